From an optimization exercise on the open Yosys and OpenROAD flow, aimed at small area; shortcuts taken in it are not production practice. The RTL was checked by simulation tests, not by an equivalence proof against the original design. The runs stand in the order in which they began. Some may have run side by side, so a run need not build on the results above it, and the first need not be the original design. Not every run is shown, and edits may drop behaviour that the tests do not exercise. No activity file was given, so power comes from the tool's default toggle rates.

**flow/design.v**
```verilog
`default_nettype none
package aos_sr_responder_pkg;
  localparam int          SR_IDX_MAX_W    = 16;
  localparam logic [63:0] SR_TIMEOUT_DATA = 64'hFFFF_FFFF_FFFF_FFFF;
  typedef enum logic {SR_CONFIG = 1'b0, SR_APP = 1'b1} sr_region_t;
  typedef enum logic {SR_IDLE = 1'b0, SR_APP_WAIT = 1'b1} sr_resp_state_t;
  typedef struct packed {
    logic        valid;
    logic        isWrite;
    logic [31:0] addr;
    logic [63:0] data;
  } SoftRegReq;
  typedef struct packed {
    logic        valid;
    logic [63:0] data;
  } SoftRegResp;
  typedef struct packed {
    logic                    isApp;
    logic [SR_IDX_MAX_W-1:0] idx;
    logic [63:0]             snap;
  } SRPendEntry;
endpackage
`default_nettype wire
`default_nettype none
module aos_sr_responder_fifo #(
  parameter int WIDTH     = 8,
  parameter int LOG_DEPTH = 2
) (
  input  logic             clk,
  input  logic             rst,
  input  logic             enq,
  input  logic [WIDTH-1:0] enq_data,
  input  logic             deq,
  output logic [WIDTH-1:0] deq_data,
  output logic             full,
  output logic             empty
);
  localparam int               DEPTH    = 1 << LOG_DEPTH;
  localparam logic [LOG_DEPTH:0] CNT_FULL = (LOG_DEPTH + 1)'(DEPTH);
  logic [WIDTH-1:0]     mem_q [DEPTH];
  logic [LOG_DEPTH-1:0] wr_ptr_q, wr_ptr_d, rd_ptr_q, rd_ptr_d;
  logic [LOG_DEPTH:0]   count_q, count_d;
  logic                 do_enq, do_deq;
  assign full     = (count_q == CNT_FULL);
  assign empty    = (count_q == '0);
  assign do_deq   = deq && !empty;
  assign do_enq   = enq && (!full || do_deq);
  assign deq_data = mem_q[rd_ptr_q];
  always_comb begin
    wr_ptr_d = wr_ptr_q;
    rd_ptr_d = rd_ptr_q;
    count_d  = count_q;
    if (do_enq) wr_ptr_d = wr_ptr_q + 1'b1;
    if (do_deq) rd_ptr_d = rd_ptr_q + 1'b1;
    case ({do_enq, do_deq})
      2'b10:   count_d = count_q + 1'b1;
      2'b01:   count_d = count_q - 1'b1;
      default: count_d = count_q;
    endcase
  end
  always_ff @(posedge clk or posedge rst) begin
    if (rst) begin
      wr_ptr_q <= '0;
      rd_ptr_q <= '0;
      count_q  <= '0;
    end else begin
      wr_ptr_q <= wr_ptr_d;
      rd_ptr_q <= rd_ptr_d;
      count_q  <= count_d;
    end
  end
  always_ff @(posedge clk) begin
    if (do_enq) mem_q[wr_ptr_q] <= enq_data;
  end
endmodule
`default_nettype wire
`default_nettype none
module aos_sr_responder #(
  parameter int  NUM_REGS       = 16,
  parameter int  PEND_LOG_DEPTH = 2,
  parameter int  APP_TIMEOUT    = 255,
  localparam int IDX_W          = $clog2(NUM_REGS)
) (
  input  logic                      clk,
  input  logic                      rst,
  input  aos_sr_responder_pkg::SoftRegReq  sr_req,
  output aos_sr_responder_pkg::SoftRegResp sr_resp,
  output logic [NUM_REGS-1:0][63:0] cfg_regs,
  output logic                      app_wr_valid,
  output logic [IDX_W-1:0]          app_wr_idx,
  output logic [63:0]               app_wr_data,
  output logic                      app_rd_valid,
  output logic [IDX_W-1:0]          app_rd_idx,
  input  logic                      app_rd_ack,
  input  logic [63:0]               app_rd_data,
  output logic                      err_sticky,
  output logic [15:0]               drop_count
);
  localparam int               TMR_W   = $clog2(APP_TIMEOUT + 1);
  localparam logic [TMR_W-1:0] TMR_MAX = TMR_W'(APP_TIMEOUT);
  logic [NUM_REGS-1:0][63:0] cfg_q, cfg_d;
  aos_sr_responder_pkg::SoftRegResp                resp_q, resp_d;
  logic                      app_wr_valid_q, app_wr_valid_d;
  logic [IDX_W-1:0]          app_wr_idx_q, app_wr_idx_d;
  logic [63:0]               app_wr_data_q, app_wr_data_d;
  logic                      app_rd_valid_q, app_rd_valid_d;
  logic [IDX_W-1:0]          app_rd_idx_q, app_rd_idx_d;
  logic                      err_q, err_d;
  logic [15:0]               drop_q, drop_d;
  aos_sr_responder_pkg::sr_resp_state_t            state_q, state_d;
  logic [TMR_W-1:0]          timer_q, timer_d;
  logic [IDX_W-1:0] req_idx;
  aos_sr_responder_pkg::sr_region_t       req_region;
  logic             req_oor, rd_req, enq, pop, fifo_full, fifo_empty;
  aos_sr_responder_pkg::SRPendEntry       enq_entry, head_entry;
  logic             unused_head_idx;
  assign req_idx         = sr_req.addr[IDX_W-1:0];
  assign req_region      = aos_sr_responder_pkg::sr_region_t'(sr_req.addr[IDX_W]);
  assign req_oor         = |sr_req.addr[31:IDX_W+1];
  assign rd_req          = sr_req.valid && !sr_req.isWrite;
  assign enq             = rd_req && (!fifo_full || pop);
  assign unused_head_idx = ^head_entry.idx;
  always_comb begin
    cfg_d          = cfg_q;
    app_wr_valid_d = 1'b0;
    app_wr_idx_d   = app_wr_idx_q;
    app_wr_data_d  = app_wr_data_q;
    if (sr_req.valid && sr_req.isWrite && !req_oor) begin
      if (req_region == aos_sr_responder_pkg::SR_CONFIG) begin
        cfg_d[req_idx] = sr_req.data;
      end else begin
        app_wr_valid_d = 1'b1;
        app_wr_idx_d   = req_idx;
        app_wr_data_d  = sr_req.data;
      end
    end
  end
  always_comb begin
    enq_entry                  = '0;
    enq_entry.isApp            = !req_oor && (req_region == aos_sr_responder_pkg::SR_APP);
    enq_entry.idx[IDX_W-1:0]   = req_idx;
    if (!req_oor && (req_region == aos_sr_responder_pkg::SR_CONFIG)) enq_entry.snap = cfg_q[req_idx];
  end
  always_comb begin
    state_d        = state_q;
    timer_d        = timer_q;
    pop            = 1'b0;
    resp_d.valid   = 1'b0;
    resp_d.data    = resp_q.data;
    app_rd_valid_d = app_rd_valid_q;
    app_rd_idx_d   = app_rd_idx_q;
    err_d          = err_q;
    drop_d         = drop_q;
    case (state_q)
      aos_sr_responder_pkg::SR_IDLE: begin
        if (!fifo_empty) begin
          if (head_entry.isApp) begin
            app_rd_valid_d = 1'b1;
            app_rd_idx_d   = head_entry.idx[IDX_W-1:0];
            timer_d        = '0;
            state_d        = aos_sr_responder_pkg::SR_APP_WAIT;
          end else begin
            pop          = 1'b1;
            resp_d.valid = 1'b1;
            resp_d.data  = head_entry.snap;
          end
        end
      end
      aos_sr_responder_pkg::SR_APP_WAIT: begin
        if (app_rd_ack) begin
          pop            = 1'b1;
          resp_d.valid   = 1'b1;
          resp_d.data    = app_rd_data;
          app_rd_valid_d = 1'b0;
          state_d        = aos_sr_responder_pkg::SR_IDLE;
        end else if (timer_q == TMR_MAX) begin
          pop            = 1'b1;
          resp_d.valid   = 1'b1;
          resp_d.data    = aos_sr_responder_pkg::SR_TIMEOUT_DATA;
          err_d          = 1'b1;
          app_rd_valid_d = 1'b0;
          state_d        = aos_sr_responder_pkg::SR_IDLE;
        end else begin
          timer_d = timer_q + TMR_W'(1);
        end
      end
      default: state_d = aos_sr_responder_pkg::SR_IDLE;
    endcase
    if (rd_req && fifo_full && !pop) begin
      err_d = 1'b1;
      if (drop_q != 16'hFFFF) drop_d = drop_q + 16'd1;
    end
  end
  always_ff @(posedge clk or posedge rst) begin
    if (rst) begin
      cfg_q          <= '0;
      resp_q         <= '0;
      app_wr_valid_q <= 1'b0;
      app_wr_idx_q   <= '0;
      app_wr_data_q  <= '0;
      app_rd_valid_q <= 1'b0;
      app_rd_idx_q   <= '0;
      err_q          <= 1'b0;
      drop_q         <= '0;
      state_q        <= aos_sr_responder_pkg::SR_IDLE;
      timer_q        <= '0;
    end else begin
      cfg_q          <= cfg_d;
      resp_q         <= resp_d;
      app_wr_valid_q <= app_wr_valid_d;
      app_wr_idx_q   <= app_wr_idx_d;
      app_wr_data_q  <= app_wr_data_d;
      app_rd_valid_q <= app_rd_valid_d;
      app_rd_idx_q   <= app_rd_idx_d;
      err_q          <= err_d;
      drop_q         <= drop_d;
      state_q        <= state_d;
      timer_q        <= timer_d;
    end
  end
  aos_sr_responder_fifo #(
    .WIDTH     ($bits(enq_entry)),
    .LOG_DEPTH (PEND_LOG_DEPTH)
  ) u_pend_fifo (
    .clk      (clk),
    .rst      (rst),
    .enq      (enq),
    .enq_data (enq_entry),
    .deq      (pop),
    .deq_data (head_entry),
    .full     (fifo_full),
    .empty    (fifo_empty)
  );
  assign sr_resp      = resp_q;
  assign cfg_regs     = cfg_q;
  assign app_wr_valid = app_wr_valid_q;
  assign app_wr_idx   = app_wr_idx_q;
  assign app_wr_data  = app_wr_data_q;
  assign app_rd_valid = app_rd_valid_q;
  assign app_rd_idx   = app_rd_idx_q;
  assign err_sticky   = err_q;
  assign drop_count   = drop_q;
endmodule
`default_nettype wire
`default_nettype none
module aos_sr_top (
  input  logic          clk,
  input  logic          rst,
  input  logic          sr_req_valid,
  input  logic          sr_req_iswrite,
  input  logic [31:0]   sr_req_addr,
  input  logic [63:0]   sr_req_data,
  output logic          sr_resp_valid,
  output logic [63:0]   sr_resp_data,
  output logic [1023:0] cfg_regs,
  output logic          app_wr_valid,
  output logic [3:0]    app_wr_idx,
  output logic [63:0]   app_wr_data,
  output logic          app_rd_valid,
  output logic [3:0]    app_rd_idx,
  input  logic          app_rd_ack,
  input  logic [63:0]   app_rd_data,
  output logic          err_sticky,
  output logic [15:0]   drop_count
);
  aos_sr_responder_pkg::SoftRegReq             req;
  aos_sr_responder_pkg::SoftRegResp            resp;
  logic [15:0][63:0]     cfg;
  assign req.valid   = sr_req_valid;
  assign req.isWrite = sr_req_iswrite;
  assign req.addr    = sr_req_addr;
  assign req.data    = sr_req_data;
  assign sr_resp_valid = resp.valid;
  assign sr_resp_data  = resp.data;
  assign cfg_regs      = cfg;
  aos_sr_responder #(
    .NUM_REGS       (16),
    .PEND_LOG_DEPTH (2),
    .APP_TIMEOUT    (255)
  ) u_resp (
    .clk          (clk),
    .rst          (rst),
    .sr_req       (req),
    .sr_resp      (resp),
    .cfg_regs     (cfg),
    .app_wr_valid (app_wr_valid),
    .app_wr_idx   (app_wr_idx),
    .app_wr_data  (app_wr_data),
    .app_rd_valid (app_rd_valid),
    .app_rd_idx   (app_rd_idx),
    .app_rd_ack   (app_rd_ack),
    .app_rd_data  (app_rd_data),
    .err_sticky   (err_sticky),
    .drop_count   (drop_count)
  );
endmodule
`default_nettype wire
```
**flow/constraint.sdc**
```tcl
create_clock -name core_clock -period 5.0 [get_ports {clk}]
set_input_delay 1.0000 -clock core_clock [delete_from_list [all_inputs] [get_ports {clk}]]
set_output_delay 1.0000 -clock core_clock [all_outputs]
set_load 0.01 [all_outputs]
```
**flow/run.sh**
```bash
#!/bin/bash
# synth_recipe.tcl (not shown) runs the flow's synth.tcl, then flattens the netlist and writes it again
# the make line also repeats each setting of config.mk as NAME=value (left out here)
make -C /OpenROAD-flow-scripts/flow DESIGN_CONFIG=/design/flow/config.mk WORK_HOME=/design/flow/orfs CLKGATE_MAP_FILE= SYNTH_SCRIPT=/design/flow/synth_recipe.tcl finish
```
**flow/config.mk**
```make
export PLATFORM = sky130hd
export DESIGN_NAME = aos_sr_top
export DESIGN_NICKNAME = aos_sr_top
export VERILOG_FILES = /design/flow/design.v
export SDC_FILE = /design/flow/constraint.sdc
export NUM_CORES = 4
export LEC_CHECK = 0
export CAP_MARGIN = 20
export CORE_MARGIN = 2
export CORE_UTILIZATION = 40
export SLEW_MARGIN = 20
```
==> results by group, run 1 <==
Synthesis
  – Fraction of the mapped netlist area in adder cells: 0.002693
  – Synthesized flop and latch total: 1,472
  – Warnings from Yosys: 2
  – Multiplexer fraction of the synthesized cell area: 0.1985
  – Number of enable-type register cells in the synthesized netlist: between 200 and 300
  – Combinational family with the most area after synthesis: multiplexers
  – Fraction of the mapped netlist area in simple logic gates: 0.05290
  – Sequential cell area fraction in the yosys report: 0.6049
  – Cells after Synth: 4,197
  – Most common flop cell mapped by yosys: sky130_fd_sc_hd__dfrtp_1
  – Fraction of registers with async set/reset: 0.8125
  – Area of the mapped netlist: 63,180 µm²
  – Area share of the largest cell type after synthesis: 0.4737
  – Average cell area after synthesis: roughly 15 µm²
  – Top post-synthesis cells by area: sky130_fd_sc_hd__dfrtp_1, sky130_fd_sc_hd__mux4_2, sky130_fd_sc_hd__edfxtp_1
  – Synthesized netlist net count: 4,375
  – Xor and xnor fraction of the mapped netlist area: 0.003743
  – Synth cell types: 58
  – Largest area contributor in the netlist: sky130_fd_sc_hd__dfrtp_1
  – Post-synthesis compound-gate area fraction: 0.1072

Global routing
  – Gr usage total: 0.3884
  – Antenna violations before repair: 50
  – Maximum number of pins on one net before global-route repair: ~160
  – Grt met2 use: 0.5546
  – Most used routing layer in global routing: met2
  – Met3 layer usage reported by global route: 0.1439
  – Congestion Overflow GR: 0
  – Global-route wire length before repair: approximately 430,000 µm
  – GRT met1 Usage: 0.5084
  – Vias in the first global route: 47,330

CTS
  – Number of buffers inserted to repair setup after CTS: 0
  – Clk buf depth: 3
  – CTS Hold Buffers Added: 0
  – Clock tree root buffer cell: sky130_fd_sc_hd__clkbuf_16
  – Sink count of the clock tree: approximately 1,500
  – Post-cts sizing count: 0
  – Reg clk slew, reported paths: ~0.060 ns
  – Clk Latency, worst-skew pair: between 0.8 and 0.9 ns
  – Number of buffers created by CTS: between 150 and 200
  – CTS tree: done
  – Total number of H-tree levels: 4

Pwr
  – Static leakage power: around 34 nW
  – Post-layout power: 30.92 mW
  – Power density over the cells: 365.7 nW/µm²
  – P_int: between 20 and 25 mW
  – Share of total power in combinational logic: 0.164
  – Worst VDD drop: approximately 0.32 mV
  – Net switching power: ~8.7 mW
  – Clk network pwr share: 0.407
  – Sw Ratio: 0.2828
  – Proportion of power drawn by flip-flops and latches: 0.429

Critical path
  – Arrival time of the worst setup path: roughly 4.5 ns
  – Startpoint types: input pin
  – Worst-path fanout max: 34
  – Path type of the worst setup path: in -> reg
  – Critical path data required time: ~5.7 ns
  – Sort of element at the end of the critical path: flip-flop

Cells and area
  – Final cell count without fillers: 7,672
  – Most frequent cells in the layout: sky130_fd_sc_hd__clkdlybuf4s50_1, sky130_fd_sc_hd__dfrtp_1, sky130_fd_sc_hd__o2bb2ai_1
  – Area occupied by registers: between 30,000 and 40,000 µm²
  – Number of fillers in the final layout: 13,180
  – Leading cell type in the layout, fill and taps excluded: sky130_fd_sc_hd__clkdlybuf4s50_1
  – Layout net count: between 5,000 and 6,000
  – Area used by multi-input combinational logic: ~23,000 µm²
  – Fraction of final layout cells with drive strength greater than 1: 0.1716
  – P&R area growth vs syn: 33.81%
  – Core occupancy in the finished layout: 0.5399

Drt
  – First-pass iteration count of the detailed router: 6
  – # DRC: 0
  – Routed via count: a little under 50,000
  – Overall routed net length: between 300,000 and 400,000 µm
  – Residual antenna-violating net count after detailed routing: 0
  – Final routed wire length divided by cell count: ~41 µm
  – Initial DRC count: between 5,000 and 6,000
  – Via-per-instance ratio: approximately 6.3

Place
  – DP Wirelength: approximately 220,000 µm
  – Number of placed cells counting well taps: approximately 7,400
  – Count of buffers from port buffering: roughly 1,300
  – Final GP Congestion: 0.9494

Floorplan
  – Overall die height: 401.4 µm
  – Number of rows created at floorplan: ~150
  – Top-Level Pins: 1,345
  – Overall die width: approximately 400 µm
  – Core footprint: between 150,000 and 200,000 µm²
  – Die area: roughly 160,000 µm²
  – Initial Utilization: 0.4035

Timing
  – Hold violation count in the final report: 0
  – Slew Limit Fails: 0
  – Final Skew: 0.05318 ns
  – TNS Setup: 0 ns
  – Max-Slew Margin vs Limit: 0.2431
  – Worst Tran Pin Value: approximately 1.1 ns
  – Final critical-path required period: 3.821 ns
  – Share of the cycle needed by the critical path after routing: 0.7643
  – RSZ-0062 raised after global routing: no
  – Count of endpoints failing setup in the final report: 0
  – Maximum clock frequency: ~260 MHz

Worst hold path
  – Path class of the lowest-slack min-delay path: reg -> reg

Run status
  – Status: timing/DRC/antenna clean

Run
  – Max Cap Viol: 0
## power by group through the flow
stage                     combinational [mW]  clock, mW  sequential [mW]
after global placement                  5.03          0             13.5
after CTS                               5.10       12.7             13.3
after global routing                    5.36       13.2             13.3
after detailed placement                5.09          0             13.5
final                                   5.06       12.6             13.3
after floorplan                         2.75          0             13.5
## metrics by stage
step	hold WS, ns	setup WS (ns)	area (µm²)
floorplan	0.4391	-12.52	63180
global placement	0.4600	0.1428	78920
detailed placement	0.4683	0.4237	78920
CTS	0.4832	1.276	84490
global route	0.5100	1.297	84510
finish	0.4794	1.179	84540
## state kept, by name, summed over array words and instances (netlist names)
name,flops
u_resp.app_rd_idx_q,4
u_resp.app_rd_valid_q,1
u_resp.app_wr_data_q,64
u_resp.app_wr_idx_q,4
u_resp.app_wr_valid_q,1
u_resp.cfg_q,1024
u_resp.drop_q,16
u_resp.err_q,1
u_resp.resp_q,65
u_resp.state_q,1
u_resp.timer_q,8
u_resp.u_pend_fifo.count_q,3
u_resp.u_pend_fifo.mem_q,276
u_resp.u_pend_fifo.rd_ptr_q,2
u_resp.u_pend_fifo.wr_ptr_q,2
## layout make-up
| cell class | count | share of cell area |
|---|---|---|
| tap | 2058 | 0.03046 |
| antenna | 20 | 0.0005920 |
| multi-input combinational | 2359 | 0.2745 |
| clock buffer | 245 | 0.05831 |
| sequential | 1472 | 0.4522 |
| clock inverter | 55 | 0.007519 |
| timing repair buffer | 1447 | 0.1756 |
| inverter | 16 | 0.0007844 |
## synthesized netlist by cell type (4+ instances only)
cell,count
sky130_fd_sc_hd__dfrtp_1,1196
sky130_fd_sc_hd__o2bb2ai_1,591
sky130_fd_sc_hd__nand2_1,406
sky130_fd_sc_hd__mux4_2,388
sky130_fd_sc_hd__edfxtp_1,276
sky130_fd_sc_hd__clkbuf_1,196
sky130_fd_sc_hd__mux2_1,175
sky130_fd_sc_hd__nor3_1,154
sky130_fd_sc_hd__mux2_2,148
sky130_fd_sc_hd__o21ai_1,142
sky130_fd_sc_hd__buf_2,78
sky130_fd_sc_hd__o21ai_0,72
sky130_fd_sc_hd__nor2b_1,68
sky130_fd_sc_hd__buf_6,50
sky130_fd_sc_hd__o22ai_1,49
sky130_fd_sc_hd__nor2_1,19
sky130_fd_sc_hd__a21oi_1,16
sky130_fd_sc_hd__inv_1,15
sky130_fd_sc_hd__xnor2_1,15
sky130_fd_sc_hd__buf_4,14
sky130_fd_sc_hd__nand4_1,13
sky130_fd_sc_hd__buf_1,12
sky130_fd_sc_hd__ha_1,12
sky130_fd_sc_hd__xor2_1,12
sky130_fd_sc_hd__nand3_1,11
sky130_fd_sc_hd__mux2_4,9
sky130_fd_sc_hd__nor4_1,7
sky130_fd_sc_hd__and2_1,5
sky130_fd_sc_hd__or3_1,5
sky130_fd_sc_hd__and3_1,4
## routing by layer
metal,up-vias,share of wire
met5,-,0.00068
met1,25740,0.38
met3,707,0.12
li1,18820,-
met2,3287,0.43
met4,34,0.067
## worst paths after layout
kind	startpoint	to	slack, ns	depth (start not counted)
max	sr_req_addr[20]	u_resp.cfg_q[881]	1.18	8
min reg2reg	u_resp.err_q	u_resp.err_q	0.48	2
max reg2reg	u_resp.state_q	u_resp.u_pend_fifo.mem_q[1][53]	1.50	6
max in group asynchronous	rst	u_resp.cfg_q[828]	2.92	4
min in group asynchronous	rst	u_resp.cfg_q[526]	0.99	3
min	u_resp.err_q	u_resp.err_q	0.48	2
## critical path, cell delays in order
cell,delay [ns]
sky130_fd_sc_hd__clkdlybuf4s50_1,0.49
sky130_fd_sc_hd__nor4_1,0.90
sky130_fd_sc_hd__nand3_1,0.47
sky130_fd_sc_hd__nor4_2,0.41
sky130_fd_sc_hd__buf_4,0.22
sky130_fd_sc_hd__nand2_4,0.34
sky130_fd_sc_hd__buf_12,0.34
sky130_fd_sc_hd__o2bb2ai_1,0.20
## cells by family after synthesis
group / Yosys count
buffers and inverters: 366
adder cells (fa/ha/maj): 13
multiplexers: 723
XOR/XNOR: 27
AO/OA/AOI/OAI: 880
flip-flops: 1472
AND/OR/NAND/NOR: 716
==> run 2, diff against run 1 <==
==> flow/design.v (replaced) <==
`default_nettype none
package aos_sr_responder_pkg;
  localparam logic [63:0] SR_TIMEOUT_DATA = 64'hFFFF_FFFF_FFFF_FFFF;
endpackage
`default_nettype wire
`default_nettype none
module aos_sr_responder_fifo #(
  parameter int WIDTH = 65
) (
  input  logic             clk,
  input  logic             rst,
  input  logic             enq,        
  input  logic [WIDTH-1:0] enq_data,
  input  logic             deq,        
  output logic [WIDTH-1:0] deq_data,
  output logic             full,
  output logic             empty
);
  logic [WIDTH-1:0] mem_q [4];
  logic [2:0]       wr_ptr_q, rd_ptr_q;
  logic             do_enq;
  assign empty    = (wr_ptr_q == rd_ptr_q);
  assign full     = (wr_ptr_q[1:0] == rd_ptr_q[1:0]) && (wr_ptr_q[2] != rd_ptr_q[2]);
  assign do_enq   = enq && (!full || deq);
  assign deq_data = mem_q[rd_ptr_q[1:0]];
  always_ff @(posedge clk or posedge rst) begin
    if (rst) begin
      wr_ptr_q <= '0;
      rd_ptr_q <= '0;
    end else begin
      if (do_enq) wr_ptr_q <= wr_ptr_q + 3'd1;
      if (deq)    rd_ptr_q <= rd_ptr_q + 3'd1;
    end
  end
  always_ff @(posedge clk) begin
    if (do_enq) mem_q[wr_ptr_q[1:0]] <= enq_data;
  end
endmodule
`default_nettype wire
`default_nettype none
module aos_sr_responder (
  input  logic          clk,
  input  logic          rst,
  input  logic          req_valid,
  input  logic          req_iswrite,
  input  logic [31:0]   req_addr,
  input  logic [63:0]   req_data,
  output logic          resp_valid,
  output logic [63:0]   resp_data,
  output logic [1023:0] cfg_regs,
  output logic          app_wr_valid,
  output logic [3:0]    app_wr_idx,
  output logic [63:0]   app_wr_data,
  output logic          app_rd_valid,
  output logic [3:0]    app_rd_idx,
  input  logic          app_rd_ack,
  input  logic [63:0]   app_rd_data,
  output logic          err_sticky,
  output logic [15:0]   drop_count
);
  logic [63:0] cfg_q [16];
  logic        resp_valid_q;
  logic [63:0] resp_data_q;
  logic        app_wr_valid_q;
  logic [3:0]  app_wr_idx_q;
  logic [63:0] app_wr_data_q;
  logic        wait_q;           
  logic [7:0]  timer_q;
  logic        err_q;
  logic [15:0] drop_q;
  logic [3:0]  req_idx;
  logic        in_range, is_cfg, is_app, rd_req, wr_req;
  logic [15:0] cfg_sel;          
  logic [63:0] snap;
  logic [64:0] enq_entry, head_entry;
  logic        fifo_full, fifo_empty, pop, start_wait, timeout;
  assign req_idx  = req_addr[3:0];
  assign in_range = ~|req_addr[31:5];
  assign is_cfg   = in_range && !req_addr[4];
  assign is_app   = in_range &&  req_addr[4];
  assign rd_req   = req_valid && !req_iswrite;
  assign wr_req   = req_valid &&  req_iswrite;
  always_comb begin
    for (int i = 0; i < 16; i++) cfg_sel[i] = is_cfg && (req_idx == 4'(i));
  end
  always_comb begin
    snap = '0;
    for (int i = 0; i < 16; i++) snap = snap | ({64{cfg_sel[i]}} & cfg_q[i]);
  end
  assign enq_entry = {is_app, snap[63:4], snap[3:0] | ({4{is_app}} & req_idx)};
  always_ff @(posedge clk or posedge rst) begin
    if (rst) begin
      for (int i = 0; i < 16; i++) cfg_q[i] <= '0;
    end else begin
      for (int i = 0; i < 16; i++)
        if (wr_req && cfg_sel[i]) cfg_q[i] <= req_data;
    end
  end
  always_ff @(posedge clk or posedge rst) begin
    if (rst) app_wr_valid_q <= 1'b0;
    else     app_wr_valid_q <= wr_req && is_app;
  end
  always_ff @(posedge clk) begin
    app_wr_idx_q  <= req_idx;
    app_wr_data_q <= req_data;
  end
  assign start_wait = !wait_q && !fifo_empty &&  head_entry[64];
  assign timeout    = (timer_q == 8'hFF);
  assign pop        = wait_q ? (app_rd_ack || timeout) : (!fifo_empty && !head_entry[64]);
  always_ff @(posedge clk or posedge rst) begin
    if (rst) begin
      resp_valid_q <= 1'b0;
      wait_q       <= 1'b0;
      err_q        <= 1'b0;
      drop_q       <= '0;
    end else begin
      resp_valid_q <= pop;
      if (start_wait)  wait_q <= 1'b1;
      else if (pop)    wait_q <= 1'b0;
      if ((wait_q && !app_rd_ack && timeout) || (rd_req && fifo_full && !pop)) err_q <= 1'b1;
      if (rd_req && fifo_full && !pop && drop_q != 16'hFFFF) drop_q <= drop_q + 16'd1;
    end
  end
  always_ff @(posedge clk) begin
    timer_q <= wait_q ? timer_q + 8'd1 : 8'd0;
  end
  always_ff @(posedge clk) begin
    resp_data_q <= wait_q ? (app_rd_data | {64{!app_rd_ack}}) : head_entry[63:0];
  end
  aos_sr_responder_fifo #(
    .WIDTH (65)
  ) u_pend_fifo (
    .clk      (clk),
    .rst      (rst),
    .enq      (rd_req),
    .enq_data (enq_entry),
    .deq      (pop),
    .deq_data (head_entry),
    .full     (fifo_full),
    .empty    (fifo_empty)
  );
  always_comb begin
    for (int i = 0; i < 16; i++) cfg_regs[64*i +: 64] = cfg_q[i];
  end
  assign resp_valid   = resp_valid_q;
  assign resp_data    = resp_data_q;
  assign app_wr_valid = app_wr_valid_q;
  assign app_wr_idx   = app_wr_idx_q;
  assign app_wr_data  = app_wr_data_q;
  assign app_rd_valid = wait_q;
  assign app_rd_idx   = head_entry[3:0];
  assign err_sticky   = err_q;
  assign drop_count   = drop_q;
endmodule
`default_nettype wire
`default_nettype none
module aos_sr_top (
  input  logic          clk,
  input  logic          rst,
  input  logic          sr_req_valid,
  input  logic          sr_req_iswrite,
  input  logic [31:0]   sr_req_addr,
  input  logic [63:0]   sr_req_data,
  output logic          sr_resp_valid,
  output logic [63:0]   sr_resp_data,
  output logic [1023:0] cfg_regs,
  output logic          app_wr_valid,
  output logic [3:0]    app_wr_idx,
  output logic [63:0]   app_wr_data,
  output logic          app_rd_valid,
  output logic [3:0]    app_rd_idx,
  input  logic          app_rd_ack,
  input  logic [63:0]   app_rd_data,
  output logic          err_sticky,
  output logic [15:0]   drop_count
);
  aos_sr_responder u_resp (
    .clk          (clk),
    .rst          (rst),
    .req_valid    (sr_req_valid),
    .req_iswrite  (sr_req_iswrite),
    .req_addr     (sr_req_addr),
    .req_data     (sr_req_data),
    .resp_valid   (sr_resp_valid),
    .resp_data    (sr_resp_data),
    .cfg_regs     (cfg_regs),
    .app_wr_valid (app_wr_valid),
    .app_wr_idx   (app_wr_idx),
    .app_wr_data  (app_wr_data),
    .app_rd_valid (app_rd_valid),
    .app_rd_idx   (app_rd_idx),
    .app_rd_ack   (app_rd_ack),
    .app_rd_data  (app_rd_data),
    .err_sticky   (err_sticky),
    .drop_count   (drop_count)
  );
endmodule
`default_nettype wire
==> flow/flow/run.sh (new file) <==
#!/bin/bash
# Standard ORFS layout (standard.sh, standard synthesis unchanged), with the
# port buffers made of the smallest buffer cell instead of the resizer's default pick.
set -euo pipefail
cat >> config.mk <<'EOC'
export BUFFER_PORTS_ARGS = -buffer_cell sky130_fd_sc_hd__buf_1
EOC
bash standard.sh synth > synth.log 2>&1
bash standard.sh finish > layout.log 2>&1
==> flow/standard.sh (new file) <==
#!/bin/bash
# synth_recipe.tcl (not shown) runs the flow's synth.tcl, then flattens the netlist and writes it again
# the make line also repeats each setting of config.mk as NAME=value (left out here)
make -C /OpenROAD-flow-scripts/flow DESIGN_CONFIG=/design/flow/config.mk WORK_HOME=/design/flow/orfs CLKGATE_MAP_FILE= SYNTH_SCRIPT=/design/flow/synth_recipe.tcl "${@:-finish}"
--- a/flow/config.mk
+++ b/flow/config.mk
@@ -7,2 +7,3 @@
 export LEC_CHECK = 0
+export ABC_AREA = 1
 export CAP_MARGIN = 20
@@ -10,2 +11,4 @@
 export CORE_UTILIZATION = 40
+export CTS_BUF_LIST = sky130_fd_sc_hd__clkbuf_4 sky130_fd_sc_hd__clkbuf_8
 export SLEW_MARGIN = 20
+export BUFFER_PORTS_ARGS = -buffer_cell sky130_fd_sc_hd__buf_1
removed: flow/run.sh
==> run 2 against run 1 <==
Compared with the run above:
- count of clock-buffer cells in the layout up 215
- global-route usage is 2.7 points higher
- largest cell class unchanged
- area after synthesis shrank 4.9%
- clock skew increased by 0.030 ns
- worst setup slack worse by 0.21 ns
- synthesized cell count is 61% higher
- sequential share of layout area rose by 5.1 points
- clock power about the same
- worst hold slack lost 0.37 ns
- critical path depth down 4
==> results by group, run 2 <==
Run status
  – Status: timing/DRC/antenna clean (unchanged)

Synthesis
  – Cells after Synth: 6,776 (was 4,197)
  – Number of enable-type register cells in the synthesized netlist: 260 (was 276)
  – Area share of the largest cell type after synthesis: 0.4373 (was 0.4737)
  – Synthesized flop and latch total: 1,450 (was 1,472)
  – Largest area contributor in the netlist: sky130_fd_sc_hd__dfrtp_1 (unchanged)
  – Commonest cells in the synthesized netlist: sky130_fd_sc_hd__nand2_1, sky130_fd_sc_hd__dfrtp_1, sky130_fd_sc_hd__nor2_1, sky130_fd_sc_hd__o21ai_1, sky130_fd_sc_hd__inv_1 (was sky130_fd_sc_hd__dfrtp_1, sky130_fd_sc_hd__o2bb2ai_1, sky130_fd_sc_hd__nand2_1, sky130_fd_sc_hd__mux4_2, sky130_fd_sc_hd__edfxtp_1)
  – Top post-synthesis cells by area: sky130_fd_sc_hd__dfrtp_1, sky130_fd_sc_hd__edfxtp_1, sky130_fd_sc_hd__nand2_1 (was sky130_fd_sc_hd__dfrtp_1, sky130_fd_sc_hd__mux4_2, sky130_fd_sc_hd__edfxtp_1)
  – Synth cell types: 37 (was 58)
  – Average cell area after synthesis: 8.867 µm² (was 15.05 µm²)
  – Synthesized netlist net count: 6,948 (was 4,375)
  – Most common flop cell mapped by yosys: sky130_fd_sc_hd__dfrtp_1 (unchanged)
  – Warnings from Yosys: 3 (was 2)
  – Sequential cell area fraction in the yosys report: 0.6139 (was 0.6049)
  – Fraction of registers with async set/reset: 0.7241 (was 0.8125)
  – Area of the mapped netlist: 60,090 µm² (was 63,180 µm²)
  – Most used standard cell by instance count after synthesis: sky130_fd_sc_hd__nand2_1 (was sky130_fd_sc_hd__dfrtp_1)

Global routing
  – Global-route wire length before repair: 436,100 µm (was 430,900 µm)
  – Maximum number of pins on one net before global-route repair: 129 (was 156)
  – Gr usage total: 0.4154 (was 0.3884)
  – Congestion Overflow GR: 0 (unchanged)
  – Vias in the first global route: 52,370 (was 47,330)
  – Antenna violations before repair: 48 (was 50)

Critical path
  – Crit path max-delay family: compound AO/OA/AOI/OAI gates (was simple AND/OR/NAND/NOR gates)
  – Reg2Reg Capture Point: u_resp.u_pend_fifo.mem_q[3][29] (was u_resp.u_pend_fifo.mem_q[1][53])
  – Number of buffer and inverter instances along the worst setup path: 2 (was 3)
  – Critical path data required time: 4.00 ns (was 5.65 ns)
  – Worst-path fanout max: 54 (was 34)
  – Slack of the worst reg-to-reg path: 1.17 ns (was 1.50 ns)
  – Slowest library cell on the worst path: sky130_fd_sc_hd__o22ai_1 (was sky130_fd_sc_hd__nor4_1)
  – Slowest stage delay, CP: 0.68 ns (was 0.90 ns)
  – Worst path cell trace: buf_4 > o21ai_0 > o22ai_1 > buf_1 (was clkdlybuf4s50_1 > nor4_1 > nand3_1 > nor4_2 > buf_4 > nand2_4 > buf_12 > o2bb2ai_1)
  – Path type of the worst setup path: reg -> out (was in -> reg)
  – Crit path depth: 4 (was 8)
  – Startpoint types: flip-flop (was input pin)
  – Worst-case reg-to-reg path depth: 12 (was 6)
  – Arrival time of the worst setup path: 3.03 ns (was 4.47 ns)
  – Worst flop-to-flop path startpoint: u_resp.timer_q[0] (was u_resp.state_q)
  – Sort of element at the end of the critical path: output port (was flip-flop)

CTS
  – Reg clk slew, reported paths: 0.06 ns (about the same)
  – CTS tree: done (unchanged)
  – Clk Latency, worst-skew pair: 1.01 ns (was 0.81 ns)
  – Clock tree root buffer cell: sky130_fd_sc_hd__clkbuf_8 (was sky130_fd_sc_hd__clkbuf_16)
  – Number of buffers created by CTS: 276 (was 164)
  – Total number of H-tree levels: 5 (was 4)
  – Sink count of the clock tree: 1,450 (was 1,472)
  – Clk buf depth: 4 (was 3)

Pwr
  – Static leakage power: 30.59 nW (was 34.20 nW)
  – Power density over the cells: 401.3 nW/µm² (was 365.7 nW/µm²)
  – Post-layout power: 29.42 mW (was 30.92 mW)
  – Worst VDD drop: 0.3145 mV (was 0.3249 mV)

Cells and area
  – Flip-flop count of the largest register, all copies and words added: 1,024 (unchanged)
  – Leading cell type in the layout, fill and taps excluded: sky130_fd_sc_hd__nand2_1 (was sky130_fd_sc_hd__clkdlybuf4s50_1)
  – P&R area growth vs syn: 22.02% (was 33.81%)
  – Core occupancy in the finished layout: 0.4907 (was 0.5399)
  – Fraction of final layout cells with drive strength greater than 1: 0.08526 (was 0.1716)
  – Most flops, register: u_resp.cfg_q (unchanged)
  – Most frequent cells in the layout: sky130_fd_sc_hd__nand2_1, sky130_fd_sc_hd__buf_1, sky130_fd_sc_hd__dfrtp_1 (was sky130_fd_sc_hd__clkdlybuf4s50_1, sky130_fd_sc_hd__dfrtp_1, sky130_fd_sc_hd__o2bb2ai_1)
  – Layout net count: 8,287 (was 5,638)

Timing
  – Worst Tran Pin Value: 1.250 ns (was 1.135 ns)
  – Slew Limit Fails: 0 (unchanged)
  – Hold violation count in the final report: 0 (unchanged)
  – Final critical-path required period: 4.030 ns (was 3.821 ns)
  – Share of the cycle needed by the critical path after routing: 0.8061 (was 0.7643)
  – Final Skew: 0.08359 ns (was 0.05318 ns)
  – RSZ-0062 raised after global routing: no (unchanged)
  – Max-Slew Margin vs Limit: 0.1668 (was 0.2431)
  – Maximum clock frequency: 248.1 MHz (was 261.7 MHz)
  – Count of endpoints failing setup in the final report: 0 (unchanged)
  – TNS Setup: 0 ns (unchanged)

Worst hold path
  – Worst Hold Endpoint: u_resp.app_wr_data_q[35] (was u_resp.err_q)
  – Path class of the lowest-slack min-delay path: in -> reg (was reg -> reg)
  – Min-Delay Path Depth: 1 (was 2)
  – Min-Delay Startpoint: sr_req_data[35] (was u_resp.err_q)

Drt
  – # DRC: 0 (unchanged)
  – Final routed wire length divided by cell count: 31.58 µm (was 41.26 µm)
  – Routed via count: 58,270 (was 48,590)
  – Overall routed net length: 327,200 µm (was 316,500 µm)
  – Residual antenna-violating net count after detailed routing: 0 (unchanged)
  – Initial DRC count: 7,784 (was 5,936)
  – Via-per-instance ratio: 5.624 (was 6.333)
  – First-pass iteration count of the detailed router: 8 (was 6)

Floorplan
  – Initial Utilization: 0.4021 (was 0.4035)
  – Overall die height: 391.6 µm (was 401.4 µm)
  – Number of rows created at floorplan: 142 (was 145)
  – Top-Level Pins: 1,345 (unchanged)
  – Die area: 153,300 µm² (was 161,100 µm²)
  – Overall die width: 391.6 µm (was 401.4 µm)
  – Core footprint: 149,400 µm² (was 156,600 µm²)

Place
  – Count of buffers from port buffering: 1,344 (unchanged)
  – Final GP Congestion: 1.065 (was 0.9494)
  – DP Wirelength: 234,500 µm (was 221,000 µm)

Run
  – Max Cap Viol: 0 (unchanged)
run 2: changes by cell type in the layout (fill, tap and decap cells not counted), sizes merged, moves of 187 or more:
cell           previous run  this run
buf                     107      1506
mux4                    388         0
o2bb2ai                 591         0
nor2                     20       899
inv                      22       528
o21ai                   214      1177
clkdlybuf4s50          1340         0
clkbuf                  245       461
nand3                    13       200
nand2                   409      1803
mux2                    332         0
run 2: repair_timing:
action                                  in CTS  in global routing
hold buffers                                 1                  0
setup buffers                                0                  0
endpoints found under the setup margin       0                  0
gates resized for setup                      0                  0
hold endpoints to repair                     2                  0
run 2: how the worst max path moves through the flow:
| stage | slack (ns) | start | end |
|---|---|---|---|
| 6_report | 0.97 | u_resp.u_pend_fifo.rd_ptr_q[0] | app_rd_idx[0] |
| 5_1_grt | 0.86 | u_resp.u_pend_fifo.rd_ptr_q[0] | app_rd_idx[0] |
| 4_1_cts | 0.92 | u_resp.u_pend_fifo.rd_ptr_q[0] | app_rd_idx[0] |
| 3_5_place_dp | 0.71 | sr_req_addr[12] | u_resp.u_pend_fifo.mem_q[1][49] |
| 3_3_place_gp | 0.76 | sr_req_addr[12] | u_resp.u_pend_fifo.mem_q[1][59] |
| 2_1_floorplan | -10.48 | rst | u_resp.app_wr_valid_q |
run 2: kinds of logic (layout without fill, tap and decap cells):
group	after synthesis	in the layout	share of synthesized area
adder cells (fa/ha/maj)	7	7	0.001458
XOR/XNOR	19	19	0.002770
buffers and inverters	984	2524	0.06726
flip-flops	1450	1450	0.6139
other	0	30	0
AO/OA/AOI/OAI	1315	1315	0.1150
AND/OR/NAND/NOR	3001	3001	0.1996
run 2: report_power, final:
part	internal (mW)	switching, mW
registers	12.6	0.200
logic	0.911	3.34
clock network	7.10	5.24
run 2: cell type report:
| cell class | count | area (µm²) |
|---|---|---|
| fillers | 14620 | 76100 |
| flip-flops and latches | 1450 | 36890 |
| multi-input cells | 4342 | 19340 |
| repair buffers | 1508 | 6688 |
| clock buffers | 460 | 5624 |
| well taps | 2016 | 2522 |
| inverters | 537 | 2047 |
| clock inverters | 19 | 125.1 |
| diodes | 30 | 75.07 |
run 2: worst register-to-register path, cell delays in order (launching register included):
cell and delay [ns]:
sky130_fd_sc_hd__dfxtp_1 0.35, sky130_fd_sc_hd__ha_1 0.18, sky130_fd_sc_hd__nand2_1 0.06, sky130_fd_sc_hd__inv_1 0.09, sky130_fd_sc_hd__nand4_1 0.14, sky130_fd_sc_hd__nor3_1 0.60, sky130_fd_sc_hd__o21ai_0 0.16, sky130_fd_sc_hd__nand2_1 0.38
sky130_fd_sc_hd__inv_1 0.23, sky130_fd_sc_hd__nand2_1 0.15, sky130_fd_sc_hd__nand2_1 0.31, sky130_fd_sc_hd__nor2_4 0.19, sky130_fd_sc_hd__buf_4 0.55
run 2: metrics by stage:
step                      setup WS (ns)  hold WS (ns)  instances  instance area, µm²
final                            0.9696        0.1083      10360               73320
after global routing             0.8618       0.05997      10350               73290
after CTS                        0.9185       0.02963      10330               73200
after detailed placement         0.7115        0.4379       9851               67440
after global placement           0.7557        0.4327       9851               67440
after floorplan                  -10.48        0.4176       6776               60090
run 2: per-layer routing:
| metal | GRT usage | wire length, µm | vias to the layer above |
|---|---|---|---|
| met5 | 0 | 99 | - |
| met4 | 0.2520 | 23920 | 14 |
| met3 | 0.1571 | 46040 | 910 |
| met2 | 0.5872 | 135300 | 4362 |
| met1 | 0.5378 | 121900 | 28380 |
| li1 | - | - | 24610 |
==> run 3, diff against run 2 <==
==> flow/run.sh (new file) <==
#!/bin/bash
# synth_recipe.tcl (not shown) runs the flow's synth.tcl, then flattens the netlist and writes it again
# the make line also repeats each setting of config.mk as NAME=value (left out here)
make -C /OpenROAD-flow-scripts/flow DESIGN_CONFIG=/design/flow/config.mk WORK_HOME=/design/flow/orfs CLKGATE_MAP_FILE= SYNTH_SCRIPT=/design/flow/synth_recipe.tcl finish
--- a/flow/config.mk
+++ b/flow/config.mk
@@ -11,4 +11,2 @@
 export CORE_UTILIZATION = 40
-export CTS_BUF_LIST = sky130_fd_sc_hd__clkbuf_4 sky130_fd_sc_hd__clkbuf_8
 export SLEW_MARGIN = 20
-export BUFFER_PORTS_ARGS = -buffer_cell sky130_fd_sc_hd__buf_1
removed: flow/flow/run.sh
removed: flow/standard.sh
==> run 3 against run 2 <==
Compared with the run above:
- still clean
- via count shrank 2.0%
- routed wire length rose by 3.8%
- register-to-register slack got worse by 0.03 ns
- critical path depth unchanged
- synthesized cell count unchanged
- die area is the same
- worst hold slack gained 0.36 ns
- count of clock-buffer cells in the layout shrank 217
- sequential share of layout area is 5.1 points lower
- global-route usage rose by 2.0 points
- area after synthesis unchanged
- largest cell class unchanged
==> results by group, run 3 <==
Drt
  – # DRC: 0 (unchanged)
  – Overall routed net length: 339,800 µm (was 327,200 µm)
  – Post-route met1 wirelength: 126,200 µm (was 121,900 µm)
  – Met3 layer wire length in the routed design: 43,420 µm (was 46,040 µm)
  – Uppermost layer routed: met5 (unchanged)
  – Via-per-instance ratio: 5.623 (was 5.624)
  – Initial DRC count: 7,784 (unchanged)
  – Residual antenna-violating net count after detailed routing: 0 (unchanged)
  – Met2 wire length: 144,400 µm (was 135,300 µm)
  – First-pass iteration count of the detailed router: 7 (was 8)
  – Routed via count: 57,110 (was 58,270)
  – Final routed wire length divided by cell count: 33.46 µm (was 31.58 µm)

Pwr
  – Net switching power: 8.534 mW (was 8.784 mW)
  – Sw Ratio: 0.2860 (was 0.2986)
  – Power density over the cells: 365.7 nW/µm² (was 401.3 nW/µm²)
  – P_int: 21.31 mW (was 20.63 mW)
  – Post-layout power: 29.84 mW (was 29.42 mW)
  – Share of total power in combinational logic: 0.150 (was 0.144)
  – Worst VDD drop: 0.2536 mV (was 0.3145 mV)
  – Proportion of power drawn by flip-flops and latches: 0.433 (was 0.436)
  – Clk network pwr share: 0.418 (was 0.419)
  – Static leakage power: 33.36 nW (was 30.59 nW)

Cells and area
  – Fraction of final layout cells with drive strength greater than 1: 0.05783 (was 0.08526)
  – Leading cell type in the layout, fill and taps excluded: sky130_fd_sc_hd__nand2_1 (unchanged)
  – Most flops, register: u_resp.cfg_q (unchanged)
  – Most frequent cells in the layout: sky130_fd_sc_hd__nand2_1, sky130_fd_sc_hd__clkdlybuf4s50_1, sky130_fd_sc_hd__dfrtp_1 (was sky130_fd_sc_hd__nand2_1, sky130_fd_sc_hd__buf_1, sky130_fd_sc_hd__dfrtp_1)
  – Final cell count without fillers: 10,160 (was 10,360)
  – P&R area growth vs syn: 35.78% (was 22.02%)
  – Number of fillers in the final layout: 13,640 (was 14,620)
  – Post-route standard cell area excluding fillers: 81,590 µm² (was 73,320 µm²)
  – Flip-flop count of the largest register, all copies and words added: 1,024 (unchanged)
  – Layout net count: 8,159 (was 8,287)

Timing
  – TNS Setup: 0 ns (unchanged)
  – Maximum clock frequency: 237.2 MHz (was 248.1 MHz)
  – Max-Slew Margin vs Limit: 0.1746 (was 0.1668)
  – Share of the cycle needed by the critical path after routing: 0.8431 (was 0.8061)
  – Final critical-path required period: 4.215 ns (was 4.030 ns)
  – Hold violation count in the final report: 0 (unchanged)
  – RSZ-0062 raised after global routing: no (unchanged)
  – Count of endpoints failing setup in the final report: 0 (unchanged)
  – Worst Tran Pin Value: 1.238 ns (was 1.250 ns)
  – Slew Limit Fails: 0 (unchanged)
  – Final Skew: 0.02803 ns (was 0.08359 ns)

CTS
  – Total number of H-tree levels: 4 (was 5)
  – Post-cts sizing count: 0 (unchanged)
  – CTS Hold Buffers Added: 0 (was 1)
  – Clk buf depth: 3 (was 4)
  – Sink count of the clock tree: 1,450 (unchanged)
  – Reg clk slew, reported paths: 0.05 ns (was 0.06 ns)
  – Number of buffers inserted to repair setup after CTS: 0 (unchanged)
  – Number of buffers created by CTS: 162 (was 276)
  – Clock tree root buffer cell: sky130_fd_sc_hd__clkbuf_16 (was sky130_fd_sc_hd__clkbuf_8)
  – Clk Latency, worst-skew pair: 0.80 ns (was 1.01 ns)
  – CTS tree: done (unchanged)

Critical path
  – Arrival time of the worst setup path: 3.22 ns (was 3.03 ns)
  – Worst-case reg-to-reg path depth: 11 (was 12)
  – Worst path cell trace: inv_2 > o21ai_0 > o22ai_1 > clkdlybuf4s50_1 (was buf_4 > o21ai_0 > o22ai_1 > buf_1)
  – Worst-path fanout max: 26 (was 54)
  – Path type of the worst setup path: reg -> out (unchanged)
  – Slack of the worst reg-to-reg path: 1.14 ns (was 1.17 ns)
  – Reg2Reg Capture Point: u_resp.u_pend_fifo.mem_q[3][46] (was u_resp.u_pend_fifo.mem_q[3][29])
  – Sort of element at the end of the critical path: output port (unchanged)
  – Worst flop-to-flop path startpoint: u_resp.u_pend_fifo.rd_ptr_q[1] (was u_resp.timer_q[0])
  – Slowest stage delay, CP: 0.66 ns (was 0.68 ns)
  – Critical path data required time: 4.00 ns (about the same)
  – Startpoint types: flip-flop (unchanged)
  – Slowest library cell on the worst path: sky130_fd_sc_hd__clkdlybuf4s50_1 (was sky130_fd_sc_hd__o22ai_1)

Synthesis
  – Fraction of the mapped netlist area in adder cells: 0.001458 (unchanged)
  – Cells after Synth: 6,776 (unchanged)
  – Most used standard cell by instance count after synthesis: sky130_fd_sc_hd__nand2_1 (unchanged)
  – Fraction of registers with async set/reset: 0.7241 (unchanged)
  – Post-synthesis compound-gate area fraction: 0.1150 (unchanged)
  – Warnings from Yosys: 3 (unchanged)
  – Combinational family with the most area after synthesis: simple AND/OR/NAND/NOR gates (unchanged)
  – Commonest cells in the synthesized netlist: sky130_fd_sc_hd__nand2_1, sky130_fd_sc_hd__dfrtp_1, sky130_fd_sc_hd__nor2_1, sky130_fd_sc_hd__o21ai_1, sky130_fd_sc_hd__inv_1 (unchanged)
  – Top post-synthesis cells by area: sky130_fd_sc_hd__dfrtp_1, sky130_fd_sc_hd__edfxtp_1, sky130_fd_sc_hd__nand2_1 (unchanged)
  – Synthesized netlist net count: 6,948 (unchanged)
  – Xor and xnor fraction of the mapped netlist area: 0.002770 (unchanged)
  – Area share of the largest cell type after synthesis: 0.4373 (unchanged)
  – Multiplexer fraction of the synthesized cell area: 0 (unchanged)
  – Sequential cell area fraction in the yosys report: 0.6139 (unchanged)
  – Average cell area after synthesis: 8.867 µm² (unchanged)
  – Largest area contributor in the netlist: sky130_fd_sc_hd__dfrtp_1 (unchanged)
  – Most common flop cell mapped by yosys: sky130_fd_sc_hd__dfrtp_1 (unchanged)
  – Area of the mapped netlist: 60,090 µm² (unchanged)
  – Number of enable-type register cells in the synthesized netlist: 260 (unchanged)
  – Synthesized flop and latch total: 1,450 (unchanged)
  – Synth cell types: 37 (unchanged)
  – Fraction of the mapped netlist area in simple logic gates: 0.1996 (unchanged)

Floorplan
  – Die area: 153,300 µm² (unchanged)
  – Top-Level Pins: 1,345 (unchanged)
  – Core footprint: 149,400 µm² (unchanged)
  – Number of rows created at floorplan: 142 (unchanged)
  – Overall die width: 391.6 µm (unchanged)
  – Initial Utilization: 0.4021 (unchanged)
  – Overall die height: 391.6 µm (unchanged)

Place
  – DP Wirelength: 244,800 µm (was 234,500 µm)
  – Area after detailed placement: 76,060 µm² (was 67,440 µm²)
  – Count of buffers from port buffering: 1,344 (unchanged)
  – Final GP Congestion: 1.056 (was 1.065)
  – Number of placed cells counting well taps: 9,839 (was 9,851)

Worst hold path
  – Worst Hold Endpoint: u_resp.timer_q[0] (was u_resp.app_wr_data_q[35])
  – Min-Delay Path Depth: 1 (unchanged)
  – Path class of the lowest-slack min-delay path: reg -> reg (was in -> reg)
  – Min-Delay Startpoint: u_resp.timer_q[0] (was sr_req_data[35])

Global routing
  – Antenna violations before repair: 32 (was 48)
  – Congestion Overflow GR: 0 (unchanged)
  – Maximum number of pins on one net before global-route repair: 104 (was 129)
  – Global-route wire length before repair: 456,100 µm (was 436,100 µm)
  – Vias in the first global route: 53,230 (was 52,370)
  – Gr usage total: 0.4357 (was 0.4154)

Run
  – Max Cap Viol: 0 (unchanged)

Run status
  – Status: timing/DRC/antenna clean (unchanged)
==> run 3: worst max path at each step <==
stage | from | end | slack [ns] | cells past startpoint
2_1_floorplan | rst | u_resp.app_wr_valid_q | -10.48 | 1
3_3_place_gp | sr_req_addr[30] | u_resp.u_pend_fifo.mem_q[3][53] | 0.29 | 12
3_5_place_dp | sr_req_addr[30] | u_resp.u_pend_fifo.mem_q[0][53] | 0.27 | 12
4_1_cts | u_resp.u_pend_fifo.rd_ptr_q[1] | app_rd_idx[0] | 0.74 | 4
5_1_grt | u_resp.u_pend_fifo.rd_ptr_q[0] | app_rd_idx[0] | 0.65 | 4
6_report | u_resp.u_pend_fifo.rd_ptr_q[1] | app_rd_idx[0] | 0.78 | 4
==> run 3: power groups by stage <==
stage	Sequential, mW	Clock, mW	Combinational [mW]
2_1_floorplan	13.2	0	1.82
3_5_place_dp	13.1	0	4.41
5_1_grt	12.9	13.0	4.69
3_3_place_gp	13.1	0	4.37
6_report	12.9	12.5	4.46
4_1_cts	12.9	12.5	4.42
==> run 3: area by class of cell <==
cell class / instances / area [µm²] / share of cell area
Multi-Input combinational cell: 4342 / 19330 / 0.2369
Inverter: 537 / 2042 / 0.02503
Clock inverter: 61 / 726.9 / 0.008910
Tap cell: 2016 / 2522 / 0.03092
Antenna cell: 13 / 32.53 / 0.0003987
Timing Repair Buffer: 1494 / 15280 / 0.1873
Sequential cell: 1450 / 36890 / 0.4522
Clock buffer: 243 / 4765 / 0.05840
==> run 3: routing by layer <==
layer  up-vias  GRT usage
met2      4012     0.6306
met3       881     0.1523
met4        16     0.2710
met1     27930     0.5575
li1      24280          -
met5         -          0
==> run 3: cell families (layout without fill, tap and decap cells) <==
group           after synthesis  count (layout)
xor+xnor                     19              19
fa+ha+maj                     7               7
other cells                   0              13
flops                      1450            1450
compound gates             1315            1315
simple gates               3001            3001
buf+inv                     984            2335
==> run 3: critical path: cells and delay by family, from the launching register on <==
family | cells | cell delay [ns]
AO/OA/AOI/OAI | 2 | 0.68
buffers and inverters | 2 | 1.18
flip-flops | 1 | 0.57
==> run 3: through the flow <==
| stage | util | setup WS [ns] | hold slack (ns) |
|---|---|---|---|
| floorplan | - | -10.48 | 0.4176 |
| global placement | 0.5090 | 0.2864 | 0.4347 |
| detailed placement | 0.5090 | 0.2679 | 0.4555 |
| CTS | 0.5458 | 0.7389 | 0.4629 |
| global route | 0.5459 | 0.6472 | 0.4839 |
| finish | 0.5460 | 0.7845 | 0.4643 |
==> run 4, diff against run 3 <==
--- a/flow/design.v
+++ b/flow/design.v
@@ -6,2 +6,74 @@
 `default_nettype none
+module aos_sr_hold_reg #(
+  parameter int W     = 64,
+  parameter bit RESET = 1'b1    
+) (
+  input  logic         clk,
+  input  logic         rst,
+  input  logic         ld,
+  input  logic         hold,
+  input  logic [W-1:0] d,
+  output logic [W-1:0] q
+);
+  logic [W-1:0] nxt;
+  assign nxt = ({W{ld}} & d) | ({W{hold}} & q);
+  if (RESET) begin : g_rst
+    always_ff @(posedge clk or posedge rst) begin
+      if (rst) q <= '0;
+      else     q <= nxt;
+    end
+  end else begin : g_norst
+    always_ff @(posedge clk) q <= nxt;
+  end
+endmodule
+module aos_sr_aoi222 #(
+  parameter int W = 64
+) (
+  input  logic         s0, s1, s2,
+  input  logic [W-1:0] d0, d1, d2,
+  output logic [W-1:0] y
+);
+  assign y = ~(({W{s0}} & d0) | ({W{s1}} & d1) | ({W{s2}} & d2));
+endmodule
+module aos_sr_aoi22 #(
+  parameter int W = 64
+) (
+  input  logic         s0, s1,
+  input  logic [W-1:0] d0, d1,
+  output logic [W-1:0] y
+);
+  assign y = ~(({W{s0}} & d0) | ({W{s1}} & d1));
+endmodule
+module aos_sr_onehot_mux #(
+  parameter int N = 4,
+  parameter int W = 64
+) (
+  input  logic [N-1:0]   sel,
+  input  logic [N*W-1:0] din,
+  output logic [W-1:0]   dout
+);
+  always_comb begin
+    dout = '0;
+    for (int i = 0; i < N; i++) dout = dout | ({W{sel[i]}} & din[W*i +: W]);
+  end
+endmodule
+module aos_sr_onehot_mux16 #(
+  parameter int W = 64
+) (
+  input  logic [15:0]   sel,
+  input  logic [16*W-1:0] din,
+  output logic [W-1:0]  dout
+);
+  logic [W-1:0] t [6];
+  for (genvar g = 0; g < 5; g++) begin : g_aoi
+    aos_sr_aoi222 #(.W(W)) u_aoi (
+      .s0 (sel[3*g]),   .d0 (din[W*(3*g)   +: W]),
+      .s1 (sel[3*g+1]), .d1 (din[W*(3*g+1) +: W]),
+      .s2 (sel[3*g+2]), .d2 (din[W*(3*g+2) +: W]),
+      .y  (t[g])
+    );
+  end
+  assign t[5] = ~({W{sel[15]}} & din[W*15 +: W]);
+  assign dout = ~(t[0] & t[1] & t[2] & t[3] & t[4] & t[5]);
+endmodule
 module aos_sr_responder_fifo #(
@@ -9,18 +81,18 @@
 ) (
-  input  logic             clk,
-  input  logic             rst,
-  input  logic             enq,        
-  input  logic [WIDTH-1:0] enq_data,
-  input  logic             deq,        
-  output logic [WIDTH-1:0] deq_data,
-  output logic             full,
-  output logic             empty
-);
-  logic [WIDTH-1:0] mem_q [4];
-  logic [2:0]       wr_ptr_q, rd_ptr_q;
-  logic             do_enq;
-  assign empty    = (wr_ptr_q == rd_ptr_q);
-  assign full     = (wr_ptr_q[1:0] == rd_ptr_q[1:0]) && (wr_ptr_q[2] != rd_ptr_q[2]);
-  assign do_enq   = enq && (!full || deq);
-  assign deq_data = mem_q[rd_ptr_q[1:0]];
+  input  logic               clk,
+  input  logic               rst,
+  input  logic               enq,        
+  input  logic [WIDTH-1:0]   enq_data,
+  input  logic               deq,        
+  output logic [4*WIDTH-1:0] slots,      
+  output logic [3:0]         rd_sel,     
+  output logic               full,
+  output logic               empty
+);
+  logic [2:0] wr_ptr_q, rd_ptr_q;
+  logic       do_enq;
+  logic [3:0] ld;
+  assign empty  = (wr_ptr_q == rd_ptr_q);
+  assign full   = (wr_ptr_q[1:0] == rd_ptr_q[1:0]) && (wr_ptr_q[2] != rd_ptr_q[2]);
+  assign do_enq = enq && (!full || deq);
   always_ff @(posedge clk or posedge rst) begin
@@ -34,4 +106,13 @@
   end
-  always_ff @(posedge clk) begin
-    if (do_enq) mem_q[wr_ptr_q[1:0]] <= enq_data;
+  for (genvar i = 0; i < 4; i++) begin : g_slot
+    assign ld[i]     = do_enq && (wr_ptr_q[1:0] == 2'(i));
+    assign rd_sel[i] = (rd_ptr_q[1:0] == 2'(i));
+    aos_sr_hold_reg #(.W(WIDTH), .RESET(1'b0)) u_slot (
+      .clk  (clk),
+      .rst  (rst),
+      .ld   (ld[i]),
+      .hold (!ld[i]),
+      .d    (enq_data),
+      .q    (slots[WIDTH*i +: WIDTH])
+    );
   end
@@ -60,3 +141,3 @@
 );
-  logic [63:0] cfg_q [16];
+  logic [1023:0] cfg_q;           
   logic        resp_valid_q;
@@ -73,4 +154,13 @@
   logic [15:0] cfg_sel;          
+  logic [15:0] cfg_we;
   logic [63:0] snap;
-  logic [64:0] enq_entry, head_entry;
+  logic [64:0] enq_entry;
+  logic [4:0]  head_ctrl;        
+  logic [259:0] slots;
+  logic [19:0] slots_ctrl;
+  logic [255:0] slots_data;
+  logic [3:0]  rd_sel, resp_sel;
+  logic [63:0] resp_d;
+  logic        wait_nack;
+  logic [63:0] t_slot, t_app;
   logic        fifo_full, fifo_empty, pop, start_wait, timeout;
@@ -85,14 +175,18 @@
   end
-  always_comb begin
-    snap = '0;
-    for (int i = 0; i < 16; i++) snap = snap | ({64{cfg_sel[i]}} & cfg_q[i]);
-  end
+  aos_sr_onehot_mux16 #(.W(64)) u_snap_mux (
+    .sel  (cfg_sel),
+    .din  (cfg_q),
+    .dout (snap)
+  );
   assign enq_entry = {is_app, snap[63:4], snap[3:0] | ({4{is_app}} & req_idx)};
-  always_ff @(posedge clk or posedge rst) begin
-    if (rst) begin
-      for (int i = 0; i < 16; i++) cfg_q[i] <= '0;
-    end else begin
-      for (int i = 0; i < 16; i++)
-        if (wr_req && cfg_sel[i]) cfg_q[i] <= req_data;
-    end
+  for (genvar i = 0; i < 16; i++) begin : g_cfg
+    assign cfg_we[i] = wr_req && cfg_sel[i];
+    aos_sr_hold_reg #(.W(64), .RESET(1'b1)) u_reg (
+      .clk  (clk),
+      .rst  (rst),
+      .ld   (cfg_we[i]),
+      .hold (!cfg_we[i]),
+      .d    (req_data),
+      .q    (cfg_q[64*i +: 64])
+    );
   end
@@ -106,5 +200,5 @@
   end
-  assign start_wait = !wait_q && !fifo_empty &&  head_entry[64];
+  assign start_wait = !wait_q && !fifo_empty &&  head_ctrl[4];
   assign timeout    = (timer_q == 8'hFF);
-  assign pop        = wait_q ? (app_rd_ack || timeout) : (!fifo_empty && !head_entry[64]);
+  assign pop        = wait_q ? (app_rd_ack || timeout) : (!fifo_empty && !head_ctrl[4]);
   always_ff @(posedge clk or posedge rst) begin
@@ -126,4 +220,18 @@
   end
+  assign resp_sel  = rd_sel & {4{!wait_q}};
+  assign wait_nack = wait_q && !app_rd_ack;
+  aos_sr_aoi222 #(.W(64)) u_resp_aoi0 (
+    .s0 (resp_sel[0]), .d0 (slots_data[0   +: 64]),
+    .s1 (resp_sel[1]), .d1 (slots_data[64  +: 64]),
+    .s2 (resp_sel[2]), .d2 (slots_data[128 +: 64]),
+    .y  (t_slot)
+  );
+  aos_sr_aoi22 #(.W(64)) u_resp_aoi1 (
+    .s0 (resp_sel[3]), .d0 (slots_data[192 +: 64]),
+    .s1 (wait_q),      .d1 (app_rd_data),
+    .y  (t_app)
+  );
+  assign resp_d = ~(t_slot & t_app & {64{!wait_nack}});
   always_ff @(posedge clk) begin
-    resp_data_q <= wait_q ? (app_rd_data | {64{!app_rd_ack}}) : head_entry[63:0];
+    resp_data_q <= resp_d;
   end
@@ -137,3 +245,4 @@
     .deq      (pop),
-    .deq_data (head_entry),
+    .slots    (slots),
+    .rd_sel   (rd_sel),
     .full     (fifo_full),
@@ -141,5 +250,12 @@
   );
-  always_comb begin
-    for (int i = 0; i < 16; i++) cfg_regs[64*i +: 64] = cfg_q[i];
-  end
+  for (genvar i = 0; i < 4; i++) begin : g_split
+    assign slots_data[64*i +: 64] = slots[65*i +: 64];
+    assign slots_ctrl[5*i +: 5]   = {slots[65*i + 64], slots[65*i +: 4]};
+  end
+  aos_sr_onehot_mux #(.N(4), .W(5)) u_head_mux (
+    .sel  (rd_sel),
+    .din  (slots_ctrl),
+    .dout (head_ctrl)
+  );
+  assign cfg_regs     = cfg_q;
   assign resp_valid   = resp_valid_q;
@@ -150,3 +266,3 @@
   assign app_rd_valid = wait_q;
-  assign app_rd_idx   = head_entry[3:0];
+  assign app_rd_idx   = head_ctrl[3:0];
   assign err_sticky   = err_q;
==> flow/flow/run.sh (new file) <==
#!/bin/bash
# Layout: the standard ORFS flow (standard.sh, with the standard synthesis unchanged),
# with two changes to how the layout is built:
#  - port buffers use the smallest buffer cell (buf_1) instead of the resizer's default pick;
#  - CTS clusters more sinks per leaf buffer and inserts no dummy balancing loads.
set -euo pipefail
cat >> config.mk <<'EOC'
export BUFFER_PORTS_ARGS = -buffer_cell sky130_fd_sc_hd__buf_1
export CTS_ARGS = -sink_clustering_enable -repair_clock_nets -dont_use_dummy_load -buf_list sky130_fd_sc_hd__clkbuf_16 -sink_clustering_size 30 -sink_clustering_max_diameter 80
EOC
bash standard.sh synth > synth.log 2>&1
bash standard.sh finish > layout.log 2>&1
==> flow/standard.sh (new file) <==
#!/bin/bash
# synth_recipe.tcl (not shown) runs the flow's synth.tcl, then flattens the netlist and writes it again
# the make line also repeats each setting of config.mk as NAME=value (left out here)
make -C /OpenROAD-flow-scripts/flow DESIGN_CONFIG=/design/flow/config.mk WORK_HOME=/design/flow/orfs CLKGATE_MAP_FILE= SYNTH_SCRIPT=/design/flow/synth_recipe.tcl "${@:-finish}"
--- a/flow/config.mk
+++ b/flow/config.mk
@@ -7,6 +7,8 @@
 export LEC_CHECK = 0
-export ABC_AREA = 1
 export CAP_MARGIN = 20
 export CORE_MARGIN = 2
-export CORE_UTILIZATION = 40
+export CORE_UTILIZATION = 35
 export SLEW_MARGIN = 20
+export SYNTH_HIERARCHICAL = 1
+export BUFFER_PORTS_ARGS = -buffer_cell sky130_fd_sc_hd__buf_1
+export CTS_ARGS = -sink_clustering_enable -repair_clock_nets -dont_use_dummy_load -buf_list sky130_fd_sc_hd__clkbuf_16 -sink_clustering_size 30 -sink_clustering_max_diameter 80
removed: flow/run.sh
==> run 4 against run 3 <==
Compared with the run above:
- worst hold slack got worse by 0.013 ns
- largest cell class unchanged
- utilization fell by 15 points
- critical path depth rose by 8
- worst setup slack improved by 0.011 ns
- flip-flop and latch count did not move
- critical path type is now in -> reg
- clock skew rose by 0.10 ns
- routed wire length fell by 4.8%
- synthesized cell count fell by 39%
- first-iteration DRC count rose by 42%
- still clean on timing, DRC and antenna
- cell count fell by 26%
- sequential power fell by 9%
==> results by group, run 4 <==
CTS
  – Number of buffers created by CTS: 81 (was 162)
  – CTS Hold Buffers Added: 0 (unchanged)
  – Clk Latency, worst-skew pair: 0.76 ns (was 0.80 ns)
  – Clock tree root buffer cell: sky130_fd_sc_hd__clkbuf_16 (unchanged)
  – Total number of H-tree levels: 3 (was 4)
  – Number of buffers inserted to repair setup after CTS: 0 (unchanged)
  – Sink count of the clock tree: 1,450 (unchanged)
  – Reg clk slew, reported paths: 0.12 ns (was 0.05 ns)
  – CTS tree: done (unchanged)
  – Post-cts sizing count: 0 (unchanged)
  – Clk buf depth: 3 (unchanged)

Critical path
  – Number of buffer and inverter instances along the worst setup path: 4 (was 2)
  – Sort of element at the end of the critical path: flip-flop (was output port)
  – Crit path max-delay family: simple AND/OR/NAND/NOR gates (was buffers and inverters)
  – Slowest stage delay, CP: 0.66 ns (about the same)
  – Startpoint types: input pin (was flip-flop)
  – Slack of the worst reg-to-reg path: 1.16 ns (was 1.14 ns)
  – Slowest library cell on the worst path: sky130_fd_sc_hd__nor2_4 (was sky130_fd_sc_hd__clkdlybuf4s50_1)
  – Path type of the worst setup path: in -> reg (was reg -> out)
  – Worst-path fanout max: 30 (was 26)
  – Reg2Reg Capture Point: u_resp.u_pend_fifo.g_slot[0].u_slot.q[7] (was u_resp.u_pend_fifo.mem_q[3][46])
  – Critical path data required time: 5.59 ns (was 4.00 ns)
  – Worst flop-to-flop path startpoint: u_resp.u_pend_fifo.wr_ptr_q[2] (was u_resp.u_pend_fifo.rd_ptr_q[1])
  – Worst path cell trace: buf_1 > nor4_1 > nand4_1 > nor2_1 > buf_4 > nand3_1 > nor2_4 > buf_12 > buf_4 > a222oi_1 > nand4_1 > a22o_1 (was inv_2 > o21ai_0 > o22ai_1 > clkdlybuf4s50_1)
  – Worst-case reg-to-reg path depth: 9 (was 11)
  – Arrival time of the worst setup path: 4.79 ns (was 3.22 ns)

Synthesis
  – Sequential cell area fraction in the yosys report: 0.5979 (was 0.6139)
  – Average cell area after synthesis: 13.87 µm² (was 8.867 µm²)
  – Area share of the largest cell type after synthesis: 0.4582 (was 0.4373)
  – Top post-synthesis cells by area: sky130_fd_sc_hd__dfrtp_1, sky130_fd_sc_hd__a22o_1, sky130_fd_sc_hd__dfxtp_1 (was sky130_fd_sc_hd__dfrtp_1, sky130_fd_sc_hd__edfxtp_1, sky130_fd_sc_hd__nand2_1)
  – Cells after Synth: 4,135 (was 6,776)
  – Commonest cells in the synthesized netlist: sky130_fd_sc_hd__a22o_1, sky130_fd_sc_hd__dfrtp_1, sky130_fd_sc_hd__dfxtp_1, sky130_fd_sc_hd__a222oi_1, sky130_fd_sc_hd__buf_6 (was sky130_fd_sc_hd__nand2_1, sky130_fd_sc_hd__dfrtp_1, sky130_fd_sc_hd__nor2_1, sky130_fd_sc_hd__o21ai_1, sky130_fd_sc_hd__inv_1)
  – Area of the mapped netlist: 57,340 µm² (was 60,090 µm²)
  – Number of enable-type register cells in the synthesized netlist: 0 (was 260)
  – Warnings from Yosys: 13 (was 3)
  – Largest area contributor in the netlist: sky130_fd_sc_hd__dfrtp_1 (unchanged)
  – Fraction of registers with async set/reset: 0.7241 (unchanged)
  – Synth cell types: 42 (was 37)
  – Most used standard cell by instance count after synthesis: sky130_fd_sc_hd__a22o_1 (was sky130_fd_sc_hd__nand2_1)
  – Synthesized netlist net count: 4,310 (was 6,948)
  – Most common flop cell mapped by yosys: sky130_fd_sc_hd__dfrtp_1 (unchanged)
  – Synthesized flop and latch total: 1,450 (unchanged)

Drt
  – Initial DRC count: 11,070 (was 7,784)
  – Via-per-instance ratio: 6.946 (was 5.623)
  – Routed via count: 52,060 (was 57,110)
  – # DRC: 0 (unchanged)
  – First-pass iteration count of the detailed router: 12 (was 7)
  – Final routed wire length divided by cell count: 43.18 µm (was 33.46 µm)
  – Residual antenna-violating net count after detailed routing: 0 (unchanged)
  – Overall routed net length: 323,600 µm (was 339,800 µm)

Floorplan
  – Die area: 167,100 µm² (was 153,300 µm²)
  – Overall die height: 408.8 µm (was 391.6 µm)
  – Overall die width: 408.8 µm (was 391.6 µm)
  – Number of rows created at floorplan: 148 (was 142)
  – Core footprint: 162,800 µm² (was 149,400 µm²)
  – Initial Utilization: 0.3523 (was 0.4021)
  – Top-Level Pins: 1,345 (unchanged)

Place
  – Number of placed cells counting well taps: 7,394 (was 9,839)
  – DP Wirelength: 224,400 µm (was 244,800 µm)
  – Final GP Congestion: 0.9637 (was 1.056)
  – Count of buffers from port buffering: 1,344 (unchanged)

Cells and area
  – Final cell count without fillers: 7,495 (was 10,160)
  – Core occupancy in the finished layout: 0.3999 (was 0.5460)
  – Fraction of final layout cells with drive strength greater than 1: 0.07034 (was 0.05783)
  – P&R area growth vs syn: 13.53% (was 35.78%)
  – Most frequent cells in the layout: sky130_fd_sc_hd__buf_1, sky130_fd_sc_hd__a22o_1, sky130_fd_sc_hd__dfrtp_1 (was sky130_fd_sc_hd__nand2_1, sky130_fd_sc_hd__clkdlybuf4s50_1, sky130_fd_sc_hd__dfrtp_1)
  – Number of fillers in the final layout: 15,760 (was 13,640)
  – Layout net count: 5,480 (was 8,159)
  – Leading cell type in the layout, fill and taps excluded: sky130_fd_sc_hd__buf_1 (was sky130_fd_sc_hd__nand2_1)
  – Most flops, register: u_resp.g_cfg.u_reg.q (was u_resp.cfg_q)
  – Flip-flop count of the largest register, all copies and words added: 1,024 (unchanged)

Timing
  – Maximum clock frequency: 237.9 MHz (was 237.2 MHz)
  – Final critical-path required period: 4.204 ns (was 4.215 ns)
  – TNS Setup: 0 ns (unchanged)
  – Share of the cycle needed by the critical path after routing: 0.8408 (was 0.8431)
  – RSZ-0062 raised after global routing: no (unchanged)
  – Slew Limit Fails: 0 (unchanged)
  – Worst Tran Pin Value: 1.264 ns (was 1.238 ns)
  – Hold violation count in the final report: 0 (unchanged)
  – Final Skew: 0.1297 ns (was 0.02803 ns)
  – Tightest hold margin: 0.4509 ns (was 0.4643 ns)
  – Count of endpoints failing setup in the final report: 0 (unchanged)
  – Max-Slew Margin vs Limit: 0.1575 (was 0.1746)

Worst hold path
  – Worst Hold Endpoint: u_resp.resp_data_q[6] (was u_resp.timer_q[0])
  – Path class of the lowest-slack min-delay path: in -> reg (was reg -> reg)
  – Min-Delay Path Depth: 3 (was 1)
  – Min-Delay Startpoint: app_rd_data[6] (was u_resp.timer_q[0])

Pwr
  – Static leakage power: 27.95 nW (was 33.36 nW)
  – Post-layout power: 20.63 mW (was 29.84 mW)
  – Power density over the cells: 316.9 nW/µm² (was 365.7 nW/µm²)
  – Worst VDD drop: 0.2585 mV (was 0.2536 mV)

Global routing
  – Gr usage total: 0.3692 (was 0.4357)
  – Antenna violations before repair: 28 (was 32)
  – Vias in the first global route: 48,460 (was 53,230)
  – Global-route wire length before repair: 430,900 µm (was 456,100 µm)
  – Maximum number of pins on one net before global-route repair: 67 (was 104)
  – Congestion Overflow GR: 0 (unchanged)

Run status
  – Status: timing/DRC/antenna clean (unchanged)

Run
  – Max Cap Viol: 0 (unchanged)
## run 4: metal layers
metal / GRT usage / vias to the layer above / wire (µm)
met4: 0.2392 / 6 / 25310
met3: 0.1271 / 1045 / 44260
met2: 0.5493 / 5275 / 140600
met5: 0 / - / 67
met1: 0.4554 / 26600 / 113400
li1: - / 19130 / -
## run 4: report_power, final
group | leakage, nW | switching (mW) | internal (mW)
Combinational | 9.06 | 1.68 | 0.305
Clock | 0.998 | 3.97 | 2.89
Sequential | 17.9 | 0.0530 | 11.7
Total | 28.0 | 5.70 | 14.9
## run 4: how the worst max path moves through the flow
stage                     cells after the start  slack [ns]            start                                   endpoint
after global routing                         13        0.62  sr_req_addr[10]  u_resp.u_pend_fifo.g_slot[0].u_slot.q[31]
after global placement                       13        0.13  sr_req_addr[10]   u_resp.u_pend_fifo.g_slot[0].u_slot.q[0]
after floorplan                              12        1.96   sr_req_addr[7]   u_resp.u_pend_fifo.g_slot[0].u_slot.q[3]
after CTS                                    13        0.89  sr_req_addr[10]   u_resp.u_pend_fifo.g_slot[0].u_slot.q[0]
after detailed placement                     13        0.12  sr_req_addr[10]   u_resp.u_pend_fifo.g_slot[0].u_slot.q[0]
final                                        12        0.80  sr_req_addr[10]  u_resp.u_pend_fifo.g_slot[3].u_slot.q[29]
## run 4: metrics by stage
step	setup slack, ns	instance area [µm²]
2_1_floorplan	1.961	57340
3_3_place_gp	0.1293	62940
3_5_place_dp	0.1233	62960
4_1_cts	0.8930	64990
5_1_grt	0.6177	65090
6_report	0.7960	65100
## run 4: worst reg2reg max path, delay by kind of cell (launching register included)
family | cells | cell delay [ns]
AND/OR/NAND/NOR | 5 | 1.91
XOR/XNOR | 1 | 0.48
AO/OA/AOI/OAI | 2 | 0.48
buffers and inverters | 1 | 0.43
flip-flops | 1 | 0.42
## run 4: cell type report
cell class	instances	area, µm²	share of cell area
diodes	17	42.54	0.0006535
inverters	30	167.7	0.002575
well taps	2175	2721	0.04180
multi-input cells	2215	18820	0.2891
flip-flops and latches	1450	34290	0.5267
repair buffers	1527	7030	0.1080
clock buffers	81	2027	0.03114
## run 4: logic make-up (layout without fill, tap and decap cells)
family	count (synthesis)	in the layout	synth area share
compound gates	1757	1757	0.2760
xor+xnor	24	24	0.003666
fa+ha+maj	10	10	0.002182
buf+inv	470	1638	0.08134
flops	1450	1450	0.5979
mux	4	4	0.0007855
other cells	0	17	0
simple gates	420	420	0.03821
==> run 5, diff against run 4 <==
--- a/flow/config.mk
+++ b/flow/config.mk
@@ -10,2 +10,3 @@
 export CORE_UTILIZATION = 35
+export PLACE_DENSITY = 0.8
 export SLEW_MARGIN = 20
==> run 5 against run 4 <==
Compared with the run above:
- still clean
- first-iteration DRC count is 22% higher
- register-to-register slack worse by 0.12 ns
- area after synthesis stayed put
- flip-flop and latch count stayed put
- worst hold slack worse by 0.013 ns
- total power is 0.40% higher
- largest cell class unchanged
==> results by group, run 5 <==
Run status
  – Status: timing/DRC/antenna clean (unchanged)

Global routing
  – Met3 layer usage reported by global route: 0.1878 (was 0.1271)
  – Congestion Overflow GR: 0 (unchanged)
  – Most used routing layer in global routing: met2 (unchanged)
  – GRT met1 Usage: 0.4290 (was 0.4554)
  – Gr usage total: 0.3753 (was 0.3692)
  – Global-route wire length before repair: 438,600 µm (was 430,900 µm)
  – Antenna violations before repair: 54 (was 28)
  – Maximum number of pins on one net before global-route repair: 67 (unchanged)
  – Vias in the first global route: 50,000 (was 48,460)
  – Grt met2 use: 0.5366 (was 0.5493)

Cells and area
  – Fraction of final layout cells with drive strength greater than 1: 0.06936 (was 0.07034)
  – Layout net count: 5,468 (was 5,480)
  – Leading cell type in the layout, fill and taps excluded: sky130_fd_sc_hd__buf_1 (unchanged)
  – Most flops, register: u_resp.g_cfg.u_reg.q (unchanged)
  – P&R area growth vs syn: 13.43% (was 13.53%)
  – Flip-flop count of the largest register, all copies and words added: 1,024 (unchanged)
  – Number of fillers in the final layout: 15,540 (was 15,760)
  – Most frequent cells in the layout: sky130_fd_sc_hd__buf_1, sky130_fd_sc_hd__a22o_1, sky130_fd_sc_hd__dfrtp_1 (unchanged)

Floorplan
  – Overall die height: 408.8 µm (unchanged)
  – Top-Level Pins: 1,345 (unchanged)
  – Die area: 167,100 µm² (unchanged)
  – Number of rows created at floorplan: 148 (unchanged)
  – Initial Utilization: 0.3523 (unchanged)
  – Overall die width: 408.8 µm (unchanged)
  – Core footprint: 162,800 µm² (unchanged)

CTS
  – Clk Latency, worst-skew pair: 0.75 ns (was 0.76 ns)
  – Number of buffers inserted to repair setup after CTS: 0 (unchanged)
  – Total number of H-tree levels: 3 (unchanged)
  – Clk buf depth: 3 (unchanged)
  – CTS tree: done (unchanged)
  – Post-cts sizing count: 0 (unchanged)
  – Clock tree root buffer cell: sky130_fd_sc_hd__clkbuf_16 (unchanged)
  – Number of buffers created by CTS: 82 (was 81)
  – Sink count of the clock tree: 1,450 (unchanged)
  – Reg clk slew, reported paths: 0.11 ns (was 0.12 ns)
  – CTS Hold Buffers Added: 0 (unchanged)

Critical path
  – Worst-path fanout max: 23 (was 30)
  – Critical path origin: sr_req_addr[11] (was sr_req_addr[10])
  – Critical path data required time: 5.61 ns (was 5.59 ns)
  – Worst flop-to-flop path startpoint: u_resp.u_pend_fifo.rd_ptr_q[0] (was u_resp.u_pend_fifo.wr_ptr_q[2])
  – Arrival time of the worst setup path: 5.22 ns (was 4.79 ns)
  – Sort of element at the end of the critical path: flip-flop (unchanged)
  – Startpoint types: input pin (unchanged)
  – Path type of the worst setup path: in -> reg (unchanged)

Place
  – DP Wirelength: 231,300 µm (was 224,400 µm)
  – Final GP Congestion: 1.051 (was 0.9637)
  – Count of buffers from port buffering: 1,344 (unchanged)

Synthesis
  – Number of enable-type register cells in the synthesized netlist: 0 (unchanged)
  – Synth cell types: 42 (unchanged)
  – Largest area contributor in the netlist: sky130_fd_sc_hd__dfrtp_1 (unchanged)
  – Area share of the largest cell type after synthesis: 0.4582 (unchanged)
  – Fraction of registers with async set/reset: 0.7241 (unchanged)
  – Warnings from Yosys: 13 (unchanged)
  – Sequential cell area fraction in the yosys report: 0.5979 (unchanged)
  – Top post-synthesis cells by area: sky130_fd_sc_hd__dfrtp_1, sky130_fd_sc_hd__a22o_1, sky130_fd_sc_hd__dfxtp_1 (unchanged)
  – Most common flop cell mapped by yosys: sky130_fd_sc_hd__dfrtp_1 (unchanged)
  – Area of the mapped netlist: 57,340 µm² (unchanged)
  – Synthesized flop and latch total: 1,450 (unchanged)
  – Cells after Synth: 4,135 (unchanged)
  – Commonest cells in the synthesized netlist: sky130_fd_sc_hd__a22o_1, sky130_fd_sc_hd__dfrtp_1, sky130_fd_sc_hd__dfxtp_1, sky130_fd_sc_hd__a222oi_1, sky130_fd_sc_hd__buf_6 (unchanged)
  – Synthesized netlist net count: 4,310 (unchanged)
  – Average cell area after synthesis: 13.87 µm² (unchanged)
  – Most used standard cell by instance count after synthesis: sky130_fd_sc_hd__a22o_1 (unchanged)

Pwr
  – Power density over the cells: 318.5 nW/µm² (was 316.9 nW/µm²)
  – Post-layout power: 20.71 mW (was 20.63 mW)
  – Worst VDD drop: 0.2797 mV (was 0.2585 mV)
  – Static leakage power: 27.87 nW (was 27.95 nW)

Drt
  – First-pass iteration count of the detailed router: 19 (was 12)
  – Overall routed net length: 329,800 µm (was 323,600 µm)
  – Routed via count: 54,320 (was 52,060)
  – # DRC: 0 (unchanged)
  – Final routed wire length divided by cell count: 43.97 µm (was 43.18 µm)
  – Via-per-instance ratio: 7.240 (was 6.946)
  – Initial DRC count: 13,520 (was 11,070)
  – Residual antenna-violating net count after detailed routing: 0 (unchanged)

Timing
  – Hold violation count in the final report: 0 (unchanged)
  – Count of endpoints failing setup in the final report: 0 (unchanged)
  – Maximum clock frequency: 217.0 MHz (was 237.9 MHz)
  – Slew Limit Fails: 0 (unchanged)
  – Max-Slew Margin vs Limit: 0.09668 (was 0.1575)
  – Tightest hold margin: 0.4381 ns (was 0.4509 ns)
  – Share of the cycle needed by the critical path after routing: 0.9215 (was 0.8408)
  – Final Skew: 0.1187 ns (was 0.1297 ns)
  – Final critical-path required period: 4.607 ns (was 4.204 ns)
  – Worst Tran Pin Value: 1.355 ns (was 1.264 ns)
  – TNS Setup: 0 ns (unchanged)
  – RSZ-0062 raised after global routing: no (unchanged)

Worst hold path
  – Min-Delay Startpoint: u_resp.u_pend_fifo.g_slot[2].u_slot.q[6] (was app_rd_data[6])
  – Path class of the lowest-slack min-delay path: reg -> reg (was in -> reg)

Run
  – Max Cap Viol: 0 (unchanged)
run 5: final cells by class:
type / count / area [µm²] / area share
sequential: 1450 / 34290 / 0.5271
clock buffer: 82 / 2052 / 0.03155
multi-input combinational: 2215 / 18850 / 0.2898
tap: 2175 / 2721 / 0.04184
antenna: 36 / 90.09 / 0.001385
timing repair buffer: 1514 / 6878 / 0.1057
inverter: 30 / 170.2 / 0.002616
run 5: cell families (layout without fill, tap and decap cells):
logic type               after synthesis  in the layout  synth area share
AO/OA/AOI/OAI                       1757           1757            0.2760
flip-flops                          1450           1450            0.5979
buffers and inverters                470           1626           0.08134
AND/OR/NAND/NOR                      420            420           0.03821
XOR/XNOR                              24             24          0.003666
adder cells (fa/ha/maj)               10             10          0.002182
multiplexers                           4              4         0.0007855
other                                  0             36                 0
run 5: path summary, 6_finish.rpt:
check / to / slack (ns) / depth (start not counted)
max in group asynchronous: u_resp.g_cfg[2].u_reg.q[49] / 2.49 / 3
worst max-delay path: u_resp.u_pend_fifo.g_slot[1].u_slot.q[30] / 0.39 / 12
worst max register to register: u_resp.u_pend_fifo.g_slot[2].u_slot.q[62] / 1.04 / 10
min in group asynchronous: u_resp.g_cfg[8].u_reg.q[14] / 1.00 / 2
worst min-delay path: u_resp.resp_data_q[6] / 0.44 / 2
worst min register to register: u_resp.resp_data_q[6] / 0.44 / 2
run 5: per-layer routing:
metal | up-vias | share of wire | wire, µm
li1 | 19160 | - | -
met1 | 26720 | 0.32 | 105600
met2 | 6671 | 0.41 | 135600
met3 | 1731 | 0.17 | 55030
met4 | 32 | 0.10 | 33360
met5 | - | 0.00092 | 305
run 5: power by group:
part | total, mW | leakage (nW) | switching, mW | internal [mW]
Combinational | 2.07 | 8.97 | 1.75 | 0.319
Sequential | 11.8 | 17.9 | 0.0525 | 11.7
Clock | 6.86 | 1.01 | 3.94 | 2.92
run 5: critical path: stages:
cell                       delay (ns)
sky130_fd_sc_hd__buf_1           0.28
sky130_fd_sc_hd__nor4_1          0.75
sky130_fd_sc_hd__nand4_1         0.26
sky130_fd_sc_hd__nor2_1          0.40
sky130_fd_sc_hd__nand3b_1        0.38
sky130_fd_sc_hd__nor2_4          0.22
sky130_fd_sc_hd__buf_4           0.37
sky130_fd_sc_hd__buf_4           0.54
sky130_fd_sc_hd__a222oi_1        0.31
sky130_fd_sc_hd__and3_1          0.24
sky130_fd_sc_hd__nand4_1         0.18
sky130_fd_sc_hd__a22o_1          0.18
run 5: stage by stage:
stage	area, µm²	std cells	util	setup WS [ns]
finish	65040	7502	0.3996	0.3927
detailed placement	62800	7380	0.3858	-0.1883
floorplan	57340	4135	-	1.961
global route	65000	7484	0.3993	0.2590
global placement	62720	7376	0.3853	-1.160
CTS	64850	7462	0.3984	0.5257
==> run 6, diff against run 5 <==
--- a/flow/flow/run.sh
+++ b/flow/flow/run.sh
@@ -8,3 +8,3 @@
 export BUFFER_PORTS_ARGS = -buffer_cell sky130_fd_sc_hd__buf_1
-export CTS_ARGS = -sink_clustering_enable -repair_clock_nets -dont_use_dummy_load -buf_list sky130_fd_sc_hd__clkbuf_16 -sink_clustering_size 30 -sink_clustering_max_diameter 80
+export CTS_ARGS = -sink_clustering_enable -repair_clock_nets -dont_use_dummy_load -buf_list sky130_fd_sc_hd__clkbuf_16 -sink_clustering_size 30 -sink_clustering_max_diameter 70
 EOC
--- a/flow/config.mk
+++ b/flow/config.mk
@@ -10,3 +10,2 @@
 export CORE_UTILIZATION = 35
-export PLACE_DENSITY = 0.8
 export SLEW_MARGIN = 20
@@ -14,2 +13,2 @@
 export BUFFER_PORTS_ARGS = -buffer_cell sky130_fd_sc_hd__buf_1
-export CTS_ARGS = -sink_clustering_enable -repair_clock_nets -dont_use_dummy_load -buf_list sky130_fd_sc_hd__clkbuf_16 -sink_clustering_size 30 -sink_clustering_max_diameter 80
+export CTS_ARGS = -sink_clustering_enable -repair_clock_nets -dont_use_dummy_load -buf_list sky130_fd_sc_hd__clkbuf_16 -sink_clustering_size 30 -sink_clustering_max_diameter 70
==> run 6 against run 5 <==
Compared with the run above:
- highest routed layer unchanged
- total power grew 2.9%
- die area stayed put
- synthesized cell count unchanged
- still clean on timing, DRC and antenna
- register-to-register slack hardly changed
- critical endpoint is now u_resp.u_pend_fifo.g_slot[3].u_slot.q[29]
- clock power grew about 10%
- global-route usage fell by 0.65 points
- cell area increased by 0.73%
- largest cell class unchanged
- via count fell by 4.1%
==> results by group, run 6 <==
CTS
  – Sink count of the clock tree: 1,450 (unchanged)
  – Number of buffers created by CTS: 97 (was 82)
  – Clk Latency, worst-skew pair: 0.79 ns (was 0.75 ns)
  – CTS Hold Buffers Added: 0 (unchanged)
  – Clk buf depth: 3 (unchanged)
  – Post-cts sizing count: 0 (unchanged)
  – Reg clk slew, reported paths: 0.12 ns (was 0.11 ns)
  – Clock tree root buffer cell: sky130_fd_sc_hd__clkbuf_16 (unchanged)
  – CTS tree: done (unchanged)
  – Number of buffers inserted to repair setup after CTS: 0 (unchanged)
  – Total number of H-tree levels: 3 (unchanged)

Cells and area
  – Fraction of final layout cells with drive strength greater than 1: 0.07350 (was 0.06936)
  – Most flops, register: u_resp.g_cfg.u_reg.q (unchanged)
  – Most frequent cells in the layout: sky130_fd_sc_hd__buf_1, sky130_fd_sc_hd__a22o_1, sky130_fd_sc_hd__dfrtp_1 (unchanged)
  – Flip-flop count of the largest register, all copies and words added: 1,024 (unchanged)
  – Core occupancy in the finished layout: 0.4025 (was 0.3996)
  – Number of fillers in the final layout: 15,740 (was 15,540)
  – P&R area growth vs syn: 14.26% (was 13.43%)
  – Layout net count: 5,497 (was 5,468)
  – Leading cell type in the layout, fill and taps excluded: sky130_fd_sc_hd__buf_1 (unchanged)

Drt
  – # DRC: 0 (unchanged)
  – Final routed wire length divided by cell count: 43.00 µm (was 43.97 µm)
  – Routed via count: 52,100 (was 54,320)
  – Initial DRC count: 10,740 (was 13,520)
  – Residual antenna-violating net count after detailed routing: 0 (unchanged)
  – First-pass iteration count of the detailed router: 12 (was 19)
  – Via-per-instance ratio: 6.933 (was 7.240)
  – Overall routed net length: 323,100 µm (was 329,800 µm)

Synthesis
  – Synthesized flop and latch total: 1,450 (unchanged)
  – Top post-synthesis cells by area: sky130_fd_sc_hd__dfrtp_1, sky130_fd_sc_hd__a22o_1, sky130_fd_sc_hd__dfxtp_1 (unchanged)
  – Cells after Synth: 4,135 (unchanged)
  – Fraction of registers with async set/reset: 0.7241 (unchanged)
  – Synthesized netlist net count: 4,310 (unchanged)
  – Most common flop cell mapped by yosys: sky130_fd_sc_hd__dfrtp_1 (unchanged)
  – Area share of the largest cell type after synthesis: 0.4582 (unchanged)
  – Average cell area after synthesis: 13.87 µm² (unchanged)
  – Synth cell types: 42 (unchanged)
  – Commonest cells in the synthesized netlist: sky130_fd_sc_hd__a22o_1, sky130_fd_sc_hd__dfrtp_1, sky130_fd_sc_hd__dfxtp_1, sky130_fd_sc_hd__a222oi_1, sky130_fd_sc_hd__buf_6 (unchanged)
  – Area of the mapped netlist: 57,340 µm² (unchanged)
  – Largest area contributor in the netlist: sky130_fd_sc_hd__dfrtp_1 (unchanged)
  – Warnings from Yosys: 13 (unchanged)
  – Number of enable-type register cells in the synthesized netlist: 0 (unchanged)
  – Most used standard cell by instance count after synthesis: sky130_fd_sc_hd__a22o_1 (unchanged)
  – Sequential cell area fraction in the yosys report: 0.5979 (unchanged)

Timing
  – Worst Tran Pin Value: 1.242 ns (was 1.355 ns)
  – Maximum clock frequency: 238.0 MHz (was 217.0 MHz)
  – Final Skew: 0.1296 ns (was 0.1187 ns)
  – Tightest hold margin: 0.4476 ns (was 0.4381 ns)
  – TNS Setup: 0 ns (unchanged)
  – Max-Slew Margin vs Limit: 0.1719 (was 0.09668)
  – Hold violation count in the final report: 0 (unchanged)
  – RSZ-0062 raised after global routing: no (unchanged)
  – Share of the cycle needed by the critical path after routing: 0.8404 (was 0.9215)
  – Count of endpoints failing setup in the final report: 0 (unchanged)
  – Slew Limit Fails: 0 (unchanged)
  – Final critical-path required period: 4.202 ns (was 4.607 ns)

Global routing
  – Congestion Overflow GR: 0 (unchanged)
  – Antenna violations before repair: 27 (was 54)
  – Global-route wire length before repair: 430,700 µm (was 438,600 µm)
  – Vias in the first global route: 48,680 (was 50,000)
  – Gr usage total: 0.3688 (was 0.3753)
  – Maximum number of pins on one net before global-route repair: 67 (unchanged)

Critical path
  – Path type of the worst setup path: in -> reg (unchanged)
  – Reg2Reg Capture Point: u_resp.u_pend_fifo.g_slot[1].u_slot.q[52] (was u_resp.u_pend_fifo.g_slot[2].u_slot.q[62])
  – Sort of element at the end of the critical path: flip-flop (unchanged)
  – Worst-path fanout max: 30 (was 23)
  – Critical path data required time: 5.62 ns (was 5.61 ns)
  – Arrival time of the worst setup path: 4.82 ns (was 5.22 ns)
  – Worst flop-to-flop path startpoint: u_resp.u_pend_fifo.wr_ptr_q[2] (was u_resp.u_pend_fifo.rd_ptr_q[0])
  – Startpoint types: input pin (unchanged)
  – Worst-case reg-to-reg path depth: 9 (was 10)
  – Slack of the worst reg-to-reg path: 1.04 ns (about the same)

Floorplan
  – Top-Level Pins: 1,345 (unchanged)
  – Core footprint: 162,800 µm² (unchanged)
  – Overall die height: 408.8 µm (unchanged)
  – Overall die width: 408.8 µm (unchanged)
  – Initial Utilization: 0.3523 (unchanged)
  – Die area: 167,100 µm² (unchanged)
  – Number of rows created at floorplan: 148 (unchanged)

Run status
  – Status: timing/DRC/antenna clean (unchanged)

Place
  – Final GP Congestion: 0.9637 (was 1.051)
  – Count of buffers from port buffering: 1,344 (unchanged)
  – DP Wirelength: 224,400 µm (was 231,300 µm)

Pwr
  – Power density over the cells: 325.3 nW/µm² (was 318.5 nW/µm²)
  – Static leakage power: 28.16 nW (was 27.87 nW)
  – Post-layout power: 21.31 mW (was 20.71 mW)
  – Worst VDD drop: 0.2664 mV (was 0.2797 mV)

Worst hold path
  – Min-Delay Path Depth: 3 (was 2)
  – Min-Delay Startpoint: app_rd_data[6] (was u_resp.u_pend_fifo.g_slot[2].u_slot.q[6])
  – Worst Hold Endpoint: u_resp.resp_data_q[6] (unchanged)
  – Path class of the lowest-slack min-delay path: in -> reg (was reg -> reg)

Run
  – Max Cap Viol: 0 (unchanged)
[run 6: cell types whose count changed in the layout (fill, tap and decap cells not counted), sizes merged]
cell,change
buf,+18
diode,-16
clkbuf,+11
[run 6: cell type report]
cell class                      count  area (µm²)  area share
Sequential cell                  1450       34290      0.5233
Multi-Input combinational cell   2215       18820      0.2873
Timing Repair Buffer             1528        7043      0.1075
Tap cell                         2175        2721     0.04154
Clock buffer                       97        2427     0.03705
Inverter                           30       167.7    0.002559
Antenna cell                       20       50.05   0.0007639
[run 6: cell families (layout without fill, tap and decap cells)]
family / after synthesis / after routing / share of synthesized area
xor+xnor: 24 / 24 / 0.003666
fa+ha+maj: 10 / 10 / 0.002182
simple gates: 420 / 420 / 0.03821
compound gates: 1757 / 1757 / 0.2760
mux: 4 / 4 / 0.0007855
other cells: 0 / 20 / 0
flops: 1450 / 1450 / 0.5979
buf+inv: 470 / 1655 / 0.08134
[run 6: through the flow]
| step | cells | setup slack (ns) | area [µm²] |
|---|---|---|---|
| 5_1_grt | 7507 | 0.5929 | 65500 |
| 3_5_place_dp | 7394 | 0.1233 | 62960 |
| 3_3_place_gp | 7393 | 0.1293 | 62940 |
| 4_1_cts | 7491 | 0.8699 | 65390 |
| 6_report | 7515 | 0.7981 | 65520 |
| 2_1_floorplan | 4135 | 1.961 | 57340 |
[run 6: report_power, final]
group	total (mW)	switching (mW)	internal, mW
Sequential	11.8	0.0534	11.7
Combinational	1.98	1.67	0.306
Clock	7.55	4.13	3.42
[run 6: critical path, cell delays in order]
cell	delay [ns]
sky130_fd_sc_hd__buf_1	0.26
sky130_fd_sc_hd__nor4_1	0.33
sky130_fd_sc_hd__nand4_1	0.19
sky130_fd_sc_hd__nor2_1	0.47
sky130_fd_sc_hd__buf_4	0.23
sky130_fd_sc_hd__nand3_1	0.31
sky130_fd_sc_hd__nor2_4	0.66
sky130_fd_sc_hd__buf_12	0.30
sky130_fd_sc_hd__buf_4	0.35
sky130_fd_sc_hd__a222oi_1	0.14
sky130_fd_sc_hd__nand4_1	0.27
sky130_fd_sc_hd__a22o_1	0.18
[run 6: routing by layer]
metal,up-vias,global-route usage,share of wire
met4,8,0.2462,0.083
met2,5366,0.5456,0.43
met1,26440,0.4520,0.35
met3,1096,0.1310,0.14
li1,19190,-,-
met5,-,0,0.00015
[run 6: worst max-delay path by stage]
stage | end | start | slack (ns) | depth (start not counted)
after floorplan | u_resp.u_pend_fifo.g_slot[0].u_slot.q[3] | sr_req_addr[7] | 1.96 | 12
after global placement | u_resp.u_pend_fifo.g_slot[0].u_slot.q[0] | sr_req_addr[10] | 0.13 | 13
after detailed placement | u_resp.u_pend_fifo.g_slot[0].u_slot.q[0] | sr_req_addr[10] | 0.12 | 13
after CTS | u_resp.u_pend_fifo.g_slot[0].u_slot.q[0] | sr_req_addr[10] | 0.87 | 13
after global routing | u_resp.u_pend_fifo.g_slot[3].u_slot.q[0] | sr_req_addr[10] | 0.59 | 13
final | u_resp.u_pend_fifo.g_slot[3].u_slot.q[29] | sr_req_addr[10] | 0.80 | 12
==> run 7, diff against run 6 <==
==> flow/run.sh (new file) <==
#!/bin/bash
# synth_recipe.tcl (not shown) runs the flow's synth.tcl, then flattens the netlist and writes it again
# the make line also repeats each setting of config.mk as NAME=value (left out here)
make -C /OpenROAD-flow-scripts/flow DESIGN_CONFIG=/design/flow/config.mk WORK_HOME=/design/flow/orfs CLKGATE_MAP_FILE= SYNTH_SCRIPT=/design/flow/synth_recipe.tcl finish
==> flow/config.mk (replaced) <==
export PLATFORM = sky130hd
export DESIGN_NAME = aos_sr_top
export DESIGN_NICKNAME = aos_sr_top
export VERILOG_FILES = /design/flow/design.v
export SDC_FILE = /design/flow/constraint.sdc
export NUM_CORES = 4
export LEC_CHECK = 0
export CAP_MARGIN = 20
export CORE_MARGIN = 2
export CORE_UTILIZATION = 35
export CTS_BUF_LIST = sky130_fd_sc_hd__clkbuf_16
export CTS_CLUSTER_DIAMETER = 80
export CTS_CLUSTER_SIZE = 30
export SLEW_MARGIN = 20
export SYNTH_HIERARCHICAL = 1
removed: flow/flow/run.sh
removed: flow/standard.sh
==> run 7 against run 6 <==
Compared with the run above:
- still clean
- via count down 0.61%
- sequential power hardly changed
- flip-flop and latch count unchanged
- utilization grew 5.5 points
- register-to-register slack improved by 0.36 ns
- critical path type unchanged
- critical endpoint is now u_resp.u_pend_fifo.g_slot[1].u_slot.q[22]
- highest routed layer unchanged
==> results by group, run 7 <==
Run status
  – Status: timing/DRC/antenna clean (unchanged)

CTS
  – Number of buffers inserted to repair setup after CTS: 0 (unchanged)
  – Clk buf depth: 3 (unchanged)
  – CTS tree: done (unchanged)
  – Number of buffers created by CTS: 83 (was 97)
  – Total number of H-tree levels: 3 (unchanged)
  – Clock tree root buffer cell: sky130_fd_sc_hd__clkbuf_16 (unchanged)
  – Post-cts sizing count: 0 (unchanged)
  – Sink count of the clock tree: 1,450 (unchanged)
  – Reg clk slew, reported paths: 0.09 ns (was 0.12 ns)
  – Clk Latency, worst-skew pair: 0.75 ns (was 0.79 ns)
  – CTS Hold Buffers Added: 0 (unchanged)

Worst hold path
  – Min-Delay Path Depth: 1 (was 3)
  – Worst Hold Endpoint: u_resp.timer_q[0] (was u_resp.resp_data_q[6])
  – Path class of the lowest-slack min-delay path: reg -> reg (was in -> reg)
  – Min-Delay Startpoint: u_resp.timer_q[0] (was app_rd_data[6])

Critical path
  – Critical path data required time: 5.66 ns (was 5.62 ns)
  – Number of buffer and inverter instances along the worst setup path: 3 (was 4)
  – Arrival time of the worst setup path: 5.15 ns (was 4.82 ns)
  – Crit path depth: 12 (unchanged)
  – Slack of the worst reg-to-reg path: 1.40 ns (was 1.04 ns)
  – Crit path max-delay family: simple AND/OR/NAND/NOR gates (unchanged)
  – Worst flop-to-flop path startpoint: u_resp.u_pend_fifo.rd_ptr_q[0] (was u_resp.u_pend_fifo.wr_ptr_q[2])
  – Reg2Reg Capture Point: u_resp.u_pend_fifo.g_slot[1].u_slot.q[20] (was u_resp.u_pend_fifo.g_slot[1].u_slot.q[52])
  – Sort of element at the end of the critical path: flip-flop (unchanged)
  – Slowest stage delay, CP: 0.64 ns (was 0.66 ns)
  – Worst path cell trace: clkdlybuf4s50_1 > nor4_1 > nand4_1 > nor2_1 > nand3_1 > nor3_2 > buf_12 > buf_4 > a222oi_1 > and3_1 > nand4_1 > a22o_1 (was buf_1 > nor4_1 > nand4_1 > nor2_1 > buf_4 > nand3_1 > nor2_4 > buf_12 > buf_4 > a222oi_1 > nand4_1 > a22o_1)
  – Worst-case reg-to-reg path depth: 11 (was 9)
  – Path type of the worst setup path: in -> reg (unchanged)
  – Slowest library cell on the worst path: sky130_fd_sc_hd__clkdlybuf4s50_1 (was sky130_fd_sc_hd__nor2_4)
  – Cell repeated most along the worst path: sky130_fd_sc_hd__nand4_1
  – Worst-path fanout max: 34 (was 30)
  – Startpoint types: input pin (unchanged)

Floorplan
  – Die area: 167,100 µm² (unchanged)
  – Overall die height: 408.8 µm (unchanged)
  – Core footprint: 162,800 µm² (unchanged)
  – Number of rows created at floorplan: 148 (unchanged)
  – Top-Level Pins: 1,345 (unchanged)
  – Initial Utilization: 0.3523 (unchanged)
  – Overall die width: 408.8 µm (unchanged)

Synthesis
  – Combinational family with the most area after synthesis: compound AO/OA/AOI/OAI gates (unchanged)
  – Multiplexer fraction of the synthesized cell area: 0.0007855 (unchanged)
  – Most common flop cell mapped by yosys: sky130_fd_sc_hd__dfrtp_1 (unchanged)
  – Xor and xnor fraction of the mapped netlist area: 0.003666 (unchanged)
  – Fraction of registers with async set/reset: 0.7241 (unchanged)
  – Top post-synthesis cells by area: sky130_fd_sc_hd__dfrtp_1, sky130_fd_sc_hd__a22o_1, sky130_fd_sc_hd__dfxtp_1 (unchanged)
  – Cells after Synth: 4,135 (unchanged)
  – Commonest cells in the synthesized netlist: sky130_fd_sc_hd__a22o_1, sky130_fd_sc_hd__dfrtp_1, sky130_fd_sc_hd__dfxtp_1, sky130_fd_sc_hd__a222oi_1, sky130_fd_sc_hd__buf_6 (unchanged)
  – Synthesized netlist net count: 4,310 (unchanged)
  – Sequential cell area fraction in the yosys report: 0.5979 (unchanged)
  – Synthesized flop and latch total: 1,450 (unchanged)
  – Post-synthesis compound-gate area fraction: 0.2760 (unchanged)
  – Fraction of the mapped netlist area in adder cells: 0.002182 (unchanged)
  – Synth cell types: 42 (unchanged)
  – Number of enable-type register cells in the synthesized netlist: 0 (unchanged)
  – Most used standard cell by instance count after synthesis: sky130_fd_sc_hd__a22o_1 (unchanged)
  – Average cell area after synthesis: 13.87 µm² (unchanged)
  – Warnings from Yosys: 13 (unchanged)
  – Largest area contributor in the netlist: sky130_fd_sc_hd__dfrtp_1 (unchanged)
  – Fraction of the mapped netlist area in simple logic gates: 0.03821 (unchanged)
  – Area share of the largest cell type after synthesis: 0.4582 (unchanged)
  – Area of the mapped netlist: 57,340 µm² (unchanged)

Place
  – Number of placed cells counting well taps: 7,385 (was 7,394)
  – Count of buffers from port buffering: 1,344 (unchanged)
  – Placement Setup Slack: -0.06153 ns (was 0.1233 ns)
  – DP Wirelength: 231,500 µm (was 224,400 µm)
  – Final GP Congestion: 0.9328 (was 0.9637)

Drt
  – Residual antenna-violating net count after detailed routing: 0 (unchanged)
  – Initial DRC count: 10,870 (was 10,740)
  – Overall routed net length: 336,100 µm (was 323,100 µm)
  – # DRC: 0 (unchanged)
  – First-pass iteration count of the detailed router: 13 (was 12)
  – Via-per-instance ratio: 6.850 (was 6.933)
  – Routed via count: 51,780 (was 52,100)
  – Final routed wire length divided by cell count: 44.46 µm (was 43.00 µm)

Global routing
  – Gr usage total: 0.3858 (was 0.3688)
  – Antenna violations before repair: 42 (was 27)
  – Congestion Overflow GR: 0 (unchanged)
  – Vias in the first global route: 48,390 (was 48,680)
  – Global-route wire length before repair: 447,500 µm (was 430,700 µm)
  – Maximum number of pins on one net before global-route repair: 67 (unchanged)

Pwr
  – Worst VDD drop: 0.2549 mV (was 0.2664 mV)
  – Power density over the cells: 301.9 nW/µm² (was 325.3 nW/µm²)
  – Static leakage power: 31.46 nW (was 28.16 nW)

Cells and area
  – P&R area growth vs syn: 29.94% (was 14.26%)
  – Final cell count without fillers: 7,560 (was 7,515)
  – Most frequent cells in the layout: sky130_fd_sc_hd__clkdlybuf4s50_1, sky130_fd_sc_hd__a22o_1, sky130_fd_sc_hd__dfrtp_1 (was sky130_fd_sc_hd__buf_1, sky130_fd_sc_hd__a22o_1, sky130_fd_sc_hd__dfrtp_1)
  – Leading cell type in the layout, fill and taps excluded: sky130_fd_sc_hd__clkdlybuf4s50_1 (was sky130_fd_sc_hd__buf_1)
  – Number of fillers in the final layout: 14,650 (was 15,740)
  – Most flops, register: u_resp.g_cfg.u_reg.q (unchanged)
  – Fraction of final layout cells with drive strength greater than 1: 0.07810 (was 0.07350)
  – Layout net count: 5,470 (was 5,497)
  – Flip-flop count of the largest register, all copies and words added: 1,024 (unchanged)

Timing
  – Slew Limit Fails: 0 (unchanged)
  – Hold violation count in the final report: 0 (unchanged)
  – Minimum setup slack in the final design: 0.5062 ns (was 0.7981 ns)
  – Worst Tran Pin Value: 1.210 ns (was 1.242 ns)
  – Final Skew: 0.05629 ns (was 0.1296 ns)
  – Maximum clock frequency: 222.5 MHz (was 238.0 MHz)
  – Share of the cycle needed by the critical path after routing: 0.8988 (was 0.8404)
  – Final critical-path required period: 4.494 ns (was 4.202 ns)
  – RSZ-0062 raised after global routing: no (unchanged)
  – Max-Slew Margin vs Limit: 0.1907 (was 0.1719)
  – Count of endpoints failing setup in the final report: 0 (unchanged)

Run
  – Max Cap Viol: 0 (unchanged)
run 7: changes by cell type in the layout (fill, tap and decap cells not counted), moves of 11 or more:
cell,previous run,this run
sky130_fd_sc_hd__clkbuf_16,97,84
sky130_fd_sc_hd__clkinv_8,0,14
sky130_fd_sc_hd__buf_1,1333,0
sky130_fd_sc_hd__buf_4,135,124
sky130_fd_sc_hd__clkdlybuf4s50_1,0,1343
sky130_fd_sc_hd__inv_12,0,11
run 7: worst max-delay path by stage:
stage	startpoint	end
3_5_place_dp	sr_req_addr[10]	u_resp.u_pend_fifo.g_slot[3].u_slot.q[2]
6_report	sr_req_addr[10]	u_resp.u_pend_fifo.g_slot[1].u_slot.q[22]
3_3_place_gp	sr_req_addr[10]	u_resp.u_pend_fifo.g_slot[1].u_slot.q[2]
2_1_floorplan	sr_req_addr[7]	u_resp.u_pend_fifo.g_slot[0].u_slot.q[3]
5_1_grt	sr_req_addr[10]	u_resp.u_pend_fifo.g_slot[1].u_slot.q[2]
4_1_cts	u_resp.wait_q	app_rd_valid
run 7: cells by family (layout without fill, tap and decap cells):
family	count (synthesis)	count (layout)
fa+ha+maj	10	10
other cells	0	20
buf+inv	470	1700
mux	4	4
compound gates	1757	1757
simple gates	420	420
xor+xnor	24	24
flops	1450	1450
run 7: layout make-up:
cell class                 count  area [µm²]  share of cell area
clock inverter                71        1055             0.01416
tap                         2175        2721             0.03652
inverter                      30       163.9            0.002200
clock buffer                  84        2102             0.02821
antenna                       20       50.05           0.0006717
sequential                  1450       34290              0.4601
multi-input combinational   2215       18820              0.2526
timing repair buffer        1515       15310              0.2055
run 7: per-layer routing:
metal / vias up / GRT usage / wire length (µm)
met5: - / 0.0005747 / 123
met4: 18 / 0.2446 / 26030
met3: 957 / 0.1193 / 41490
met2: 4877 / 0.5880 / 148900
met1: 26700 / 0.4746 / 119600
li1: 19230 / - / -
run 7: power by group:
part / switching (mW) / internal (mW)
clock network: 5.00 / 3.59
logic: 1.70 / 0.415
registers: 0.0526 / 11.7
total: 6.75 / 15.7
run 7: stage by stage:
stage / hold WS (ns) / TNS (ns) / instance area [µm²] / total power [mW] / util
final: 0.4781 / 0 / 74510 / 22.50 / 0.4578
after global routing: 0.4937 / 0 / 74510 / 22.96 / 0.4577
after CTS: 0.4810 / 0 / 74460 / 22.48 / 0.4575
after detailed placement: 0.4535 / -0.5363 / 71310 / 14.11 / 0.4381
after global placement: 0.4510 / -0.07479 / 71300 / 14.09 / 0.4381
after floorplan: 0.4368 / 0 / 57340 / 13.07 / -
==> run 8, diff against run 7 <==
==> flow/flow/run.sh (new file) <==
#!/bin/bash
# Layout: the standard ORFS flow (standard.sh, with the standard synthesis unchanged),
# with two changes to how the layout is built:
#  - port buffers use the smallest buffer cell (buf_1) instead of the resizer's default pick;
#  - CTS clusters more sinks per leaf buffer and inserts no dummy balancing loads.
set -euo pipefail
cat >> config.mk <<'EOC'
export BUFFER_PORTS_ARGS = -buffer_cell sky130_fd_sc_hd__buf_1
export CTS_ARGS = -sink_clustering_enable -repair_clock_nets -dont_use_dummy_load -buf_list sky130_fd_sc_hd__clkbuf_16 -sink_clustering_size 25 -sink_clustering_max_diameter 100
EOC
bash standard.sh synth > synth.log 2>&1
bash standard.sh finish > layout.log 2>&1
==> flow/standard.sh (new file) <==
#!/bin/bash
# synth_recipe.tcl (not shown) runs the flow's synth.tcl, then flattens the netlist and writes it again
# the make line also repeats each setting of config.mk as NAME=value (left out here)
make -C /OpenROAD-flow-scripts/flow DESIGN_CONFIG=/design/flow/config.mk WORK_HOME=/design/flow/orfs CLKGATE_MAP_FILE= SYNTH_SCRIPT=/design/flow/synth_recipe.tcl "${@:-finish}"
--- a/flow/config.mk
+++ b/flow/config.mk
@@ -10,6 +10,6 @@
 export CORE_UTILIZATION = 35
-export CTS_BUF_LIST = sky130_fd_sc_hd__clkbuf_16
-export CTS_CLUSTER_DIAMETER = 80
-export CTS_CLUSTER_SIZE = 30
+export PLACE_DENSITY = 0.8
 export SLEW_MARGIN = 20
 export SYNTH_HIERARCHICAL = 1
+export BUFFER_PORTS_ARGS = -buffer_cell sky130_fd_sc_hd__buf_1
+export CTS_ARGS = -sink_clustering_enable -repair_clock_nets -dont_use_dummy_load -buf_list sky130_fd_sc_hd__clkbuf_16 -sink_clustering_size 25 -sink_clustering_max_diameter 100
removed: flow/run.sh
==> run 8 against run 7 <==
Compared with the run above:
- combinational power shrank 2%
- critical path depth is the same
- die area is the same
- cell count shrank 0.91%
- fmax shrank 4.0%
- via count grew 4.6%
- first-iteration DRC count grew 31%
- clock power shrank 24%
- worst hold slack lost 0.048 ns
- utilization shrank 6.0 points
- critical path type unchanged
- critical endpoint is now u_resp.u_pend_fifo.g_slot[2].u_slot.q[31]
==> results by group, run 8 <==
Run status
  – Status: timing/DRC/antenna clean (unchanged)

Timing
  – Share of the cycle needed by the critical path after routing: 0.9366 (was 0.8988)
  – Tightest hold margin: 0.4301 ns (was 0.4781 ns)
  – Slew Limit Fails: 0 (unchanged)
  – Final Skew: 0.1175 ns (was 0.05629 ns)
  – Worst Tran Pin Value: 1.369 ns (was 1.210 ns)
  – Max-Slew Margin vs Limit: 0.08704 (was 0.1907)
  – Count of endpoints failing setup in the final report: 0 (unchanged)
  – Final critical-path required period: 4.683 ns (was 4.494 ns)
  – Hold violation count in the final report: 0 (unchanged)
  – RSZ-0062 raised after global routing: no (unchanged)
  – Maximum clock frequency: 213.5 MHz (was 222.5 MHz)

Drt
  – First-pass iteration count of the detailed router: 15 (was 13)
  – Overall routed net length: 329,600 µm (was 336,100 µm)
  – Final routed wire length divided by cell count: 44.00 µm (was 44.46 µm)
  – Residual antenna-violating net count after detailed routing: 0 (unchanged)
  – Routed via count: 54,150 (was 51,780)
  – Via-per-instance ratio: 7.228 (was 6.850)
  – # DRC: 0 (unchanged)
  – Initial DRC count: 14,260 (was 10,870)

Critical path
  – Worst-path fanout max: 23 (was 34)
  – Sort of element at the end of the critical path: flip-flop (unchanged)
  – Slack of the worst reg-to-reg path: 1.00 ns (was 1.40 ns)
  – Critical path origin: sr_req_addr[11] (was sr_req_addr[10])
  – Arrival time of the worst setup path: 5.21 ns (was 5.15 ns)
  – Path type of the worst setup path: in -> reg (unchanged)
  – Worst flop-to-flop path startpoint: u_resp.u_pend_fifo.rd_ptr_q[0] (unchanged)
  – Startpoint types: input pin (unchanged)
  – Critical path data required time: 5.53 ns (was 5.66 ns)
  – Worst-case reg-to-reg path depth: 11 (unchanged)

Synthesis
  – Synth cell types: 42 (unchanged)
  – Average cell area after synthesis: 13.87 µm² (unchanged)
  – Warnings from Yosys: 13 (unchanged)
  – Synthesized flop and latch total: 1,450 (unchanged)
  – Number of enable-type register cells in the synthesized netlist: 0 (unchanged)
  – Synthesized netlist net count: 4,310 (unchanged)
  – Area of the mapped netlist: 57,340 µm² (unchanged)
  – Area share of the largest cell type after synthesis: 0.4582 (unchanged)
  – Commonest cells in the synthesized netlist: sky130_fd_sc_hd__a22o_1, sky130_fd_sc_hd__dfrtp_1, sky130_fd_sc_hd__dfxtp_1, sky130_fd_sc_hd__a222oi_1, sky130_fd_sc_hd__buf_6 (unchanged)
  – Most used standard cell by instance count after synthesis: sky130_fd_sc_hd__a22o_1 (unchanged)
  – Sequential cell area fraction in the yosys report: 0.5979 (unchanged)
  – Fraction of registers with async set/reset: 0.7241 (unchanged)
  – Cells after Synth: 4,135 (unchanged)
  – Top post-synthesis cells by area: sky130_fd_sc_hd__dfrtp_1, sky130_fd_sc_hd__a22o_1, sky130_fd_sc_hd__dfxtp_1 (unchanged)
  – Largest area contributor in the netlist: sky130_fd_sc_hd__dfrtp_1 (unchanged)
  – Most common flop cell mapped by yosys: sky130_fd_sc_hd__dfrtp_1 (unchanged)

Cells and area
  – Most flops, register: u_resp.g_cfg.u_reg.q (unchanged)
  – P&R area growth vs syn: 13.05% (was 29.94%)
  – Most frequent cells in the layout: sky130_fd_sc_hd__buf_1, sky130_fd_sc_hd__a22o_1, sky130_fd_sc_hd__dfrtp_1 (was sky130_fd_sc_hd__clkdlybuf4s50_1, sky130_fd_sc_hd__a22o_1, sky130_fd_sc_hd__dfrtp_1)
  – Leading cell type in the layout, fill and taps excluded: sky130_fd_sc_hd__buf_1 (was sky130_fd_sc_hd__clkdlybuf4s50_1)
  – Core occupancy in the finished layout: 0.3983 (was 0.4578)
  – Fraction of final layout cells with drive strength greater than 1: 0.06813 (was 0.07810)
  – Layout net count: 5,461 (was 5,470)
  – Flip-flop count of the largest register, all copies and words added: 1,024 (unchanged)

Global routing
  – Congestion Overflow GR: 0 (unchanged)
  – Antenna violations before repair: 58 (was 42)
  – Vias in the first global route: 49,870 (was 48,390)
  – Maximum number of pins on one net before global-route repair: 67 (unchanged)
  – Global-route wire length before repair: 438,200 µm (was 447,500 µm)
  – Gr usage total: 0.3751 (was 0.3858)

Floorplan
  – Overall die width: 408.8 µm (unchanged)
  – Die area: 167,100 µm² (unchanged)
  – Top-Level Pins: 1,345 (unchanged)
  – Initial Utilization: 0.3523 (unchanged)
  – Overall die height: 408.8 µm (unchanged)
  – Core footprint: 162,800 µm² (unchanged)
  – Number of rows created at floorplan: 148 (unchanged)

Place
  – Count of buffers from port buffering: 1,344 (unchanged)
  – Final GP Congestion: 1.051 (was 0.9328)
  – DP Wirelength: 231,300 µm (was 231,500 µm)

CTS
  – Clk buf depth: 3 (unchanged)
  – Number of buffers created by CTS: 73 (was 83)
  – CTS Hold Buffers Added: 0 (unchanged)
  – Total number of H-tree levels: 3 (unchanged)
  – Reg clk slew, reported paths: 0.08 ns (was 0.09 ns)
  – Clock tree root buffer cell: sky130_fd_sc_hd__clkbuf_16 (unchanged)
  – CTS tree: done (unchanged)
  – Post-cts sizing count: 0 (unchanged)
  – Number of buffers inserted to repair setup after CTS: 0 (unchanged)
  – Clk Latency, worst-skew pair: 0.71 ns (was 0.75 ns)
  – Sink count of the clock tree: 1,450 (unchanged)

Pwr
  – Power density over the cells: 314.4 nW/µm² (was 301.9 nW/µm²)
  – Worst VDD drop: 0.2921 mV (was 0.2549 mV)
  – Static leakage power: 27.77 nW (was 31.46 nW)

Worst hold path
  – Min-Delay Startpoint: u_resp.u_pend_fifo.g_slot[2].u_slot.q[31] (was u_resp.timer_q[0])
  – Path class of the lowest-slack min-delay path: reg -> reg (unchanged)
  – Min-Delay Path Depth: 2 (was 1)

Run
  – Max Cap Viol: 0 (unchanged)
[run 8: per-stage QoR]
| stage | std cells | instance area, µm² | worst slack (ns) | setup TNS, ns | power [mW] |
|---|---|---|---|---|---|
| 2_1_floorplan | 4135 | 57340 | 1.961 | 0 | 13.07 |
| 3_3_place_gp | 7376 | 62720 | -1.160 | -651.48 | 13.93 |
| 3_5_place_dp | 7380 | 62800 | -0.1883 | -12.42 | 13.98 |
| 4_1_cts | 7453 | 64630 | 0.4696 | 0 | 20.22 |
| 5_1_grt | 7478 | 64790 | 0.1936 | 0 | 20.70 |
| 6_report | 7491 | 64820 | 0.3169 | 0 | 20.38 |
[run 8: layout make-up]
cell class / instances / area, µm²
Antenna cell: 32 / 80.08
Clock buffer: 73 / 1827
Fill cell: 15550 / 97950
Inverter: 30 / 165.2
Multi-Input combinational cell: 2215 / 18850
Sequential cell: 1450 / 34290
Tap cell: 2175 / 2721
Timing Repair Buffer: 1516 / 6898
[run 8: report_power, final]
group	leakage (nW)	total (mW)	internal (mW)	switching (mW)
clock network	0.900	6.53	2.62	3.91
logic	8.97	2.07	0.314	1.75
registers	17.9	11.8	11.7	0.0522
[run 8: worst max-delay path: stages]
cell	delay (ns)
sky130_fd_sc_hd__buf_1	0.31
sky130_fd_sc_hd__nor4_1	0.78
sky130_fd_sc_hd__nand4_1	0.27
sky130_fd_sc_hd__nor2_1	0.40
sky130_fd_sc_hd__nand3b_1	0.38
sky130_fd_sc_hd__nor2_4	0.22
sky130_fd_sc_hd__buf_4	0.38
sky130_fd_sc_hd__buf_4	0.52
sky130_fd_sc_hd__a222oi_1	0.19
sky130_fd_sc_hd__and3_1	0.24
sky130_fd_sc_hd__nand4_1	0.23
sky130_fd_sc_hd__a22o_1	0.19
[run 8: layer usage]
layer  wire [µm]  GRT usage
met5         177  0.0002874
met4       32130     0.2701
met3       56160     0.1815
met2      135900     0.5394
met1      105300     0.4340
[run 8: kinds of logic after synthesis]
family,count (synthesis),synth area share
AO/OA/AOI/OAI,1757,0.2760
flip-flops,1450,0.5979
buffers and inverters,470,0.08134
AND/OR/NAND/NOR,420,0.03821
XOR/XNOR,24,0.003666
adder cells (fa/ha/maj),10,0.002182
multiplexers,4,0.0007855
[run 8: path summary, 6_finish.rpt]
check,to
worst max-delay path,u_resp.u_pend_fifo.g_slot[2].u_slot.q[31]
min in group asynchronous,u_resp.u_pend_fifo.wr_ptr_q[2]
max in group asynchronous,u_resp.g_cfg[3].u_reg.q[48]
worst min register to register,u_resp.resp_data_q[31]
worst min-delay path,u_resp.resp_data_q[31]
worst max register to register,u_resp.u_pend_fifo.g_slot[0].u_slot.q[62]
==> run 9, diff against run 8 <==
--- a/flow/config.mk
+++ b/flow/config.mk
@@ -10,3 +10,2 @@
 export CORE_UTILIZATION = 35
-export PLACE_DENSITY = 0.8
 export SLEW_MARGIN = 20
==> run 9 against run 8 <==
Compared with the run above:
- total power fell by 0.59%
- first-iteration DRC count down 23%
- non-clock buffer count rose by 13
- via count fell by 3.9%
- combinational power fell by 4%
- largest cell class unchanged
- critical path type unchanged
- cell count unchanged
==> results by group, run 9 <==
CTS
  – Number of buffers inserted to repair setup after CTS: 0 (unchanged)
  – Post-cts sizing count: 0 (unchanged)
  – Sink count of the clock tree: 1,450 (unchanged)
  – Reg clk slew, reported paths: 0.10 ns (was 0.08 ns)
  – CTS tree: done (unchanged)
  – Clock tree root buffer cell: sky130_fd_sc_hd__clkbuf_16 (unchanged)
  – Clk buf depth: 3 (unchanged)
  – Number of buffers created by CTS: 71 (was 73)
  – Clk Latency, worst-skew pair: 0.73 ns (was 0.71 ns)
  – CTS Hold Buffers Added: 0 (unchanged)
  – Total number of H-tree levels: 3 (unchanged)

Timing
  – RSZ-0062 raised after global routing: no (unchanged)
  – Slew Limit Fails: 0 (unchanged)
  – Max-Slew Margin vs Limit: 0.1688 (was 0.08704)
  – Maximum clock frequency: 237.0 MHz (was 213.5 MHz)
  – TNS Setup: 0 ns (unchanged)
  – Final critical-path required period: 4.219 ns (was 4.683 ns)
  – Share of the cycle needed by the critical path after routing: 0.8438 (was 0.9366)
  – Worst Tran Pin Value: 1.247 ns (was 1.369 ns)
  – Final Skew: 0.1069 ns (was 0.1175 ns)
  – Hold violation count in the final report: 0 (unchanged)
  – Count of endpoints failing setup in the final report: 0 (unchanged)

Synthesis
  – Fraction of registers with async set/reset: 0.7241 (unchanged)
  – Largest area contributor in the netlist: sky130_fd_sc_hd__dfrtp_1 (unchanged)
  – Warnings from Yosys: 13 (unchanged)
  – Number of enable-type register cells in the synthesized netlist: 0 (unchanged)
  – Synthesized flop and latch total: 1,450 (unchanged)
  – Cells after Synth: 4,135 (unchanged)
  – Area share of the largest cell type after synthesis: 0.4582 (unchanged)
  – Average cell area after synthesis: 13.87 µm² (unchanged)
  – Most used standard cell by instance count after synthesis: sky130_fd_sc_hd__a22o_1 (unchanged)
  – Commonest cells in the synthesized netlist: sky130_fd_sc_hd__a22o_1, sky130_fd_sc_hd__dfrtp_1, sky130_fd_sc_hd__dfxtp_1, sky130_fd_sc_hd__a222oi_1, sky130_fd_sc_hd__buf_6 (unchanged)
  – Top post-synthesis cells by area: sky130_fd_sc_hd__dfrtp_1, sky130_fd_sc_hd__a22o_1, sky130_fd_sc_hd__dfxtp_1 (unchanged)
  – Area of the mapped netlist: 57,340 µm² (unchanged)
  – Synth cell types: 42 (unchanged)
  – Most common flop cell mapped by yosys: sky130_fd_sc_hd__dfrtp_1 (unchanged)
  – Sequential cell area fraction in the yosys report: 0.5979 (unchanged)
  – Synthesized netlist net count: 4,310 (unchanged)

Global routing
  – Maximum number of pins on one net before global-route repair: 67 (unchanged)
  – Grt met2 use: 0.5475 (was 0.5394)
  – Met3 layer usage reported by global route: 0.1269 (was 0.1815)
  – Antenna violations before repair: 27 (was 58)
  – Congestion Overflow GR: 0 (unchanged)
  – Global-route wire length before repair: 430,300 µm (was 438,200 µm)
  – Gr usage total: 0.3687 (was 0.3751)
  – Vias in the first global route: 48,560 (was 49,870)
  – GRT met1 Usage: 0.4539 (was 0.4340)
  – Most used routing layer in global routing: met2 (unchanged)

Run status
  – Status: timing/DRC/antenna clean (unchanged)

Run
  – Max Cap Viol: 0 (unchanged)

Critical path
  – Path type of the worst setup path: in -> reg (unchanged)
  – Arrival time of the worst setup path: 4.86 ns (was 5.21 ns)
  – Startpoint types: input pin (unchanged)
  – Slowest library cell on the worst path: sky130_fd_sc_hd__nor2_1 (was sky130_fd_sc_hd__nor4_1)
  – Worst path cell trace: buf_1 > nor4_1 > nand4_1 > nor2_1 > buf_4 > nand3_1 > nor3_2 > buf_12 > buf_4 > a222oi_1 > and3_1 > nand4_1 > a22o_1 (was buf_1 > nor4_1 > nand4_1 > nor2_1 > nand3b_1 > nor2_4 > buf_4 > buf_4 > a222oi_1 > and3_1 > nand4_1 > a22o_1)
  – Worst-path fanout max: 52 (was 23)
  – Crit path max-delay family: simple AND/OR/NAND/NOR gates (unchanged)
  – Sort of element at the end of the critical path: flip-flop (unchanged)
  – Number of buffer and inverter instances along the worst setup path: 4 (was 3)
  – Critical path data required time: 5.64 ns (was 5.53 ns)
  – Slowest stage delay, CP: 0.48 ns (was 0.78 ns)

Drt
  – # DRC: 0 (unchanged)
  – Overall routed net length: 323,500 µm (was 329,600 µm)
  – Residual antenna-violating net count after detailed routing: 0 (unchanged)
  – Final routed wire length divided by cell count: 43.19 µm (was 44.00 µm)
  – Via-per-instance ratio: 6.948 (was 7.228)
  – Initial DRC count: 11,020 (was 14,260)
  – Routed via count: 52,050 (was 54,150)
  – First-pass iteration count of the detailed router: 17 (was 15)

Place
  – Count of buffers from port buffering: 1,344 (unchanged)
  – DP Wirelength: 224,400 µm (was 231,300 µm)
  – Final GP Congestion: 0.9637 (was 1.051)

Pwr
  – Static leakage power: 27.84 nW (was 27.77 nW)
  – Power density over the cells: 312.3 nW/µm² (was 314.4 nW/µm²)
  – Worst VDD drop: 0.2430 mV (was 0.2921 mV)

Floorplan
  – Overall die height: 408.8 µm (unchanged)
  – Core footprint: 162,800 µm² (unchanged)
  – Top-Level Pins: 1,345 (unchanged)
  – Initial Utilization: 0.3523 (unchanged)
  – Number of rows created at floorplan: 148 (unchanged)
  – Die area: 167,100 µm² (unchanged)
  – Overall die width: 408.8 µm (unchanged)

Cells and area
  – Leading cell type in the layout, fill and taps excluded: sky130_fd_sc_hd__buf_1 (unchanged)
  – Most flops, register: u_resp.g_cfg.u_reg.q (unchanged)
  – Core occupancy in the finished layout: 0.3986 (was 0.3983)
  – Layout net count: 5,472 (was 5,461)
  – Fraction of final layout cells with drive strength greater than 1: 0.06893 (was 0.06813)
  – Flip-flop count of the largest register, all copies and words added: 1,024 (unchanged)
  – P&R area growth vs syn: 13.15% (was 13.05%)
  – Most frequent cells in the layout: sky130_fd_sc_hd__buf_1, sky130_fd_sc_hd__a22o_1, sky130_fd_sc_hd__dfrtp_1 (unchanged)

Worst hold path
  – Path class of the lowest-slack min-delay path: reg -> reg (unchanged)
==> run 9: cell counts after synthesis <==
Identical to the previous run, type by type.
==> run 9: power breakdown <==
group	internal, mW	switching [mW]
logic	0.307	1.68
clock network	2.56	3.93
registers	11.7	0.0536
total	14.6	5.66
==> run 9: routing by layer <==
metal / share of wire / up-vias
li1: - / 19130
met1: 0.35 / 26470
met2: 0.43 / 5319
met3: 0.14 / 1113
met4: 0.083 / 10
met5: 0.00017 / -
==> run 9: area by class of cell <==
cell class	instances	area [µm²]
multi-input combinational	2215	18820
tap	2175	2721
antenna	21	52.55
timing repair buffer	1529	7053
sequential	1450	34290
inverter	30	167.7
clock buffer	71	1777
fill	15800	97890
==> run 9: worst reg2reg max path: cells and delay by family, from the launching register on <==
kind	cells	cell delay [ns]
AO/OA/AOI/OAI	3	0.60
adder cells (fa/ha/maj)	1	0.32
buffers and inverters	2	0.55
flip-flops	1	0.46
AND/OR/NAND/NOR	5	1.78
==> run 9: worst paths after layout <==
kind                                                             end  slack, ns  cells past startpoint                                      start
min                        u_resp.u_pend_fifo.g_slot[2].u_slot.q[33]       0.48                      1  u_resp.u_pend_fifo.g_slot[2].u_slot.q[33]
min reg2reg                u_resp.u_pend_fifo.g_slot[2].u_slot.q[33]       0.48                      1  u_resp.u_pend_fifo.g_slot[2].u_slot.q[33]
min in group asynchronous             u_resp.u_pend_fifo.wr_ptr_q[2]       0.63                      3                                        rst
max in group asynchronous                u_resp.g_cfg[2].u_reg.q[52]       2.90                      4                                        rst
max                        u_resp.u_pend_fifo.g_slot[1].u_slot.q[46]       0.78                     13                            sr_req_addr[10]
max reg2reg                u_resp.u_pend_fifo.g_slot[0].u_slot.q[62]       1.20                     11             u_resp.u_pend_fifo.rd_ptr_q[0]
==> run 9: cell families after synthesis <==
family	count (synthesis)	share of synthesized area
flops	1450	0.5979
fa+ha+maj	10	0.002182
mux	4	0.0007855
compound gates	1757	0.2760
xor+xnor	24	0.003666
buf+inv	470	0.08134
simple gates	420	0.03821
==> run 9: per-stage QoR <==
stage | cell area, µm² | power (mW) | std cells | setup WS (ns) | hold slack [ns]
finish | 64880 | 20.26 | 7491 | 0.7811 | 0.4767
global route | 64860 | 20.62 | 7482 | 0.6093 | 0.4893
CTS | 64740 | 20.19 | 7465 | 0.8292 | 0.4691
detailed placement | 62960 | 13.96 | 7394 | 0.1233 | 0.4527
global placement | 62940 | 13.95 | 7393 | 0.1293 | 0.4513
floorplan | 57340 | 13.07 | 4135 | 1.961 | 0.4368

==> re-timing with driven ports <==
Ports are ideal in the flow. The routed layouts listed here were re-timed in OpenROAD.
Step 1: set_driving_cell puts a clkbuf_16 on clk and a buf_2 on each other input, an assumption about the parent block.
Step 2 times the ports against the registers' clock, not the clock port: input delays grow and output delays shrink by t, the midpoint of the rising clock arrivals with the driver on.
Three values: ideal, step 1, step 2; two values: the first two.
run | shift t [ns] | setup slack, ns | worst setup path after step 2 | worst data-port slew with drivers (ns) | cell pins on the clock port's net
run 1 | 0.876 | 1.179 / 1.243 / 0.367 | input to register | 0.41 | 1
run 2 | 1.057 | 0.970 / 0.884 / 0.504 | input to register | 0.37 | 1
run 3 | 0.870 | 0.785 / 0.696 / 0.083 | input to register | 0.31 | 1
run 4 | 0.779 | 0.796 / 0.854 / 0.074 | input to register | 0.31 | 1
run 5 | 0.761 | 0.393 / 0.409 / -0.352 | input to register | 0.25 | 1
run 6 | 0.799 | 0.798 / 0.854 / 0.055 | input to register | 0.28 | 1
run 7 | 0.815 | 0.506 / 0.559 / -0.256 | input to register | 0.30 | 1
run 8 | 0.735 | 0.317 / 0.324 / -0.411 | input to register | 0.27 | 1
run 9 | 0.763 | 0.781 / 0.838 / 0.075 | input to register | 0.27 | 1
With both steps, setup timing fails in run 5, run 7 and run 8, where it was met with ideal ports. The setup slack of run 1, which loses most, moves by +0.064 ns with the drivers and by -0.812 ns with both steps.
